From an optimization exercise on the open Yosys and OpenROAD flow, aimed at small area and a short achievable clock period; shortcuts taken in it are not production practice. The RTL was checked by simulation tests, not by an equivalence proof against the original design. Runs are listed by start time; runs that overlapped did not see each other's results, and the first one shown may already differ from the original design. Not every run is shown, and edits may drop behaviour that the tests do not exercise.

==> design.v <==
module md_sched #(
  parameter int MUL_CYCLES = 5,
  parameter int DIV_CYCLES = 10
) (
  input  logic        clk,
  input  logic        reset,
  input  logic [3:0]  md_op,
  input  logic [31:0] md_a,
  input  logic [31:0] md_b,
  input  logic        d_md_use,
  output logic        busy,
  output logic        md_start,
  output logic        md_stall,
  output logic [31:0] md_rd,
  output logic [31:0] hi,
  output logic [31:0] lo
);
  localparam logic [3:0] OP_MULT  = 4'd1;
  localparam logic [3:0] OP_MULTU = 4'd2;
  localparam logic [3:0] OP_DIV   = 4'd3;
  localparam logic [3:0] OP_DIVU  = 4'd4;
  localparam logic [3:0] OP_MTHI  = 4'd5;
  localparam logic [3:0] OP_MTLO  = 4'd6;
  localparam logic [3:0] OP_MFHI  = 4'd7;
  localparam logic [3:0] OP_MFLO  = 4'd8;
  typedef enum logic [1:0] {ST_IDLE, ST_MUL, ST_DIV} state_t;
  state_t      state, state_nxt;
  logic [3:0]  cnt;
  logic [31:0] opa, opb;
  logic        op_sgn;
  logic is_mul, is_div, idle, last, fast_zero;
  assign is_mul = (md_op == OP_MULT) || (md_op == OP_MULTU);
  assign is_div = (md_op == OP_DIV) || (md_op == OP_DIVU);
  assign idle   = (state == ST_IDLE);
  assign last   = (cnt == 4'd1);
  assign fast_zero = 1'b0;
  logic [63:0] a_ext, b_ext, prod;
  logic        a_neg, b_neg;
  logic [31:0] a_mag, b_mag, q_mag, r_mag, quot, rem;
  assign a_ext = {{32{op_sgn & opa[31]}}, opa};
  assign b_ext = {{32{op_sgn & opb[31]}}, opb};
  assign prod  = a_ext * b_ext;
  assign a_neg = op_sgn & opa[31];
  assign b_neg = op_sgn & opb[31];
  assign a_mag = a_neg ? -opa : opa;
  assign b_mag = b_neg ? -opb : opb;
  assign q_mag = a_mag / b_mag;
  assign r_mag = a_mag % b_mag;
  assign quot  = (a_neg ^ b_neg) ? -q_mag : q_mag;
  assign rem   = a_neg ? -r_mag : r_mag;
  always_ff @(posedge clk) begin
    if (reset) state <= ST_IDLE;
    else       state <= state_nxt;
  end
  always_comb begin
    state_nxt = state;
    case (state)
      ST_IDLE: begin
        if (is_mul && !fast_zero)      state_nxt = ST_MUL;
        else if (is_div && !fast_zero) state_nxt = ST_DIV;
      end
      ST_MUL, ST_DIV: begin
        if (last) state_nxt = ST_IDLE;
      end
      default: state_nxt = ST_IDLE;
    endcase
  end
  always_comb begin
    busy     = !idle;
    md_start = idle && (is_mul || is_div);
    md_stall = (busy || md_start) && d_md_use;
    md_rd    = 32'd0;
    if (md_op == OP_MFHI)      md_rd = hi;
    else if (md_op == OP_MFLO) md_rd = lo;
  end
  always_ff @(posedge clk) begin
    if (reset) begin
      cnt    <= 4'd0;
      opa    <= 32'd0;
      opb    <= 32'd0;
      op_sgn <= 1'b0;
      hi     <= 32'd0;
      lo     <= 32'd0;
    end else begin
      case (state)
        ST_IDLE: begin
          if (md_start && !fast_zero) begin
            opa    <= md_a;
            opb    <= md_b;
            op_sgn <= (md_op == OP_MULT) || (md_op == OP_DIV);
            cnt    <= is_mul ? 4'(MUL_CYCLES) : 4'(DIV_CYCLES);
          end
          if (fast_zero) begin
            hi <= 32'd0;
            lo <= 32'd0;
          end
          if (md_op == OP_MTHI) hi <= md_a;
          if (md_op == OP_MTLO) lo <= md_a;
        end
        default: begin
          cnt <= cnt - 4'd1;
          if (last) begin
            if (state == ST_MUL) begin
              {hi, lo} <= prod;
            end else if (opb != 32'd0) begin
              hi <= rem;
              lo <= quot;
            end
          end
        end
      endcase
    end
  end
endmodule
==> run.sh <==
#!/bin/bash
# synth_recipe.tcl (not shown) runs the flow's synth.tcl, then flattens the netlist and writes it again
# the make line also repeats each setting of config.mk as NAME=value (left out here)
make -C /OpenROAD-flow-scripts/flow DESIGN_CONFIG=/design/flow/config.mk WORK_HOME=/design/flow/orfs CLKGATE_MAP_FILE= SYNTH_SCRIPT=/design/flow/synth_recipe.tcl finish
==> config.mk <==
export PLATFORM = sky130hd
export DESIGN_NAME = md_sched
export DESIGN_NICKNAME = md_sched
export VERILOG_FILES = /design/flow/design.v
export SDC_FILE = /design/flow/constraint.sdc
export NUM_CORES = 4
export LEC_CHECK = 0
export CAP_MARGIN = 20
export CORE_MARGIN = 2
export CORE_UTILIZATION = 40
export SETUP_SLACK_MARGIN = 2
export SLEW_MARGIN = 20
==> constraint.sdc <==
create_clock -name core_clock -period 80.0 [get_ports {clk}]
set_input_delay 16.0000 -clock core_clock [delete_from_list [all_inputs] [get_ports {clk}]]
set_output_delay 16.0000 -clock core_clock [all_outputs]
set_load 0.01 [all_outputs]
==> summary.txt, run 1 <==
Floorplanning
  • Starting Density: roughly two fifths
  • Die W: around 450 um
  • FP Rows: 162
  • Die height: about 450 um
  • Die area: 199000 um^2
  • # IOs: 170
  • Core area: between 150000 and 200000 um^2

Yosys
  • Seq/Total Area, Yosys: under 10%
  • Number of synthesized flops with an enable pin: 0
  • FF+latch count, synth: around 140
  • Primary FF master, synth: dfxtp_1
  • Net Count, Synth: approximately 12000
  • Warnings from Yosys: 1
  • Top cell type's share of synthesized area: between 20% and 30%
  • FFs w/ async S/R, synth: 0%
  • Synthesized instance count: 10200
  • Cell taking the most area after synthesis: fa_1
  • Post-synth top cells: nand2_1, inv_1, fa_1
  • Most frequent cell after synthesis: nand2_1
  • Syn_area_per_cell: ~7.7 um^2
  • Netlist cell types: 120
  • Mapped Area: between 70000 and 80000 um^2
  • Top post-synthesis cells by area: fa_1, ha_1, nand2_1, inv_1, a21oi_1

Detailed routing
  • DR vias: 80700
  • Drt pass-1 iters: 8
  • Routed len/inst: 28.9 um
  • DR iter-0 viols: between 7000 and 8000
  • Total length of routed wires: ~390 mm
  • Post-route ant nets: 0
  • Residual DRC count: 0
  • Vias per cell: ~6

Global route
  • Grt ovf: 0
  • Initial antenna violation count: 43
  • Vias in the first global route: 82100
  • Largest net degree at the start of global routing: 73
  • Global-route wire length before repair: 563 mm
  • Total GRT Usage: 38.6%

STA
  • Rel. slew slack: between 10% and 20%
  • Period utilisation layout: a little over nine tenths
  • Slew Viols, Final: 0
  • Max Fclk: 13.3 MHz
  • Setup Total Neg Slack: 0 ns
  • Final Hold Violating Endpoints: 0
  • Worst-margin pin slew: ~1.3 ns
  • Unrepaired setup endpoints after global routing: no
  • Min Tclk post-route: 75.06 ns
  • Worst Hold Margin: 0.478 ns
  • Clk_skew: 0.0235 ns
  • Setup Viol. Count Final: 0

CTS
  • Clk pin slew, worst setup/hold paths: roughly 0.080 ns
  • Root buffer cell: clkbuf_16
  • CTS tree: built
  • CTS Buf Count: 17
  • Clock buffer depth: 2
  • Worst-Skew Late Latency: roughly 0.49 ns
  • H-tree depth: 4
  • CTS sink count: approximately 140

Worst hold path
  • Worst min-delay path class: reg2reg
  • Min-delay src: hi[6]$_SDFFE_PP0P_

Worst setup path
  • Crit path largest cell delay: approximately 0.69 ns
  • Critical Path AT: about 75 ns
  • Kind of end point of the critical path: flop
  • Critical Path Source: op_sgn$_SDFFE_PP0P_
  • Worst r2r src: op_sgn$_SDFFE_PP0P_
  • Crit-path max FO: 38
  • Crit Path Category: reg2reg
  • CP required: about 80 ns
  • Most frequent CP cell: buf_4
  • Crit-path slowest cell: or4b_2
  • Type of origin of the critical path: flop

Cells and area
  • Share of post-route cells with drive strength above 1: 13.2%
  • Synthesis-to-finish area growth: 15.6%
  • Layout net count: 12700

Run
  • Max_cap viols: 0

Placement
  • PortBufs: 169
  • DP HPWL: roughly 310 mm
  • GPL Wtd Cong: between 1 and 1.5

Outcome
  • Run status: timing/DRC/antenna clean
placed cells by master (no fill, tap or decap), types with 24 or more instances in the layout:
cell             instances
o21bai_1                49
nor4_1                  37
buf_4                  829
fa_1                  1126
a31oi_1                 95
o21a_1                 115
o21ai_0                316
a22o_1                  39
o31ai_1                 36
o21ai_1                 43
a211oi_1                77
nand4_1                 94
a311oi_1                24
nand2_1               1566
inv_1                 1253
a31o_2                  25
or3_1                   62
nand2b_1                89
dfxtp_1                 90
nand3_1                148
clkdlybuf4s50_1        168
mux2_2                  41
ha_1                   745
or2_2                   53
nor3_1                 166
a21o_1                 173
xor2_1                 231
and2_1                 298
nor2_1                 750
dfxtp_2                 42
and3_1                  71
xnor2_1                323
a21oi_1                643
nor2b_1                 67
o211ai_1                89
o22ai_1                 24
kinds of logic after synthesis:
group,Yosys count,share of synthesized area [%]
and+or+nand+nor,3601,21.3
DFF,135,3.45
muxes,66,0.911
buffers and inverters,1769,8.60
AOI/OAI and AO/OA,2192,18.4
adders and majority gates,1876,40.8
xor gates and xnor gates,582,6.57
per-layer routing:
layer | global-route usage [%] | vias to the layer above | wire length [um]
met1 | 47.7 | 40200 | 150000
met2 | 62.0 | 4047 | 174000
met5 | 0 | - | 152
li1 | - | 35200 | -
met4 | 26.8 | 16 | 33900
met3 | 5.45 | 1135 | 30000
worst paths after layout:
check        slack, ns                  end  depth (start not counted)
max               4.94  hi[26]$_SDFFE_PP0P_                        344
min               0.48   hi[6]$_SDFFE_PP0P_                          2
max reg2reg       4.94  hi[26]$_SDFFE_PP0P_                        344
min reg2reg       0.48   hi[6]$_SDFFE_PP0P_                          2
worst max-delay path, delay by kind of cell (launching register included):
family	cells	cell delay [ns]
AO/OA/AOI/OAI	163	35.08
AND/OR/NAND/NOR	85	16.61
buffers and inverters	53	9.67
adder cells (fa/ha/maj)	31	9.66
multiplexers	9	2.47
XOR/XNOR	3	0.63
flip-flops	1	0.57
through the flow:
stage | setup WS [ns] | std cells | area (um^2) | util (%)
floorplan | 2.10 | 10200 | 78400 | -
global placement | -3.46 | 13300 | 87800 | 45.1
detailed placement | -4.42 | 13300 | 87900 | 45.1
CTS | 2.01 | 13300 | 88900 | 45.6
global route | 1.79 | 13400 | 90400 | 46.4
finish | 4.94 | 13400 | 90500 | 46.4
final cells by class:
cell class,count,area [um^2]
inverter,1257,4720
timing repair buffer,1024,8390
multi-input combinational,8318,70700
clock buffer,18,429
antenna,20,50.0
clock inverter,14,168
fill,19600,104000
tap,2624,3280
sequential,135,2770
sequential cells by signal (all words and copies together), names as in the netlist:
| name | count |
|---|---|
| opb | 32 |
| op_sgn | 1 |
| lo | 32 |
| state | 2 |
| hi | 32 |
| opa | 32 |
| cnt | 4 |
what timing repair did:
action	CTS	global route
hold buffers	0	0
setup buffers	15	45
resized for setup	85	257
cloned	0	4
endpoints found under the setup margin	64	64
pin swaps	9	50
Power of run 1 is not shown: default switching activity piles up to over one toggle a cycle in this logic, so the estimate is an artifact.
==> inputs of run 2 (changes only) <==
==> design.v (replaced) <==
module md_sched #(
  parameter int MUL_CYCLES = 5,
  parameter int DIV_CYCLES = 10
) (
  input  logic        clk,
  input  logic        reset,
  input  logic [3:0]  md_op,
  input  logic [31:0] md_a,
  input  logic [31:0] md_b,
  input  logic        d_md_use,
  output logic        busy,
  output logic        md_start,
  output logic        md_stall,
  output logic [31:0] md_rd,
  output logic [31:0] hi,
  output logic [31:0] lo
);
  localparam logic [3:0] OP_MULT  = 4'd1;
  localparam logic [3:0] OP_MULTU = 4'd2;
  localparam logic [3:0] OP_DIV   = 4'd3;
  localparam logic [3:0] OP_DIVU  = 4'd4;
  localparam logic [3:0] OP_MTHI  = 4'd5;
  localparam logic [3:0] OP_MTLO  = 4'd6;
  localparam logic [3:0] OP_MFHI  = 4'd7;
  localparam logic [3:0] OP_MFLO  = 4'd8;
  localparam int W = 35;
  function automatic logic [W-1:0] add_rc(input logic [W-1:0] x, input logic [W-1:0] y, input logic ci);
    logic c;
    c = ci;
    for (int i = 0; i < W; i++) begin
      add_rc[i] = x[i] ^ y[i] ^ c;
      c = (x[i] & y[i]) | (c & (x[i] ^ y[i]));
    end
  endfunction
  function automatic logic [W-1:0] booth_pp(input logic [32:0] m, input logic x1, input logic x0, input logic xp);
    logic one, two, neg;
    logic [W-1:0] me, m2;
    one = x0 ^ xp;
    two = (x1 & ~x0 & ~xp) | (~x1 & x0 & xp);
    neg = x1;
    me  = {{(W-33){m[32]}}, m};
    m2  = {me[W-2:0], 1'b0};
    booth_pp = (({W{one}} & me) | ({W{two}} & m2)) ^ {W{neg}};
  endfunction
  logic [3:0]  cnt;
  logic        dv, sg, nq, qb;
  logic [32:0] M;
  logic [33:0] R;
  logic [31:0] Q;
  logic is_mul, is_div, idle;
  assign is_mul = (md_op == OP_MULT) || (md_op == OP_MULTU);
  assign is_div = (md_op == OP_DIV) || (md_op == OP_DIVU);
  assign idle   = (cnt == 4'd0);
  logic last, first_d, step_d, fin_d, fin_m;
  assign last    = (cnt == 4'd1);
  assign first_d = dv & (cnt == 4'd10);
  assign fin_d   = dv & last;
  assign fin_m   = ~dv & last;
  assign step_d  = dv & ~first_d & ~last;
  logic [W-1:0] A [4];
  logic [W-1:0] S [4];
  logic [W-1:0] O [4];
  logic         x1 [4];
  logic         x0 [4];
  logic         xp [4];
  logic         cx [4];
  logic [3:0]   qd;
  always_comb begin
    for (int k = 0; k < 4; k++) begin
      x1[k] = 1'b0; x0[k] = 1'b0; xp[k] = 1'b0; cx[k] = 1'b0;
      A[k]  = '0;
    end
    if (!dv) begin
      for (int k = 0; k < 4; k++) begin
        x1[k] = Q[2*k+1];
        x0[k] = Q[2*k];
        xp[k] = (k == 0) ? qb : Q[2*k-1];
      end
      if (last) begin
        x1[0] = sg & qb;
        x0[0] = sg & qb;
        xp[0] = qb;
      end
    end else if (first_d) begin
      x1[0] = M[32];
      x0[0] = 1'b0;
      xp[0] = 1'b1;
      cx[1] = sg & Q[31];
    end else if (last) begin
      cx[0] = qb;
      cx[1] = nq;
    end else begin
      for (int k = 0; k < 4; k++) begin
        x1[k] = 1'b1;
        x0[k] = 1'b0;
        xp[k] = 1'b1;
      end
    end
    if (!dv)          A[0] = {R[33], R};
    else if (first_d) A[0] = '0;
    else if (last)    A[0] = {1'b0, R} ^ {W{qb}};
    else              A[0] = {R, Q[31]};
    S[0] = add_rc(A[0], booth_pp(M, x1[0], x0[0], xp[0]), x1[0] | cx[0]);
    qd[0] = ~S[0][W-1];
    O[0] = (dv & ~qd[0]) ? A[0] : S[0];
    for (int k = 1; k < 4; k++) begin
      if (!dv)                     A[k] = {{2{O[k-1][W-1]}}, O[k-1][W-1:2]};
      else if (k == 1 && first_d)  A[k] = {3'b000, Q ^ {32{sg & Q[31]}}};
      else if (k == 1 && last)     A[k] = {3'b000, Q ^ {32{nq}}};
      else                         A[k] = {O[k-1][W-2:0], Q[31-k]};
      S[k] = add_rc(A[k], booth_pp(M, x1[k], x0[k], xp[k]), x1[k] | cx[k]);
      qd[k] = ~S[k][W-1];
      O[k] = (dv & ~qd[k]) ? A[k] : S[k];
    end
  end
  always_ff @(posedge clk) begin
    if (reset) begin
      cnt <= 4'd0;
    end else if (idle) begin
      if (is_mul)      cnt <= 4'(MUL_CYCLES);
      else if (is_div) cnt <= 4'(DIV_CYCLES);
    end else begin
      cnt <= cnt - 4'd1;
    end
  end
  always_ff @(posedge clk) begin
    if (idle) begin
      dv <= is_div;
      sg <= (md_op == OP_MULT) || (md_op == OP_DIV);
      nq <= ((md_op == OP_DIV) & md_a[31]) ^ ((md_op == OP_DIV) & md_b[31]);
      qb <= (md_op == OP_DIV) & md_a[31];
      M  <= {((md_op == OP_MULT) || (md_op == OP_DIV)) & md_b[31], md_b};
      Q  <= md_a;
      R  <= '0;
    end else if (!dv) begin
      R  <= {O[3][W-1], O[3][W-1:2]};
      Q  <= {O[3][1:0], O[2][1:0], O[1][1:0], O[0][1:0], Q[31:8]};
      qb <= Q[7];
    end else if (first_d) begin
      M  <= S[0][32:0];
      Q  <= S[1][31:0];
    end else if (step_d) begin
      R  <= O[3][33:0];
      Q  <= {Q[27:0], qd[0], qd[1], qd[2], qd[3]};
    end
  end
  always_ff @(posedge clk) begin
    if (reset) begin
      hi <= 32'd0;
      lo <= 32'd0;
    end else if (idle) begin
      if (md_op == OP_MTHI) hi <= md_a;
      if (md_op == OP_MTLO) lo <= md_a;
    end else if (fin_m) begin
      hi <= S[0][31:0];
      lo <= Q;
    end else if (fin_d && (M != 33'd0)) begin
      hi <= S[0][31:0];
      lo <= S[1][31:0];
    end
  end
  always_comb begin
    busy     = !idle;
    md_start = idle && (is_mul || is_div);
    md_stall = (busy || md_start) && d_md_use;
    md_rd    = 32'd0;
    if (md_op == OP_MFHI)      md_rd = hi;
    else if (md_op == OP_MFLO) md_rd = lo;
  end
endmodule
==> run 2 against run 1 <==
Effect of this change:
- sequential share of layout area is 16 points higher
- largest cell class unchanged
- worst setup slack better by 5.2 ns
- count of clock-buffer cells in the layout is 1 higher
- fmax is 7.5% higher
- worst hold slack better by 0.031 ns
- still clean on timing, DRC and antenna
- sequential cell count is 36 higher
- critical endpoint is now R[31]$_SDFFE_PP0P_
- synthesized area is 76% lower
- non-clock buffer count is 803 lower
- clock skew is 0.0053 ns higher
- utilization is 0.72 points lower
- global-route usage is 6.0 points lower
==> summary.txt, run 2 <==
Worst hold path
  • Hold Path Sink: lo[26]$_SDFFE_PP0P_
  • Min-delay src: lo[26]$_SDFFE_PP0P_
  • Hold depth: 2
  • Worst min-delay path class: reg2reg

Yosys
  • Seq/Total Area, Yosys: between 20% and 30%
  • Netlist cell types: 85
  • Net Count, Synth: around 2600
  • Warnings from Yosys: 8
  • Syn_area_per_cell: ~8 um^2
  • FF+latch count, synth: between 150 and 200
  • Top post-synthesis cells by area: fa_1, edfxtp_1, dfxtp_1, mux2i_1, nor2_1
  • Synthesized instance count: ~2400
  • Primary FF master, synth: dfxtp_1
  • FFs w/ async S/R, synth: 0%
  • Most frequent cell after synthesis: nor2_1
  • Top cell type's share of synthesized area: 14.1%
  • Mapped Area: ~19000 um^2
  • Cell taking the most area after synthesis: fa_1
  • Number of synthesized flops with an enable pin: a little under 70
  • Post-synth top cells: nor2_1, nand2_1, clkbuf_1

CTS
  • Clock buffer depth: 2
  • CTS tree: built
  • Worst-Skew Late Latency: approximately 0.5 ns
  • # resized after CTS: 0
  • CTS sink count: ~170
  • CTS Buf Count: 17
  • H-tree depth: 4
  • Root buffer cell: clkbuf_16
  • Post-CTS Setup Repair Bufs: 0
  • Hold buffers post-CTS: 0
  • Clk pin slew, worst setup/hold paths: 0.08 ns

Global route
  • Grt ovf: 0
  • Initial antenna violation count: 2
  • Largest net degree at the start of global routing: 92
  • Total GRT Usage: roughly a third
  • Global-route wire length before repair: 121 mm
  • Vias in the first global route: around 18000

Worst setup path
  • Crit path largest cell delay: 0.74 ns
  • R2r worst-path depth: about 180
  • Kind of end point of the critical path: flop
  • CP required: 80.33 ns
  • Crit Path Category: reg2reg
  • Worst r2r src: cnt[1]$_SDFFE_PP0P_
  • Reg2reg end: R[31]$_SDFFE_PP0P_
  • Reg2reg setup slack: 10.16 ns
  • Type of origin of the critical path: flop
  • Crit-path max FO: 34
  • Crit-path slowest cell: xnor2_1
  • Critical Path AT: 70.16 ns
  • Most frequent CP cell: fa_1

Detailed routing
  • Drt pass-1 iters: 9
  • DR vias: slightly below 20000
  • Routed len/inst: between 20 and 30 um
  • DR iter-0 viols: approximately 2500
  • Total length of routed wires: between 80 and 90 mm
  • Post-route ant nets: 0
  • Residual DRC count: 0
  • Vias per cell: ~6.5

STA
  • Period utilisation layout: between 80 and 90%
  • Min Tclk post-route: 69.84 ns
  • Setup Viol. Count Final: 0
  • Final Hold Violating Endpoints: 0
  • Unrepaired setup endpoints after global routing: no
  • Slew Viols, Final: 0
  • Clk_skew: just under 0.03 ns
  • Setup Total Neg Slack: 0 ns
  • Max Fclk: between 10 and 15 MHz
  • Rel. slew slack: about two fifths
  • Worst-margin pin slew: 0.927 ns

Cells and area
  • FF+latch area: 4110 um^2
  • Biggest registers after layout: R (34), M (33)
  • Area of the multi-input gates: approximately 14000 um^2
  • Layout net count: 2582
  • Leading cell type in the layout, fill and taps excluded: nor2_1
  • Number of flip-flops under the largest register name: 34
  • Synthesis-to-finish area growth: 13.6%
  • Share of post-route cells with drive strength above 1: roughly 7.6%
  • Largest reg by FF count: R
  • Most frequent cells in the layout: nor2_1, nand2_1, clkdlybuf4s50_1
  • Layout fillers: 4732

Floorplanning
  • # IOs: 170
  • Die height: between 200 and 250 um
  • FP Rows: 80
  • Starting Density: 40.2%
  • Die W: 222 um
  • Core area: around 47000 um^2
  • Die area: about 49000 um^2

Placement
  • DP HPWL: between 60 and 70 mm
  • GPL Wtd Cong: 0.943
  • PortBufs: between 150 and 200

Outcome
  • Run status: timing/DRC/antenna clean

Run
  • Max_cap viols: 0
[run 2: cell count changes in the layout (fill, tap and decap cells not counted), sizes merged, moves of 232 or more]
cell   change
nand2   -1279
inv     -1220
fa       -992
buf      -800
ha       -747
a21oi    -535
nor2     -422
and2     -295
xnor2    -295
xor2     -232
[run 2: final cells by class]
class                   instances  share of cell area [%]
multi-input cells            1932                    64.6
inverters                      31                   0.536
well taps                     615                    3.55
flip-flops and latches        171                    19.0
clock buffers                  19                    2.14
diodes                          3                  0.0346
clock inverters                13                   0.559
repair buffers                221                    9.64
[run 2: layer usage]
metal	track usage, %	wire (um)	vias up
li1	-	-	8668
met3	7.96	8840	133
met4	10.3	2250	0
met2	48.9	35800	1207
met5	0	0	-
met1	46.0	35400	9609
[run 2: worst max-delay path by stage]
| stage | startpoint | to | slack (ns) | depth (start not counted) |
|---|---|---|---|---|
| 6_report | cnt[1]$_SDFFE_PP0P_ | R[31]$_SDFFE_PP0P_ | 10.16 | 183 |
| 5_1_grt | cnt[1]$_SDFFE_PP0P_ | R[31]$_SDFFE_PP0P_ | 7.38 | 183 |
| 4_1_cts | cnt[1]$_SDFFE_PP0P_ | R[31]$_SDFFE_PP0P_ | 10.06 | 183 |
| 3_5_place_dp | cnt[1]$_SDFFE_PP0P_ | R[31]$_SDFFE_PP0P_ | 10.11 | 183 |
| 3_3_place_gp | dv$_DFFE_PP_ | R[25]$_SDFFE_PP0P_ | 10.74 | 182 |
| 2_1_floorplan | dv$_DFFE_PP_ | R[17]$_SDFFE_PP0P_ | 13.70 | 189 |
[run 2: metrics by stage]
| step | setup slack, ns | utilization [%] | instances | cell area, um^2 | hold slack (ns) |
|---|---|---|---|---|---|
| finish | 10.16 | 45.7 | 3005 | 21700 | 0.510 |
| global route | 7.38 | 45.7 | 3002 | 21700 | 0.545 |
| CTS | 10.06 | 45.7 | 3002 | 21700 | 0.515 |
| detailed placement | 10.11 | 44.5 | 2970 | 21100 | 0.505 |
| global placement | 10.74 | 44.5 | 2970 | 21100 | 0.501 |
| floorplan | 13.70 | - | 2382 | 19100 | 0.494 |
[run 2: cell families (layout without fill, tap and decap cells)]
logic type	Yosys count	in the layout	synth area share, %
compound gates	717	717	26.0
xor+xnor	55	55	2.62
fa+ha+maj	137	137	14.2
buf+inv	279	284	5.68
flops	171	171	21.5
mux	211	211	11.8
other cells	0	3	0
simple gates	812	812	18.1
[run 2: worst max-delay path, delay by kind of cell, from the launching register on]
kind / cells / cell delay, ns
compound gates: 8 / 1.45
xor+xnor: 4 / 1.47
fa+ha+maj: 134 / 58.65
buf+inv: 19 / 2.54
flops: 1 / 0.34
mux: 4 / 1.29
simple gates: 14 / 3.86
Power of run 2 is left out for the same reason.
==> inputs of run 3 (changes only) <==
==> design.v (replaced) <==
module md_sched #(
  parameter int MUL_CYCLES = 5,
  parameter int DIV_CYCLES = 10
) (
  input  logic        clk,
  input  logic        reset,
  input  logic [3:0]  md_op,
  input  logic [31:0] md_a,
  input  logic [31:0] md_b,
  input  logic        d_md_use,
  output logic        busy,
  output logic        md_start,
  output logic        md_stall,
  output logic [31:0] md_rd,
  output logic [31:0] hi,
  output logic [31:0] lo
);
  localparam logic [3:0] OP_MULT  = 4'd1;
  localparam logic [3:0] OP_MULTU = 4'd2;
  localparam logic [3:0] OP_DIV   = 4'd3;
  localparam logic [3:0] OP_DIVU  = 4'd4;
  localparam logic [3:0] OP_MTHI  = 4'd5;
  localparam logic [3:0] OP_MTLO  = 4'd6;
  localparam logic [3:0] OP_MFHI  = 4'd7;
  localparam logic [3:0] OP_MFLO  = 4'd8;
  localparam int W  = 35;
  localparam int BLK = 7;
  function automatic logic [W-1:0] add_cla(input logic [W-1:0] x, input logic [W-1:0] y, input logic ci);
    logic c, cb, gb, pb;
    cb = ci;
    for (int b = 0; b < W; b += BLK) begin
      c  = cb;
      gb = 1'b0;
      pb = 1'b1;
      for (int i = b; i < b + BLK && i < W; i++) begin
        add_cla[i] = x[i] ^ y[i] ^ c;
        c  = (x[i] & y[i]) | (c & (x[i] ^ y[i]));
        gb = (x[i] & y[i]) | ((x[i] ^ y[i]) & gb);
        pb = pb & (x[i] ^ y[i]);
      end
      cb = gb | (pb & cb);
    end
  endfunction
  function automatic logic [W-1:0] booth_pp(input logic [32:0] m, input logic x1, input logic x0, input logic xp);
    logic one, two;
    logic [W-1:0] me, m2;
    one = x0 ^ xp;
    two = (x1 & ~x0 & ~xp) | (~x1 & x0 & xp);
    me  = {{(W-33){m[32]}}, m};
    m2  = {me[W-2:0], 1'b0};
    booth_pp = (({W{one}} & me) | ({W{two}} & m2)) ^ {W{x1}};
  endfunction
  logic [3:0]  cnt;
  logic        dv, sg, nq, qb;
  logic [32:0] M;
  logic [33:0] R;
  logic [31:0] Q;
  logic is_mul, is_div, idle;
  assign is_mul = (md_op == OP_MULT) || (md_op == OP_MULTU);
  assign is_div = (md_op == OP_DIV) || (md_op == OP_DIVU);
  assign idle   = (cnt == 4'd0);
  logic last, first_d, step_d, last_d;
  assign last    = (cnt == 4'd1);
  assign first_d = dv & (cnt == 4'd10);
  assign last_d  = dv & last;
  assign step_d  = dv & ~first_d & ~last;
  logic [W-1:0] A [4];
  logic [W-1:0] S [4];
  logic         x1 [4];
  logic         x0 [4];
  logic         xp [4];
  logic         cx [4];
  logic [3:0]   qd;
  logic [31:0]  qx;
  logic         bn;
  assign bn = M[32];
  assign qx = Q ^ {32{first_d ? (sg & Q[31]) : nq}};
  always_comb begin
    for (int k = 0; k < 4; k++) begin
      x1[k] = 1'b0; x0[k] = 1'b0; xp[k] = 1'b0; cx[k] = 1'b0;
    end
    cx[0] = first_d & sg & Q[31];
    cx[1] = last_d & qb;
    cx[2] = last_d & nq;
    if (!dv) begin
      x1[0] = last ? (sg & qb) : Q[1];
      x0[0] = last ? (sg & qb) : Q[0];
      xp[0] = qb;
    end else if (step_d) begin
      x1[0] = ~(R[33] ^ bn);
      xp[0] = 1'b1;
    end else if (last_d) begin
      x1[0] = R[33] & bn;
      xp[0] = R[33];
    end
    if (first_d)      A[0] = {3'b000, qx};
    else if (step_d)  A[0] = {R, Q[31]};
    else              A[0] = {R[33], R};
    S[0]  = add_cla(A[0], booth_pp(M, x1[0], x0[0], xp[0]), x1[0] | cx[0]);
    qd[0] = ~S[0][W-1];
    for (int k = 1; k < 4; k++) begin
      if (!dv && !last) begin
        x1[k] = Q[2*k+1];
        x0[k] = Q[2*k];
        xp[k] = Q[2*k-1];
      end else if (step_d) begin
        x1[k] = ~(S[k-1][W-1] ^ bn);
        xp[k] = 1'b1;
      end
      if (k == 1 && last)          A[k] = S[0] ^ {W{dv & qb}};
      else if (k == 2 && last)     A[k] = {3'b000, qx};
      else if (!dv)                A[k] = {{2{S[k-1][W-1]}}, S[k-1][W-1:2]};
      else                         A[k] = {S[k-1][W-2:0], Q[31-k]};
      S[k]  = add_cla(A[k], booth_pp(M, x1[k], x0[k], xp[k]), x1[k] | cx[k]);
      qd[k] = ~S[k][W-1];
    end
  end
  always_ff @(posedge clk) begin
    if (reset) begin
      cnt <= 4'd0;
    end else if (idle) begin
      if (is_mul)      cnt <= 4'(MUL_CYCLES);
      else if (is_div) cnt <= 4'(DIV_CYCLES);
    end else begin
      cnt <= cnt - 4'd1;
    end
  end
  always_ff @(posedge clk) begin
    if (idle) begin
      dv <= is_div;
      sg <= (md_op == OP_MULT) || (md_op == OP_DIV);
      nq <= ((md_op == OP_DIV) & md_a[31]) ^ ((md_op == OP_DIV) & md_b[31]);
      qb <= (md_op == OP_DIV) & md_a[31];
      M  <= {((md_op == OP_MULT) || (md_op == OP_DIV)) & md_b[31], md_b};
      Q  <= md_a;
    end else if (!dv) begin
      Q  <= {S[3][1:0], S[2][1:0], S[1][1:0], S[0][1:0], Q[31:8]};
      qb <= Q[7];
    end else if (first_d) begin
      Q  <= S[0][31:0];
    end else if (step_d) begin
      Q  <= {Q[27:0], qd[0], qd[1], qd[2], qd[3]};
    end
  end
  always_ff @(posedge clk) begin
    if (idle | first_d) R <= '0;
    else if (dv)        R <= S[3][33:0];
    else                R <= {S[3][W-1], S[3][W-1:2]};
  end
  always_ff @(posedge clk) begin
    if (reset) begin
      hi <= 32'd0;
      lo <= 32'd0;
    end else if (idle) begin
      if (md_op == OP_MTHI) hi <= md_a;
      if (md_op == OP_MTLO) lo <= md_a;
    end else if (last && !(dv && M == 33'd0)) begin
      hi <= S[1][31:0];
      lo <= S[2][31:0];
    end
  end
  always_comb begin
    busy     = !idle;
    md_start = idle && (is_mul || is_div);
    md_stall = (busy || md_start) && d_md_use;
    md_rd    = 32'd0;
    if (md_op == OP_MFHI)      md_rd = hi;
    else if (md_op == OP_MFLO) md_rd = lo;
  end
endmodule
--- a/config.mk
+++ b/config.mk
@@ -5,8 +5,9 @@
 export SDC_FILE = /design/flow/constraint.sdc
 export NUM_CORES = 4
 export LEC_CHECK = 0
+export ABC_AREA = 1
 export CAP_MARGIN = 20
 export CORE_MARGIN = 2
-export CORE_UTILIZATION = 40
+export CORE_UTILIZATION = 55
 export SETUP_SLACK_MARGIN = 2
 export SLEW_MARGIN = 20
==> run 3 against run 2 <==
Effect of this change:
- clock skew shrank 0.0031 ns
- count of clock-buffer cells in the layout is the same
- worst hold slack lost 0.048 ns
- first-iteration DRC count grew 8.9%
- critical path depth shrank 172
- synthesized area grew 1.2%
- global-route usage grew 6.9 points
- fmax grew 100%
- die area shrank 26%
==> summary.txt, run 3 <==
Placement
  • DP HPWL: 55.0 mm
  • GPL Wtd Cong: 1.00
  • Dpl ws: 45.50 ns
  • PortBufs: 169

STA
  • Min Tclk post-route: ~35 ns
  • Clk_skew: 0.0257 ns
  • Setup Total Neg Slack: 0 ns
  • Setup Viol. Count Final: 0
  • Max Fclk: slightly below 30 MHz
  • Worst Hold Margin: around 0.46 ns
  • Slew Viols, Final: 0
  • Final worst slack: 45.46 ns
  • Worst-margin pin slew: 1.03 ns
  • Period utilisation layout: between 40% and 50%
  • Final Hold Violating Endpoints: 0
  • Rel. slew slack: 31.2%
  • Unrepaired setup endpoints after global routing: no

Yosys
  • Net Count, Synth: 2973
  • Top post-synthesis cells by area: fa_1, nand2_1, edfxtp_1, dfxtp_1, o21ai_0
  • Cell taking the most area after synthesis: fa_1
  • Synthesized instance count: 2667
  • Mapped Area: 19300 um^2
  • Most frequent cell after synthesis: nand2_1
  • Syn_area_per_cell: about 7.2 um^2
  • Top cell type's share of synthesized area: approximately an eighth
  • Netlist cell types: 55
  • Post-synth top cells: nand2_1, inv_1, o21ai_0
  • FFs w/ async S/R, synth: 0%
  • Primary FF master, synth: dfxtp_1
  • Warnings from Yosys: 7
  • Number of synthesized flops with an enable pin: a little under 70
  • FF+latch count, synth: approximately 170
  • Seq/Total Area, Yosys: between 20% and 30%

Global route
  • Grt ovf: 0
  • Largest net degree at the start of global routing: 94
  • Initial antenna violation count: 5
  • Total GRT Usage: slightly below 40%
  • Vias in the first global route: approximately 18000
  • Global-route wire length before repair: ~110 mm

Floorplanning
  • Die area: between 30000 and 40000 um^2
  • Core area: between 30000 and 40000 um^2
  • Die height: 191 um
  • Die W: around 190 um
  • FP Rows: between 60 and 70
  • Starting Density: about 56%
  • # IOs: 170

Outcome
  • Run status: timing/DRC/antenna clean

Worst setup path
  • Reg2reg end: Q[0]$_DFFE_PP_
  • Critical Path Source: md_op[0]
  • Kind of end point of the critical path: output pin
  • Worst r2r src: dv$_DFFE_PP_
  • Critical Path AT: 18.54 ns
  • Critical Path End: md_stall
  • Crit Path Category: in2out
  • CP required: roughly 64 ns
  • Type of origin of the critical path: primary input
  • Reg2reg setup slack: 49.07 ns
  • R2r worst-path depth: 142
  • Crit-path max FO: 33

Cells and area
  • Number of flip-flops under the largest register name: 34
  • Layout fillers: 3173
  • Layout net count: around 3000
  • Leading cell type in the layout, fill and taps excluded: nand2_1
  • Largest reg by FF count: R
  • Biggest registers after layout: R (34), M (33)
  • Synthesis-to-finish area growth: 12.6%
  • Share of post-route cells with drive strength above 1: roughly 4.9%
  • Most frequent cells in the layout: nand2_1, inv_1, o21ai_0

Detailed routing
  • Routed len/inst: between 20 and 25 um
  • DR vias: about 20000
  • Drt pass-1 iters: 10
  • Post-route ant nets: 0
  • Total length of routed wires: 72.7 mm
  • Vias per cell: 6.25
  • DR iter-0 viols: 2705
  • Residual DRC count: 0

CTS
  • Clk pin slew, worst setup/hold paths: 0.07 ns
  • CTS Buf Count: 17
  • Root buffer cell: clkbuf_16
  • # resized after CTS: 0
  • Clock buffer depth: 2
  • Post-CTS Setup Repair Bufs: 0
  • CTS sink count: ~170
  • CTS tree: built
  • Worst-Skew Late Latency: 0.47 ns
  • Hold buffers post-CTS: 0
  • H-tree depth: 4

Worst hold path
  • Worst min-delay path class: reg2reg
  • Hold depth: 2

Run
  • Max_cap viols: 0
run 3: final cells by class:
class	instances	area, um^2	share of cell area, %
inverter	361	1360	6.25
clock buffer	19	433	1.99
timing repair buffer	201	1950	8.97
antenna	6	15.0	0.0690
clock inverter	13	93.8	0.431
multi-input combinational	1974	13200	60.8
tap	455	569	2.62
sequential	171	4110	18.9
run 3: per-stage QoR:
stage	utilization, %	instances	cell area (um^2)
floorplan	-	2667	19300
global placement	61.3	3161	21200
detailed placement	61.3	3161	21200
CTS	62.9	3193	21700
global route	62.9	3194	21700
finish	63.0	3200	21800
run 3: kinds of logic after synthesis:
logic type | share of synthesized area [%]
buf+inv | 10.4
mux | 0.680
xor+xnor | 7.66
simple gates | 18.1
flops | 21.3
fa+ha+maj | 19.8
compound gates | 22.0
run 3: how the worst min path moves through the flow:
stage                                   start                  end  slack, ns
after global routing      lo[23]$_SDFFE_PP0P_  lo[23]$_SDFFE_PP0P_       0.49
after CTS                 lo[11]$_SDFFE_PP0P_  lo[11]$_SDFFE_PP0P_       0.46
after global placement     lo[9]$_SDFFE_PP0P_   lo[9]$_SDFFE_PP0P_       0.45
final                     lo[31]$_SDFFE_PP0P_  lo[31]$_SDFFE_PP0P_       0.46
after floorplan           lo[10]$_SDFFE_PP0P_  lo[10]$_SDFFE_PP0P_       0.48
after detailed placement  lo[11]$_SDFFE_PP0P_  lo[11]$_SDFFE_PP0P_       0.46
run 3: critical path, cell delays in order:
cell and delay, ns:
clkdlybuf4s50_1 0.53, nand2_1 0.10, inv_1 0.75, nor3_1 0.11, inv_1 0.14, nand2_1 0.10, inv_1 0.14, nand2_1 0.09
nand2_1 0.08, inv_1 0.03, clkdlybuf4s50_1 0.46
run 3: routing by layer:
metal | share of wire (%) | wire length [um] | GRT usage [%] | vias up
met5 | 0.085 | 62 | 0.137 | -
met2 | 41 | 29800 | 56.2 | 1375
met1 | 41 | 29500 | 54.7 | 9386
met4 | 4.0 | 2910 | 15.6 | 8
met3 | 14 | 10500 | 13.3 | 218
li1 | - | - | - | 9021
Power of run 3 is left out for the same reason.
==> inputs of run 4 (changes only) <==
==> flow/run.sh (new file) <==
#!/bin/bash
# Standard layout, with the tool output kept in a log beside it.
bash standard.sh > standard.log 2>&1
==> standard.sh (new file) <==
#!/bin/bash
# synth_recipe.tcl (not shown) runs the flow's synth.tcl, then flattens the netlist and writes it again
# the make line also repeats each setting of config.mk as NAME=value (left out here)
make -C /OpenROAD-flow-scripts/flow DESIGN_CONFIG=/design/flow/config.mk WORK_HOME=/design/flow/orfs CLKGATE_MAP_FILE= SYNTH_SCRIPT=/design/flow/synth_recipe.tcl "${@:-finish}"
removed: run.sh
==> run 4 against run 3 <==
Effect of this change:
- critical path depth stayed put
- worst setup slack stayed put
- still clean on timing, DRC and antenna
- design area stayed put
- final cell count stayed put
- critical path type unchanged
- count of clock-buffer cells in the layout stayed put
- routed wire length stayed put
==> summary.txt, run 4 <==
Outcome
  • Run status: timing/DRC/antenna clean

Yosys
  • Syn_area_per_cell: 7.24 um^2
  • Warnings from Yosys: 7
  • Top cell type's share of synthesized area: between 10% and 20%
  • Primary FF master, synth: dfxtp_1
  • Mapped Area: 19300 um^2
  • FFs w/ async S/R, synth: 0%
  • Netlist cell types: 55
  • Top post-synthesis cells by area: fa_1, nand2_1, edfxtp_1, dfxtp_1, o21ai_0
  • Number of synthesized flops with an enable pin: 69
  • Seq/Total Area, Yosys: between 20% and 30%
  • Most frequent cell after synthesis: nand2_1
  • Net Count, Synth: 2973
  • Cell taking the most area after synthesis: fa_1
  • Synthesized instance count: between 2000 and 3000
  • FF+latch count, synth: 171
  • Post-synth top cells: nand2_1, inv_1, o21ai_0

Global route
  • Vias in the first global route: between 15000 and 20000
  • Met1 Track Usage GR: 54.7%
  • Routing usage on met3: 13.3%
  • GRT Max-Usage Layer: met2
  • Grt ovf: 0
  • Largest net degree at the start of global routing: 94
  • Global-route wire length before repair: roughly 110 mm
  • Initial antenna violation count: 5
  • Total GRT Usage: between 30 and 40%
  • Met2 usage: a little under three fifths

Cells and area
  • Leading cell type in the layout, fill and taps excluded: nand2_1
  • Most frequent cells in the layout: nand2_1, inv_1, o21ai_0
  • Final core utilization: 63.0%
  • Number of flip-flops under the largest register name: 34
  • Biggest registers after layout: R (34), M (33)
  • Synthesis-to-finish area growth: 12.6%
  • Layout net count: 3032
  • Share of post-route cells with drive strength above 1: 4.89%
  • Largest reg by FF count: R

CTS
  • H-tree depth: 4
  • CTS sink count: roughly 170
  • CTS Buf Count: 17
  • Hold buffers post-CTS: 0
  • CTS tree: built
  • Post-CTS Setup Repair Bufs: 0
  • # resized after CTS: 0
  • Clock buffer depth: 2
  • Root buffer cell: clkbuf_16
  • Clk pin slew, worst setup/hold paths: about 0.070 ns
  • Worst-Skew Late Latency: roughly 0.47 ns

Detailed routing
  • Total length of routed wires: ~73 mm
  • Vias per cell: ~6.3
  • Routed len/inst: 22.7 um
  • Residual DRC count: 0
  • Post-route ant nets: 0
  • DR vias: 20000
  • Drt pass-1 iters: 10
  • DR iter-0 viols: between 2000 and 3000

Worst setup path
  • Crit-path max FO: 33
  • WP buf/inv: 6
  • CP required: 64.00 ns
  • Worst-path cell chain: clkdlybuf4s50_1, nand2_1, inv_1, nor3_1, inv_1, nand2_1, inv_1, nand2_1, nand2_1, inv_1, clkdlybuf4s50_1
  • Crit-path slowest cell: inv_1
  • Crit path largest cell delay: ~0.75 ns
  • Type of origin of the critical path: primary input
  • Kind of end point of the critical path: output pin
  • Top Family by Delay on Critical Path: buffers and inverters
  • Crit Path Category: in2out
  • Critical Path AT: 18.54 ns

Placement
  • DP HPWL: about 55 mm
  • PortBufs: approximately 170
  • GPL Wtd Cong: between 1 and 1.5

Floorplanning
  • FP Rows: between 60 and 70
  • Die height: ~190 um
  • Core area: 34500 um^2
  • # IOs: between 150 and 200
  • Die W: around 190 um
  • Die area: ~37000 um^2
  • Starting Density: between 50 and 60%

STA
  • Final Hold Violating Endpoints: 0
  • Period utilisation layout: 43.2%
  • Min Tclk post-route: about 35 ns
  • Setup Total Neg Slack: 0 ns
  • Rel. slew slack: a little under a third
  • Worst-margin pin slew: ~1.0 ns
  • Unrepaired setup endpoints after global routing: no
  • Max Fclk: a little under 30 MHz
  • Clk_skew: around 0.026 ns
  • Setup Viol. Count Final: 0
  • Slew Viols, Final: 0

Run
  • Max_cap viols: 0

Worst hold path
  • Worst min-delay path class: reg2reg
==> run 4: cell counts in the layout (fill, tap and decap cells not counted) <==
Identical to the previous run, type by type.
==> run 4: layout make-up <==
type | count | area [um^2]
timing repair buffer | 201 | 1950
sequential | 171 | 4110
clock inverter | 13 | 93.8
multi-input combinational | 1974 | 13200
clock buffer | 19 | 433
antenna | 6 | 15.0
inverter | 361 | 1360
tap | 455 | 569
fill | 3173 | 12800
==> run 4: metrics by stage <==
stage | std cells | setup slack, ns | hold slack [ns] | cell area [um^2]
finish | 3200 | 45.46 | 0.462 | 21800
CTS | 3193 | 45.49 | 0.465 | 21700
floorplan | 2667 | 47.16 | 0.483 | 19300
global placement | 3161 | 45.62 | 0.454 | 21200
detailed placement | 3161 | 45.50 | 0.455 | 21200
global route | 3194 | 45.22 | 0.492 | 21700
==> run 4: path summary, 6_finish.rpt <==
path	startpoint	to	slack [ns]	cells past startpoint
min	lo[31]$_SDFFE_PP0P_	lo[31]$_SDFFE_PP0P_	0.46	2
max	md_op[0]	md_stall	45.46	11
max reg2reg	dv$_DFFE_PP_	Q[0]$_DFFE_PP_	49.07	142
min reg2reg	lo[31]$_SDFFE_PP0P_	lo[31]$_SDFFE_PP0P_	0.46	2
==> run 4: layer usage <==
metal / wire, um / vias to the layer above
met1: 29500 / 9386
li1: - / 9021
met4: 2910 / 8
met2: 29800 / 1375
met5: 62 / -
met3: 10500 / 218
==> run 4: cell families (layout without fill, tap and decap cells) <==
group                      after synthesis  count (layout)  share of synthesized area, %
AOI/OAI and AO/OA                      715             715                          22.0
other                                    0               6                             0
DFF                                    171             171                          21.3
buffers and inverters                  522             594                          10.4
muxes                                   13              13                         0.680
adders and majority gates              235             235                          19.8
xor gates and xnor gates               169             169                          7.66
and+or+nand+nor                        842             842                          18.1
==> run 4: worst register-to-register path, delay by kind of cell (launching register included) <==
kind                       cells  cell delay, ns
muxes                          1            0.33
DFF                            1            0.43
xor gates and xnor gates       4            1.22
AOI/OAI and AO/OA             26            4.77
buffers and inverters         22            4.43
and+or+nand+nor               61            8.22
adders and majority gates     28           11.30
Power of run 4 is left out for the same reason.
==> inputs of run 5 (changes only) <==
--- a/design.v
+++ b/design.v
@@ -51,14 +51,15 @@
     booth_pp = (({W{one}} & me) | ({W{two}} & m2)) ^ {W{x1}};
   endfunction
   logic [3:0]  cnt;
+  logic        bsy;
   logic        dv, sg, nq, qb;
-  logic [32:0] M;
-  logic [33:0] R;
+  logic [31:0] M;
+  logic [32:0] R;
   logic [31:0] Q;
   logic is_mul, is_div, idle;
   assign is_mul = (md_op == OP_MULT) || (md_op == OP_MULTU);
   assign is_div = (md_op == OP_DIV) || (md_op == OP_DIVU);
-  assign idle   = (cnt == 4'd0);
+  assign idle   = ~bsy;
   logic last, first_d, step_d, last_d;
   assign last    = (cnt == 4'd1);
   assign first_d = dv & (cnt == 4'd10);
@@ -73,7 +74,7 @@
   logic [3:0]   qd;
   logic [31:0]  qx;
   logic         bn;
-  assign bn = M[32];
+  assign bn = sg & M[31];
   assign qx = Q ^ {32{first_d ? (sg & Q[31]) : nq}};
   always_comb begin
     for (int k = 0; k < 4; k++) begin
@@ -87,16 +88,16 @@
       x0[0] = last ? (sg & qb) : Q[0];
       xp[0] = qb;
     end else if (step_d) begin
-      x1[0] = ~(R[33] ^ bn);
+      x1[0] = ~(R[32] ^ bn);
       xp[0] = 1'b1;
     end else if (last_d) begin
-      x1[0] = R[33] & bn;
-      xp[0] = R[33];
+      x1[0] = R[32] & bn;
+      xp[0] = R[32];
     end
     if (first_d)      A[0] = {3'b000, qx};
-    else if (step_d)  A[0] = {R, Q[31]};
-    else              A[0] = {R[33], R};
-    S[0]  = add_cla(A[0], booth_pp(M, x1[0], x0[0], xp[0]), x1[0] | cx[0]);
+    else if (step_d)  A[0] = {R[32], R, Q[31]};
+    else              A[0] = {{2{R[32]}}, R};
+    S[0]  = add_cla(A[0], booth_pp({bn, M}, x1[0], x0[0], xp[0]), x1[0] | cx[0]);
     qd[0] = ~S[0][W-1];
     for (int k = 1; k < 4; k++) begin
       if (!dv && !last) begin
@@ -111,17 +112,20 @@
       else if (k == 2 && last)     A[k] = {3'b000, qx};
       else if (!dv)                A[k] = {{2{S[k-1][W-1]}}, S[k-1][W-1:2]};
       else                         A[k] = {S[k-1][W-2:0], Q[31-k]};
-      S[k]  = add_cla(A[k], booth_pp(M, x1[k], x0[k], xp[k]), x1[k] | cx[k]);
+      S[k]  = add_cla(A[k], booth_pp({bn, M}, x1[k], x0[k], xp[k]), x1[k] | cx[k]);
       qd[k] = ~S[k][W-1];
     end
   end
   always_ff @(posedge clk) begin
     if (reset) begin
       cnt <= 4'd0;
+      bsy <= 1'b0;
     end else if (idle) begin
+      bsy <= is_mul | is_div;
       if (is_mul)      cnt <= 4'(MUL_CYCLES);
       else if (is_div) cnt <= 4'(DIV_CYCLES);
     end else begin
+      bsy <= ~last;
       cnt <= cnt - 4'd1;
     end
   end
@@ -131,7 +135,7 @@
       sg <= (md_op == OP_MULT) || (md_op == OP_DIV);
       nq <= ((md_op == OP_DIV) & md_a[31]) ^ ((md_op == OP_DIV) & md_b[31]);
       qb <= (md_op == OP_DIV) & md_a[31];
-      M  <= {((md_op == OP_MULT) || (md_op == OP_DIV)) & md_b[31], md_b};
+      M  <= md_b;
       Q  <= md_a;
     end else if (!dv) begin
       Q  <= {S[3][1:0], S[2][1:0], S[1][1:0], S[0][1:0], Q[31:8]};
@@ -144,8 +148,8 @@
   end
   always_ff @(posedge clk) begin
     if (idle | first_d) R <= '0;
-    else if (dv)        R <= S[3][33:0];
-    else                R <= {S[3][W-1], S[3][W-1:2]};
+    else if (dv)        R <= S[3][32:0];
+    else                R <= S[3][W-1:2];
   end
   always_ff @(posedge clk) begin
     if (reset) begin
@@ -154,7 +158,7 @@
     end else if (idle) begin
       if (md_op == OP_MTHI) hi <= md_a;
       if (md_op == OP_MTLO) lo <= md_a;
-    end else if (last && !(dv && M == 33'd0)) begin
+    end else if (last && !(dv && M == 32'd0)) begin
       hi <= S[1][31:0];
       lo <= S[2][31:0];
     end
@@ -162,7 +166,7 @@
   always_comb begin
     busy     = !idle;
     md_start = idle && (is_mul || is_div);
-    md_stall = (busy || md_start) && d_md_use;
+    md_stall = (bsy || is_mul || is_div) && d_md_use;
     md_rd    = 32'd0;
     if (md_op == OP_MFHI)      md_rd = hi;
     else if (md_op == OP_MFLO) md_rd = lo;
==> flow/run.sh (replaced) <==
#!/bin/bash
# The standard layout, except that the port buffers are the smallest buffer cell.
export BUFFER_PORTS_ARGS="-buffer_cell sky130_fd_sc_hd__buf_1"
bash standard.sh > standard.log 2>&1
--- a/config.mk
+++ b/config.mk
@@ -8,6 +8,7 @@
 export ABC_AREA = 1
 export CAP_MARGIN = 20
 export CORE_MARGIN = 2
-export CORE_UTILIZATION = 55
+export CORE_UTILIZATION = 35
+export CTS_BUF_LIST = sky130_fd_sc_hd__clkbuf_4 sky130_fd_sc_hd__clkbuf_8
 export SETUP_SLACK_MARGIN = 2
 export SLEW_MARGIN = 20
==> run 5 against run 4 <==
Effect of this change:
- still clean
- utilization shrank 25 points
- die area grew 54%
- final cell count grew 7.7%
- sequential share of layout area grew 0.92 points
- count of clock-buffer cells in the layout is the same
- via count shrank 4.4%
- critical path depth shrank 5
- routed wire length grew 1.1%
- fmax grew 2.3%
- critical endpoint is now md_rd[6]
==> summary.txt, run 5 <==
Worst setup path
  • Worst r2r src: cnt[0]$_SDFFE_PP0N_
  • Critical Path Source: md_op[1]
  • Crit Path Category: in2out
  • Crit-path max FO: 23
  • Critical Path AT: 17.78 ns
  • R2r worst-path depth: 143
  • Reg2reg end: Q[0]$_DFFE_PP_
  • Reg2reg setup slack: 51.07 ns
  • Critical Path End: md_rd[6]
  • CP required: around 64 ns
  • Type of origin of the critical path: primary input
  • Kind of end point of the critical path: output pin

Cells and area
  • Leading cell type in the layout, fill and taps excluded: nand2_1
  • Number of flip-flops under the largest register name: 33
  • Most frequent cells in the layout: nand2_1, inv_1, o21ai_0
  • Layout net count: around 3000
  • Layout fillers: between 5000 and 6000
  • Synthesis-to-finish area growth: 7.68%
  • Share of post-route cells with drive strength above 1: under 10%
  • Antenna cell count: 0
  • Largest reg by FF count: R

STA
  • Final Hold Violating Endpoints: 0
  • Setup Viol. Count Final: 0
  • Unrepaired setup endpoints after global routing: no
  • Min Tclk post-route: approximately 34 ns
  • Max Fclk: ~30 MHz
  • Slew Viols, Final: 0
  • Period utilisation layout: between 40% and 50%
  • Rel. slew slack: between 30% and 40%
  • Clk_skew: 0.0190 ns
  • Setup Total Neg Slack: 0 ns
  • Worst-margin pin slew: approximately 1.0 ns

Outcome
  • Run status: timing/DRC/antenna clean

Detailed routing
  • Total length of routed wires: approximately 74 mm
  • Residual DRC count: 0
  • Post-route ant nets: 0
  • Drt pass-1 iters: 7
  • Vias per cell: roughly 5.6
  • Routed len/inst: roughly 21 um
  • DR vias: about 19000
  • DR iter-0 viols: 2246

Global route
  • Largest net degree at the start of global routing: 101
  • Vias in the first global route: ~18000
  • Global-route wire length before repair: around 110 mm
  • Initial antenna violation count: 3
  • Total GRT Usage: 25.9%
  • Grt ovf: 0

Yosys
  • Seq/Total Area, Yosys: between 20% and 30%
  • Synthesized instance count: roughly 2700
  • Netlist cell types: between 50 and 60
  • FF+latch count, synth: between 150 and 200
  • Post-synth top cells: nand2_1, inv_1, o21ai_0
  • Warnings from Yosys: 7
  • Net Count, Synth: 2983
  • Top post-synthesis cells by area: fa_1, nand2_1, dfxtp_1, edfxtp_1, o21ai_0
  • Number of synthesized flops with an enable pin: slightly below 70
  • Top cell type's share of synthesized area: 12.5%
  • FFs w/ async S/R, synth: 0%
  • Cell taking the most area after synthesis: fa_1
  • Most frequent cell after synthesis: nand2_1
  • Syn_area_per_cell: 7.14 um^2
  • Primary FF master, synth: dfxtp_1
  • Mapped Area: approximately 19000 um^2

Floorplanning
  • Starting Density: 35.5%
  • FP Rows: 85
  • Core area: between 50000 and 60000 um^2
  • Die height: ~240 um
  • # IOs: 170
  • Die area: approximately 57000 um^2
  • Die W: 238 um

Placement
  • PortBufs: between 150 and 200
  • DP HPWL: between 50 and 60 mm
  • GPL Wtd Cong: between 0.9 and 1

CTS
  • Worst-Skew Late Latency: between 0.5 and 0.6 ns
  • CTS Buf Count: 17
  • Clock buffer depth: 2
  • # resized after CTS: 0
  • Hold buffers post-CTS: 0
  • Post-CTS Setup Repair Bufs: 0
  • CTS sink count: 170
  • CTS tree: built
  • H-tree depth: 4
  • Clk pin slew, worst setup/hold paths: 0.10 ns
  • Root buffer cell: clkbuf_8

Run
  • Max_cap viols: 0

Worst hold path
  • Worst min-delay path class: reg2reg
-- run 5: critical path, stage by stage --
cell and delay, ns:
buf_1 0.17, nand2_1 0.13, inv_1 0.59, nand2_1 0.42
o22ai_1 0.27, buf_1 0.18
-- run 5: stage by stage --
step	area [um^2]	instances	utilization, %	hold WS, ns	setup slack (ns)
floorplan	19100	2677	-	0.445	47.16
global placement	20200	3413	37.5	0.454	46.36
detailed placement	20200	3413	37.5	0.459	46.26
CTS	20600	3445	38.2	0.473	46.26
global route	20600	3445	38.2	0.497	46.01
finish	20600	3445	38.2	0.475	46.22
-- run 5: per-layer routing --
layer / global-route usage [%] / up-vias / share of wire, %
met4: 8.69 / 6 / 3.0
met5: 0 / - / 0.050
li1: - / 9014 / -
met1: 36.6 / 9039 / 45
met2: 39.1 / 950 / 42
met3: 5.57 / 115 / 9.9
-- run 5: final cells by class --
cell class                 count  area (um^2)  share of cell area (%)
multi-input combinational   1979        13000                    63.3
sequential                   170         4080                    19.8
inverter                     369         1390                    6.76
tap                          696          871                    4.23
timing repair buffer         199          860                    4.17
clock buffer                  19          249                    1.21
clock inverter                13          108                   0.522
-- run 5: logic make-up (layout without fill, tap and decap cells) --
group / after synthesis / count (layout) / share of synthesized area [%]
adders and majority gates: 235 / 235 / 20.0
and+or+nand+nor: 826 / 826 / 17.6
DFF: 170 / 170 / 21.4
xor gates and xnor gates: 165 / 165 / 7.56
buffers and inverters: 528 / 600 / 10.6
AOI/OAI and AO/OA: 743 / 743 / 22.3
muxes: 10 / 10 / 0.523
-- run 5: worst min path at each step --
stage,start,to,slack [ns],cells after the start
finish,lo[23]$_SDFFE_PP0P_,lo[23]$_SDFFE_PP0P_,0.47,2
global route,lo[21]$_SDFFE_PP0P_,lo[21]$_SDFFE_PP0P_,0.50,2
CTS,lo[23]$_SDFFE_PP0P_,lo[23]$_SDFFE_PP0P_,0.47,2
detailed placement,lo[23]$_SDFFE_PP0P_,lo[23]$_SDFFE_PP0P_,0.46,2
global placement,lo[13]$_SDFFE_PP0P_,lo[13]$_SDFFE_PP0P_,0.45,2
floorplan,cnt[2]$_SDFFE_PP0N_,cnt[2]$_SDFFE_PP0N_,0.45,2
Power of run 5 is left out for the same reason.
==> inputs of run 6 (changes only) <==
==> run.sh (new file) <==
#!/bin/bash
# synth_recipe.tcl (not shown) runs the flow's synth.tcl, then flattens the netlist and writes it again
# the make line also repeats each setting of config.mk as NAME=value (left out here)
make -C /OpenROAD-flow-scripts/flow DESIGN_CONFIG=/design/flow/config.mk WORK_HOME=/design/flow/orfs CLKGATE_MAP_FILE= SYNTH_SCRIPT=/design/flow/synth_recipe.tcl finish
--- a/config.mk
+++ b/config.mk
@@ -9,6 +9,5 @@
 export CAP_MARGIN = 20
 export CORE_MARGIN = 2
 export CORE_UTILIZATION = 35
-export CTS_BUF_LIST = sky130_fd_sc_hd__clkbuf_4 sky130_fd_sc_hd__clkbuf_8
 export SETUP_SLACK_MARGIN = 2
 export SLEW_MARGIN = 20
removed: flow/run.sh
removed: standard.sh
==> run 6 against run 5 <==
Effect of this change:
- still clean on timing, DRC and antenna
- final cell count is the same
- synthesized cell count is the same
- fmax shrank 2.2%
- critical path depth is the same
- utilization grew 2.3 points
- clock skew shrank 0.0023 ns
- worst hold slack is essentially flat
- critical path type unchanged
- largest cell class unchanged
- highest routed layer unchanged
==> summary.txt, run 6 <==
STA
  • Clk_skew: approximately 0.017 ns
  • Final worst slack: ~45 ns
  • Slew Viols, Final: 0
  • Rel. slew slack: between 30 and 40%
  • Setup Viol. Count Final: 0
  • Final Hold Violating Endpoints: 0
  • Worst-margin pin slew: 1.04 ns
  • Period utilisation layout: 43.2%
  • Max Fclk: slightly below 30 MHz
  • Unrepaired setup endpoints after global routing: no
  • Worst Hold Margin: 0.474 ns
  • Min Tclk post-route: 34.54 ns
  • Setup Total Neg Slack: 0 ns

Cells and area
  • Number of flip-flops under the largest register name: 33
  • Share of post-route cells with drive strength above 1: between 4 and 5%
  • Antenna cell count: 0
  • Finished Layout Cells: approximately 3400
  • Synthesis-to-finish area growth: 14.2%
  • Largest reg by FF count: R
  • Most frequent cells in the layout: nand2_1, inv_1, o21ai_0
  • Layout fillers: between 5000 and 6000
  • Layout net count: ~3000
  • Leading cell type in the layout, fill and taps excluded: nand2_1

Yosys
  • Primary FF master, synth: dfxtp_1
  • Net Count, Synth: ~3000
  • Syn_area_per_cell: approximately 7 um^2
  • Top cell type's share of synthesized area: 12.5%
  • Mapped Area: ~19000 um^2
  • Cell taking the most area after synthesis: fa_1
  • Post-synth top cells: nand2_1, inv_1, o21ai_0
  • Top post-synthesis cells by area: fa_1, nand2_1, dfxtp_1, edfxtp_1, o21ai_0
  • FFs w/ async S/R, synth: 0%
  • Most frequent cell after synthesis: nand2_1
  • FF+latch count, synth: 170
  • Seq/Total Area, Yosys: 21.4%
  • Number of synthesized flops with an enable pin: approximately 70
  • Netlist cell types: between 50 and 60
  • Warnings from Yosys: 7
  • Synthesized instance count: 2677

Outcome
  • Run status: timing/DRC/antenna clean

Worst setup path
  • Top Family by Delay on Critical Path: buffers and inverters
  • Crit-path slowest cell: clkdlybuf4s50_1
  • Critical Path AT: about 19 ns
  • Worst-path cell chain: clkdlybuf4s50_1, nand2_1, inv_1, nand2_1, o22ai_1, clkdlybuf4s50_1
  • WP buf/inv: 3
  • CP required: between 60 and 70 ns
  • Crit Path Category: in2out
  • Type of origin of the critical path: primary input
  • Crit-path max FO: 23
  • Kind of end point of the critical path: output pin
  • Crit path largest cell delay: around 0.61 ns

Detailed routing
  • Residual DRC count: 0
  • Routed len/inst: approximately 22 um
  • Total length of routed wires: between 70 and 80 mm
  • DR iter-0 viols: 2031
  • Post-route ant nets: 0
  • Drt pass-1 iters: 5
  • Vias per cell: 5.57
  • DR vias: around 19000

Floorplanning
  • Starting Density: about 35%
  • Die W: between 200 and 250 um
  • Core area: approximately 54000 um^2
  • FP Rows: between 80 and 90
  • # IOs: 170
  • Die height: approximately 240 um
  • Die area: 56500 um^2

CTS
  • Clk pin slew, worst setup/hold paths: about 0.07 ns
  • H-tree depth: 4
  • Root buffer cell: clkbuf_16
  • Clock buffer depth: 2
  • CTS Buf Count: 17
  • CTS sink count: 170
  • CTS tree: built
  • Post-CTS Setup Repair Bufs: 0
  • # resized after CTS: 0
  • Hold buffers post-CTS: 0
  • Worst-Skew Late Latency: a little over 0.5 ns

Global route
  • Vias in the first global route: roughly 18000
  • Grt ovf: 0
  • Initial antenna violation count: 2
  • Routing usage on met3: between 7 and 8%
  • Largest net degree at the start of global routing: 94
  • Total GRT Usage: roughly a quarter
  • Global-route wire length before repair: between 100 and 150 mm
  • Met1 Track Usage GR: a little under two fifths
  • Met2 usage: approximately two fifths
  • GRT Max-Usage Layer: met2

Placement
  • Placed cell count: 3413
  • GPL Wtd Cong: between 0.9 and 1
  • Dpl ws: around 45 ns
  • PortBufs: 169
  • DP HPWL: between 50 and 60 mm

Run
  • Max_cap viols: 0

Worst hold path
  • Worst min-delay path class: reg2reg
run 6: path summary, 6_finish.rpt:
kind                                          start  slack [ns]                   to  cells past startpoint
worst max register to register  cnt[0]$_SDFFE_PP0N_       50.25       Q[0]$_DFFE_PP_                    143
worst min register to register  lo[22]$_SDFFE_PP0P_        0.47  lo[22]$_SDFFE_PP0P_                      2
worst min-delay path            lo[22]$_SDFFE_PP0P_        0.47  lo[22]$_SDFFE_PP0P_                      2
worst max-delay path                       md_op[1]       45.46            md_rd[27]                      6
run 6: kinds of logic after synthesis:
kind of cell | synth area share, %
AOI/OAI and AO/OA | 22.3
xor gates and xnor gates | 7.56
adders and majority gates | 20.0
buffers and inverters | 10.6
DFF | 21.4
muxes | 0.523
and+or+nand+nor | 17.6
run 6: layout make-up:
| class | count | area, um^2 | share of cell area [%] |
|---|---|---|---|
| inverter | 369 | 1390 | 6.37 |
| timing repair buffer | 199 | 1920 | 8.78 |
| multi-input combinational | 1979 | 13000 | 59.7 |
| clock inverter | 13 | 109 | 0.498 |
| sequential | 170 | 4080 | 18.7 |
| tap | 696 | 871 | 3.99 |
| clock buffer | 19 | 433 | 1.98 |
run 6: tightest hold or removal path: cells and delay by family, from the launching register on:
kind	cells	cell delay [ns]
flops	1	0.31
compound gates	1	0.05
buf+inv	1	0.06
run 6: through the flow:
step / utilization (%) / cell area, um^2
floorplan: - / 19100
global placement: 39.5 / 21300
detailed placement: 39.5 / 21300
CTS: 40.5 / 21800
global route: 40.5 / 21800
finish: 40.5 / 21800
run 6: routing by layer:
layer / part of all wire, % / up-vias
li1: - / 9027
met1: 44 / 9053
met2: 43 / 980
met3: 11 / 113
met4: 2.9 / 4
met5: 0.041 / -
Power of run 6 is left out for the same reason.
==> inputs of run 7 (changes only) <==
--- a/design.v
+++ b/design.v
@@ -52,7 +52,8 @@
   endfunction
   logic [3:0]  cnt;
   logic        bsy;
-  logic        dv, sg, nq, qb;
+  logic        dv, sg, qb;
+  logic        nq;
   logic [31:0] M;
   logic [32:0] R;
   logic [31:0] Q;
@@ -75,6 +76,7 @@
   logic [31:0]  qx;
   logic         bn;
   assign bn = sg & M[31];
+  assign nq = dv & (qb ^ bn);
   assign qx = Q ^ {32{first_d ? (sg & Q[31]) : nq}};
   always_comb begin
     for (int k = 0; k < 4; k++) begin
@@ -133,7 +135,6 @@
     if (idle) begin
       dv <= is_div;
       sg <= (md_op == OP_MULT) || (md_op == OP_DIV);
-      nq <= ((md_op == OP_DIV) & md_a[31]) ^ ((md_op == OP_DIV) & md_b[31]);
       qb <= (md_op == OP_DIV) & md_a[31];
       M  <= md_b;
       Q  <= md_a;
==> flow/run.sh (new file) <==
#!/bin/bash
# The standard layout, except that:
#  - the port buffers are the smallest buffer cell;
#  - timing repair aims at a 33 ns period (80 ns clock less a 47 ns margin), which only the
#    paths from inputs to outputs (fixed 16 ns + 16 ns I/O delays) come near.
export BUFFER_PORTS_ARGS="-buffer_cell sky130_fd_sc_hd__buf_1"
bash standard.sh SETUP_SLACK_MARGIN=47 finish > standard.log 2>&1
==> standard.sh (new file) <==
#!/bin/bash
# synth_recipe.tcl (not shown) runs the flow's synth.tcl, then flattens the netlist and writes it again
# the make line also repeats each setting of config.mk as NAME=value (left out here)
make -C /OpenROAD-flow-scripts/flow DESIGN_CONFIG=/design/flow/config.mk WORK_HOME=/design/flow/orfs CLKGATE_MAP_FILE= SYNTH_SCRIPT=/design/flow/synth_recipe.tcl "${@:-finish}"
--- a/config.mk
+++ b/config.mk
@@ -9,5 +9,5 @@
 export CAP_MARGIN = 20
 export CORE_MARGIN = 2
 export CORE_UTILIZATION = 35
-export SETUP_SLACK_MARGIN = 2
+export CTS_BUF_LIST = sky130_fd_sc_hd__clkbuf_4 sky130_fd_sc_hd__clkbuf_8
 export SLEW_MARGIN = 20
removed: run.sh
==> run 7 against run 6 <==
Effect of this change:
- die area is 0.11% lower
- worst hold slack worse by 0.0035 ns
- largest cell class unchanged
- count of clock-buffer cells in the layout is 2 lower
- critical path type unchanged
- fmax is 4.6% higher
- global-route usage is 0.49 points lower
==> summary.txt, run 7 <==
Yosys
  • Primary FF master, synth: dfxtp_1
  • Net Count, Synth: approximately 3000
  • Number of synthesized flops with an enable pin: 67
  • Most frequent cell after synthesis: nand2_1
  • Syn_area_per_cell: just over 7 um^2
  • Adder-cell area share of the yosys netlist: ~20%
  • Xor and xnor area share after synthesis: a little under 8%
  • Mapped Area: approximately 19000 um^2
  • Mux share of post-synthesis cell area: less than 1%
  • Simple-gate area share of the yosys netlist: about 18%
  • Seq/Total Area, Yosys: between 20% and 30%
  • Cell taking the most area after synthesis: fa_1
  • Netlist cell types: 49
  • Compound-gate portion of the synthesized area: between 20 and 25%
  • FFs w/ async S/R, synth: 0%
  • Synthesized instance count: roughly 2700
  • Post-synth top cells: nand2_1, inv_1, o21ai_0
  • Main combinational cell family by area after synthesis: compound AO/OA/AOI/OAI gates
  • FF+latch count, synth: between 150 and 200
  • Top post-synthesis cells by area: fa_1, nand2_1, dfxtp_1, edfxtp_1, o21ai_0
  • Warnings from Yosys: 7
  • Top cell type's share of synthesized area: 12.5%

CTS
  • H-tree depth: 4
  • CTS sink count: approximately 170
  • Root buffer cell: clkbuf_8
  • CTS Buf Count: 17
  • Worst-Skew Late Latency: ~0.58 ns
  • Hold buffers post-CTS: 0
  • Clock buffer depth: 2
  • Clk pin slew, worst setup/hold paths: about 0.090 ns
  • CTS tree: built

Run
  • Max_cap viols: 0

Floorplanning
  • Die area: 56500 um^2
  • Starting Density: between 30% and 40%
  • Core area: about 54000 um^2
  • FP Rows: 85
  • Die W: around 240 um
  • Die height: between 200 and 250 um
  • # IOs: 170

Global route
  • Total GRT Usage: a little over a quarter
  • Initial antenna violation count: 3
  • Largest net degree at the start of global routing: between 150 and 200
  • Global-route wire length before repair: 112 mm
  • Grt ovf: 0
  • Vias in the first global route: 18400

STA
  • Slew Viols, Final: 0
  • Setup Viol. Count Final: 0
  • Max Fclk: ~30 MHz
  • Setup Total Neg Slack: 0 ns
  • Unrepaired setup endpoints after global routing: yes
  • Final worst slack: 46.97 ns
  • Clk_skew: ~0.030 ns
  • Rel. slew slack: roughly a quarter
  • Final Hold Violating Endpoints: 0
  • Min Tclk post-route: 33.03 ns
  • Worst-margin pin slew: approximately 1.1 ns
  • Period utilisation layout: between 40% and 50%

Cells and area
  • Leading cell type in the layout, fill and taps excluded: nand2_1
  • Largest reg by FF count: R
  • Number of flip-flops under the largest register name: 33
  • Area of the multi-input gates: 13200 um^2
  • FF+latch area: approximately 4100 um^2
  • Layout net count: 3064
  • Share of post-route cells with drive strength above 1: just under 6%
  • Layout fillers: approximately 5700
  • Most frequent cells in the layout: nand2_1, inv_1, o21ai_0
  • Fin area: 20900 um^2
  • Antenna cell count: 0
  • Finished Layout Cells: about 3500
  • Synthesis-to-finish area growth: 9.57%

Detailed routing
  • Routed len/inst: around 22 um
  • Total length of routed wires: around 75 mm
  • DR vias: between 15000 and 20000
  • Drt pass-1 iters: 6
  • Vias per cell: between 5 and 6
  • Residual DRC count: 0
  • DR iter-0 viols: between 2000 and 2500
  • Post-route ant nets: 0

Worst setup path
  • Crit Path Category: in2out
  • Crit-path slowest cell: nor2_4
  • Kind of end point of the critical path: output pin
  • Crit-path max FO: 3
  • Most frequent CP cell: buf_2
  • Worst r2r src: cnt[0]$_SDFFE_PP0N_
  • Critical Path AT: approximately 17 ns
  • Crit path largest cell delay: roughly 0.21 ns
  • CP required: approximately 64 ns
  • Worst-path cell chain: buf_2, inv_4, nor2_4, nand2_1, nand2_2, inv_2, a21oi_2, buf_2
  • Critical Path Source: md_op[2]
  • Type of origin of the critical path: primary input

Outcome
  • Run status: timing/DRC/antenna clean

Placement
  • Dpl ws: between 40 and 50 ns
  • Dpl cell area: 20300 um^2
  • PortBufs: 169
  • DP HPWL: between 50 and 60 mm
  • GPL Wtd Cong: 0.966
  • Placed cell count: 3422

Worst hold path
  • Worst min-delay path class: reg2reg
  • Min-delay src: lo[15]$_SDFFE_PP0P_
==> run 7: changes by cell type after synthesis, moves of 3 or more <==
cell / before / now
a21o_1: 11 / 8
a21oi_1: 158 / 145
a31oi_1: 24 / 27
buf_2: 6 / 2
clkbuf_1: 110 / 118
nand3_1: 82 / 89
nand4_1: 21 / 15
nor2_1: 118 / 126
nor4_1: 2 / 9
o211ai_1: 44 / 51
o21ai_0: 308 / 326
o22ai_1: 133 / 113
xor2_1: 152 / 158
==> run 7: worst paths after layout <==
check / endpoint / cells after the start / slack, ns
hold / removal: lo[15]$_SDFFE_PP0P_ / 2 / 0.47
hold reg to reg: lo[15]$_SDFFE_PP0P_ / 2 / 0.47
setup / recovery: md_start / 8 / 46.97
setup reg to reg: Q[0]$_DFFE_PP_ / 143 / 51.10
==> run 7: metal layers <==
layer  track usage (%)  part of all wire (%)
met5                 0                 0.017
met4              9.03                   2.9
met3              5.97                    11
met2              39.8                    43
met1              36.5                    43
==> run 7: cell type report <==
| cell class | instances | share of cell area, % |
|---|---|---|
| flip-flops and latches | 169 | 19.4 |
| multi-input cells | 1994 | 63.0 |
| repair inverters | 1 | 0.0359 |
| clock buffers | 17 | 1.12 |
| clock inverters | 15 | 0.902 |
| repair buffers | 211 | 4.88 |
| inverters | 364 | 6.57 |
| well taps | 696 | 4.16 |
==> run 7: kinds of logic (layout without fill, tap and decap cells) <==
group                    Yosys count  after routing
AND/OR/NAND/NOR                  842            843
AO/OA/AOI/OAI                    738            738
buffers and inverters            524            608
adder cells (fa/ha/maj)          235            235
XOR/XNOR                         170            170
flip-flops                       169            169
multiplexers                       8              8
==> run 7: repair_timing <==
action                                  in CTS  in global routing
gates cloned                                 2                  1
setup buffers                                6                  4
endpoints found under the setup margin      34                 34
pin swaps                                    4                  9
gates resized for setup                     23                 20
==> run 7: critical path: cells and delay by family <==
kind	cells	cell delay, ns
AND/OR/NAND/NOR	3	0.43
AO/OA/AOI/OAI	1	0.17
buffers and inverters	4	0.44
==> run 7: per-stage QoR <==
stage	hold WS, ns	utilization (%)
global placement	0.452	37.6
floorplan	0.445	-
CTS	0.474	38.7
finish	0.471	38.8
detailed placement	0.460	37.6
global route	0.489	38.8
Power of run 7 is left out for the same reason.
==> inputs of run 8 (changes only) <==
==> flow/run.sh (replaced) <==
#!/bin/bash
# The standard layout, except that:
#  - the port buffers are the smallest buffer cell;
#  - timing repair aims at a 33.4 ns period (80 ns clock less a 46.6 ns margin), which only the
#    paths from inputs to outputs (fixed 16 ns + 16 ns I/O delays) come near.
export BUFFER_PORTS_ARGS="-buffer_cell sky130_fd_sc_hd__buf_1"
bash standard.sh SETUP_SLACK_MARGIN=46.6 finish > standard.log 2>&1
==> run 8 against run 7 <==
Effect of this change:
- still clean
- design area is 1.0% lower
- via count shrank 1.0%
- die area unchanged
- sequential cell count unchanged
- fmax is 0.74% lower
- first-iteration DRC count increased by 6.6%
- worst setup slack got worse by 0.25 ns
==> summary.txt, run 8 <==
Yosys
  • Mapped Area: between 15000 and 20000 um^2
  • Post-synth top cells: nand2_1, inv_1, o21ai_0
  • Top post-synthesis cells by area: fa_1, nand2_1, dfxtp_1, edfxtp_1, o21ai_0
  • Primary FF master, synth: dfxtp_1
  • FF+latch count, synth: around 170
  • Net Count, Synth: approximately 3000
  • Most frequent cell after synthesis: nand2_1
  • Netlist cell types: between 40 and 50
  • Synthesized instance count: approximately 2700
  • Cell taking the most area after synthesis: fa_1
  • Number of synthesized flops with an enable pin: between 60 and 70
  • Warnings from Yosys: 7
  • Top cell type's share of synthesized area: 12.5%
  • FFs w/ async S/R, synth: 0%
  • Seq/Total Area, Yosys: 21.2%
  • Syn_area_per_cell: 7.11 um^2

CTS
  • Clk pin slew, worst setup/hold paths: roughly 0.10 ns
  • Root buffer cell: clkbuf_8
  • CTS tree: built
  • H-tree depth: 4
  • Worst-Skew Late Latency: between 0.5 and 0.6 ns
  • Clock buffer depth: 2
  • CTS Buf Count: 17
  • CTS sink count: roughly 170

STA
  • Final worst slack: approximately 47 ns
  • Final Hold Violating Endpoints: 0
  • Setup Total Neg Slack: 0 ns
  • Unrepaired setup endpoints after global routing: yes
  • Setup Viol. Count Final: 0
  • Worst Hold Margin: 0.471 ns
  • Clk_skew: between 0.03 and 0.04 ns
  • Rel. slew slack: between 20 and 30%
  • Period utilisation layout: between 40 and 50%
  • Min Tclk post-route: ~33 ns
  • Max Fclk: around 30 MHz
  • Slew Viols, Final: 0
  • Worst-margin pin slew: around 1.1 ns

Placement
  • PortBufs: between 150 and 200
  • GPL Wtd Cong: 0.966
  • Dpl ws: roughly 46 ns
  • Dpl cell area: approximately 20000 um^2
  • DP HPWL: around 58 mm

Cells and area
  • Layout net count: slightly above 3000
  • Synthesis-to-finish area growth: 8.47%
  • Fin area: 20700 um^2
  • Leading cell type in the layout, fill and taps excluded: nand2_1
  • Most frequent cells in the layout: nand2_1, inv_1, o21ai_0
  • Largest reg by FF count: R
  • Number of flip-flops under the largest register name: 33
  • Layout fillers: 5698
  • Antenna cell count: 0
  • Share of post-route cells with drive strength above 1: 4.53%

Floorplanning
  • Die W: 238 um
  • Core area: approximately 54000 um^2
  • FP Rows: between 80 and 90
  • Starting Density: 35.4%
  • Die height: ~240 um
  • # IOs: 170
  • Die area: roughly 56000 um^2

Global route
  • Total GRT Usage: approximately a quarter
  • Global-route wire length before repair: 112 mm
  • Largest net degree at the start of global routing: 169
  • Vias in the first global route: approximately 18000
  • Grt ovf: 0
  • Initial antenna violation count: 2

Worst setup path
  • Critical Path AT: roughly 17 ns
  • Crit-path max FO: 5
  • Type of origin of the critical path: primary input
  • Crit Path Category: in2out
  • Kind of end point of the critical path: output pin
  • CP required: 64.00 ns

Detailed routing
  • Residual DRC count: 0
  • Total length of routed wires: between 70 and 80 mm
  • Post-route ant nets: 0
  • DR iter-0 viols: roughly 2200
  • Drt pass-1 iters: 6
  • DR vias: slightly below 20000
  • Routed len/inst: about 21 um
  • Vias per cell: 5.58

Worst hold path
  • Worst min-delay path class: reg2reg

Outcome
  • Run status: timing/DRC/antenna clean

Run
  • Max_cap viols: 0
[run 8: cell counts after synthesis]
Identical to the previous run, type by type.
[run 8: final timing paths]
path,from,endpoint,slack (ns),cells after the start
max reg2reg,cnt[0]$_SDFFE_PP0N_,Q[0]$_DFFE_PP_,51.21,143
min reg2reg,lo[15]$_SDFFE_PP0P_,lo[15]$_SDFFE_PP0P_,0.47,2
max,md_op[0],md_stall,46.72,9
min,lo[15]$_SDFFE_PP0P_,lo[15]$_SDFFE_PP0P_,0.47,2
[run 8: routing by layer]
layer | GRT usage (%) | up-vias | wire (um)
li1 | - | 9046 | -
met1 | 36.7 | 9100 | 32800
met2 | 39.4 | 1024 | 31300
met3 | 5.67 | 94 | 7720
met4 | 8.35 | 2 | 1950
met5 | 0 | - | 13
[run 8: final cells by class]
class / instances / area [um^2] / area share [%]
Multi-Input combinational cell: 1993 / 13100 / 63.3
Timing Repair Buffer: 200 / 880 / 4.24
Sequential cell: 169 / 4060 / 19.6
Clock inverter: 15 / 189 / 0.912
Inverter: 364 / 1370 / 6.63
Clock buffer: 17 / 234 / 1.13
Tap cell: 696 / 871 / 4.20
[run 8: what timing repair did]
item                       CTS  global route
hold buffers                 0             0
setup endpoints to repair   32            33
pin swaps                    0             0
resized for setup            1             3
setup buffers                0             0
[run 8: per-stage QoR]
step	std cells	utilization (%)
after floorplan	2686	-
final	3454	38.4
after global placement	3422	37.6
after detailed placement	3422	37.6
after global routing	3454	38.4
after CTS	3454	38.4
[run 8: worst max-delay path, stage by stage]
cell	delay [ns]
buf_1	0.17
nor2_1	0.12
o21ai_1	0.27
nand2_1	0.18
nor2_1	0.25
inv_1	0.09
nand2_1	0.06
inv_1	0.03
buf_1	0.11
[run 8: cell families (layout without fill, tap and decap cells)]
kind of cell	after synthesis	in the layout	share of synthesized area (%)
buf+inv	524	596	10.4
mux	8	8	0.419
compound gates	738	738	22.1
simple gates	842	842	17.9
flops	169	169	21.2
fa+ha+maj	235	235	20.1
xor+xnor	170	170	7.79
Power of run 8 is left out for the same reason.
==> inputs of run 9 (changes only) <==
==> flow/run.sh (replaced) <==
#!/bin/bash
# The standard layout, except that:
#  - the port buffers are the smallest buffer cell;
#  - timing repair aims at a 33 ns period (80 ns clock less a 47 ns margin), which only the
#    paths from inputs to outputs (fixed 16 ns + 16 ns I/O delays) come near.
export BUFFER_PORTS_ARGS="-buffer_cell sky130_fd_sc_hd__buf_1"
bash standard.sh SETUP_SLACK_MARGIN=47 finish > standard.log 2>&1
--- a/config.mk
+++ b/config.mk
@@ -9,5 +9,5 @@
 export CAP_MARGIN = 20
 export CORE_MARGIN = 2
 export CORE_UTILIZATION = 35
-export CTS_BUF_LIST = sky130_fd_sc_hd__clkbuf_4 sky130_fd_sc_hd__clkbuf_8
+export CTS_BUF_LIST = sky130_fd_sc_hd__clkbuf_8
 export SLEW_MARGIN = 20
==> run 9 against run 8 <==
Effect of this change:
- synthesized area stayed put
- utilization is 0.39 points higher
- clock skew is 0.0058 ns lower
- critical endpoint is now md_start
- design area is 1.0% higher
- global-route usage is 0.21 points higher
- synthesized cell count stayed put
- highest routed layer unchanged
- non-clock buffer count is 11 higher
- worst setup slack better by 0.25 ns
- sequential share of layout area is 0.20 points lower
==> summary.txt, run 9 <==
Outcome
  • Run status: timing/DRC/antenna clean

Yosys
  • Adder-cell area share of the yosys netlist: between 20 and 25%
  • FF+latch count, synth: about 170
  • Main combinational cell family by area after synthesis: compound AO/OA/AOI/OAI gates
  • Top cell type's share of synthesized area: 12.5%
  • Simple-gate area share of the yosys netlist: 17.9%
  • Seq/Total Area, Yosys: around a fifth
  • Mux share of post-synthesis cell area: 0.419%
  • Netlist cell types: 49
  • Synthesized instance count: ~2700
  • Syn_area_per_cell: just over 7 um^2
  • Net Count, Synth: 2992
  • Mapped Area: between 15000 and 20000 um^2
  • Primary FF master, synth: dfxtp_1
  • Cell taking the most area after synthesis: fa_1
  • Most frequent cell after synthesis: nand2_1
  • Top post-synthesis cells by area: fa_1, nand2_1, dfxtp_1, edfxtp_1, o21ai_0
  • Post-synth top cells: nand2_1, inv_1, o21ai_0
  • Xor and xnor area share after synthesis: under 10%
  • Compound-gate portion of the synthesized area: 22.1%
  • Number of synthesized flops with an enable pin: 67
  • FFs w/ async S/R, synth: 0%
  • Warnings from Yosys: 7

CTS
  • Root buffer cell: clkbuf_8
  • Worst-Skew Late Latency: 0.58 ns
  • H-tree depth: 4
  • CTS tree: built
  • Clk pin slew, worst setup/hold paths: approximately 0.090 ns
  • CTS Buf Count: 17
  • CTS sink count: 169
  • Clock buffer depth: 2
  • Hold buffers post-CTS: 0

Detailed routing
  • Vias per cell: ~5.6
  • Drt pass-1 iters: 6
  • DR iter-0 viols: around 2000
  • Routed len/inst: about 22 um
  • DR vias: 19500
  • Post-route ant nets: 0
  • Residual DRC count: 0
  • Total length of routed wires: approximately 75 mm

Floorplanning
  • Die area: between 50000 and 60000 um^2
  • Die height: roughly 240 um
  • Starting Density: between 30% and 40%
  • # IOs: between 150 and 200
  • FP Rows: between 80 and 90
  • Core area: 53900 um^2
  • Die W: around 240 um

Worst setup path
  • R2r worst-path depth: about 140
  • Worst r2r src: cnt[0]$_SDFFE_PP0N_
  • Reg2reg end: Q[0]$_DFFE_PP_
  • Kind of end point of the critical path: output pin
  • Critical Path Source: md_op[2]
  • Crit-path max FO: 3
  • Type of origin of the critical path: primary input
  • CP required: 64.00 ns
  • Crit Path Category: in2out
  • Critical Path AT: around 17 ns
  • Reg2reg setup slack: about 51 ns

STA
  • Unrepaired setup endpoints after global routing: yes
  • Rel. slew slack: about a quarter
  • Period utilisation layout: a little over 40%
  • Clk_skew: a little under 0.03 ns
  • Slew Viols, Final: 0
  • Final Hold Violating Endpoints: 0
  • Min Tclk post-route: about 33 ns
  • Max Fclk: 30.3 MHz
  • Worst Hold Margin: about 0.47 ns
  • Worst-margin pin slew: between 1 and 1.5 ns
  • Setup Viol. Count Final: 0
  • Setup Total Neg Slack: 0 ns

Global route
  • Total GRT Usage: 26.2%
  • Global-route wire length before repair: around 110 mm
  • Grt ovf: 0
  • Largest net degree at the start of global routing: between 150 and 200
  • Initial antenna violation count: 3
  • Vias in the first global route: 18400

Placement
  • PortBufs: between 150 and 200
  • GPL Wtd Cong: just under 1
  • Dpl cell area: slightly above 20000 um^2
  • DP HPWL: ~58 mm

Cells and area
  • FF+latch area: a little over 4000 um^2
  • Most frequent cells in the layout: nand2_1, inv_1, o21ai_0
  • Antenna cell count: 0
  • Area of the multi-input gates: 13200 um^2
  • Layout net count: approximately 3000
  • Leading cell type in the layout, fill and taps excluded: nand2_1
  • Number of flip-flops under the largest register name: 33
  • Synthesis-to-finish area growth: 9.57%
  • Layout fillers: roughly 5700
  • Largest reg by FF count: R
  • Fin area: about 21000 um^2
  • Share of post-route cells with drive strength above 1: just under 6%

Worst hold path
  • Hold depth: 2
  • Worst min-delay path class: reg2reg
  • Min-delay src: lo[15]$_SDFFE_PP0P_
  • Hold Path Sink: lo[15]$_SDFFE_PP0P_

Run
  • Max_cap viols: 0
[run 9: worst max-delay path by stage]
stage                      endpoint  depth (start not counted)
after floorplan           md_rd[10]                          5
after global placement    md_rd[25]                          5
after detailed placement  md_rd[18]                          5
after CTS                 md_rd[24]                          7
after global routing       md_start                          8
final                      md_start                          8
[run 9: stage by stage]
stage               utilization (%)  worst slack (ns)  cells
finish                         38.8             46.97   3467
global route                   38.8             46.93   3467
CTS                            38.7             47.00   3462
detailed placement             37.6             46.47   3422
global placement               37.6             46.56   3422
floorplan                         -             47.16   2686
[run 9: worst max-delay path: stages]
cell and delay [ns]:
buf_2 0.14, inv_4 0.08, nor2_4 0.21, nand2_1 0.10, nand2_2 0.12, inv_2 0.07
a21oi_2 0.17, buf_2 0.15
[run 9: repair_timing]
action | in CTS | in global routing
gates cloned | 2 | 1
setup buffers | 6 | 4
pin swaps | 4 | 9
resized for setup | 23 | 20
setup endpoints to repair | 34 | 34
[run 9: layer usage]
metal,global-route usage [%],share of wire [%]
met2,39.8,43
met3,5.97,11
met4,9.03,2.9
met1,36.5,43
met5,0,0.017
[run 9: layout make-up]
| cell class | count | share of cell area [%] |
|---|---|---|
| Sequential cell | 169 | 19.4 |
| Inverter | 364 | 6.57 |
| Multi-Input combinational cell | 1994 | 63.0 |
| Timing Repair Buffer | 211 | 4.88 |
| Clock inverter | 15 | 0.902 |
| Clock buffer | 17 | 1.12 |
| Tap cell | 696 | 4.16 |
| Timing Repair inverter | 1 | 0.0359 |
[run 9: cell families after synthesis]
family / count (synthesis)
adder cells (fa/ha/maj): 235
XOR/XNOR: 170
AND/OR/NAND/NOR: 842
AO/OA/AOI/OAI: 738
multiplexers: 8
buffers and inverters: 524
flip-flops: 169
Power of run 9 is left out for the same reason.
==> inputs of run 10 (changes only) <==
--- a/config.mk
+++ b/config.mk
@@ -9,5 +9,4 @@
 export CAP_MARGIN = 20
 export CORE_MARGIN = 2
 export CORE_UTILIZATION = 35
-export CTS_BUF_LIST = sky130_fd_sc_hd__clkbuf_8
 export SLEW_MARGIN = 20
==> run 10 against run 9 <==
Effect of this change:
- synthesized area unchanged
- global-route usage about the same
- worst setup slack better by 0.0033 ns
- clock skew down 0.010 ns
- still clean
- fmax about the same
==> summary.txt, run 10 <==
Worst setup path
  • Type of origin of the critical path: primary input
  • Worst r2r src: cnt[0]$_SDFFE_PP0N_
  • Kind of end point of the critical path: output pin
  • Crit Path Category: in2out
  • Critical Path AT: approximately 17 ns
  • CP required: roughly 64 ns
  • Critical Path Source: md_op[2]
  • Crit-path max FO: 3

Worst hold path
  • Worst min-delay path class: reg2reg
  • Min-delay src: lo[15]$_SDFFE_PP0P_

CTS
  • Worst-Skew Late Latency: 0.50 ns
  • Clock buffer depth: 2
  • CTS tree: built
  • Hold buffers post-CTS: 0
  • Root buffer cell: clkbuf_16
  • Clk pin slew, worst setup/hold paths: 0.07 ns
  • CTS sink count: between 150 and 200
  • H-tree depth: 4
  • CTS Buf Count: 17

STA
  • Period utilisation layout: between 40% and 50%
  • Clk_skew: roughly 0.019 ns
  • Max Fclk: between 30 and 40 MHz
  • Setup Total Neg Slack: 0 ns
  • Slew Viols, Final: 0
  • Unrepaired setup endpoints after global routing: yes
  • Final Hold Violating Endpoints: 0
  • Worst-margin pin slew: around 1.0 ns
  • Setup Viol. Count Final: 0
  • Rel. slew slack: ~29%
  • Min Tclk post-route: between 30 and 40 ns

Global route
  • Largest net degree at the start of global routing: roughly 170
  • Initial antenna violation count: 2
  • Total GRT Usage: between 20% and 30%
  • Grt ovf: 0
  • Met1 Track Usage GR: 36.6%
  • Vias in the first global route: about 18000
  • Global-route wire length before repair: 112 mm
  • GRT Max-Usage Layer: met2
  • Met2 usage: 40.1%
  • Routing usage on met3: under 10%

Detailed routing
  • Post-route ant nets: 0
  • Residual DRC count: 0
  • Routed len/inst: 21.6 um
  • Total length of routed wires: roughly 75 mm
  • DR vias: around 20000
  • Vias per cell: 5.61
  • DR iter-0 viols: 2020
  • Drt pass-1 iters: 5

Yosys
  • Primary FF master, synth: dfxtp_1
  • Net Count, Synth: ~3000
  • Netlist cell types: 49
  • Mux share of post-synthesis cell area: 0.419%
  • Simple-gate area share of the yosys netlist: 17.9%
  • Mapped Area: approximately 19000 um^2
  • Synthesized instance count: about 2700
  • Main combinational cell family by area after synthesis: compound AO/OA/AOI/OAI gates
  • Seq/Total Area, Yosys: a little over a fifth
  • Adder-cell area share of the yosys netlist: approximately a fifth
  • Top cell type's share of synthesized area: around 12%
  • Compound-gate portion of the synthesized area: approximately 22%
  • Syn_area_per_cell: a little over 7 um^2
  • Most frequent cell after synthesis: nand2_1
  • Xor and xnor area share after synthesis: under 10%
  • Post-synth top cells: nand2_1, inv_1, o21ai_0
  • Warnings from Yosys: 7
  • Top post-synthesis cells by area: fa_1, nand2_1, dfxtp_1, edfxtp_1, o21ai_0
  • Number of synthesized flops with an enable pin: 67
  • Cell taking the most area after synthesis: fa_1
  • FFs w/ async S/R, synth: 0%
  • FF+latch count, synth: 169

Floorplanning
  • # IOs: 170
  • FP Rows: 85
  • Core area: roughly 54000 um^2
  • Die area: 56500 um^2
  • Die height: around 240 um
  • Starting Density: 35.4%
  • Die W: 238 um

Cells and area
  • Number of flip-flops under the largest register name: 33
  • Antenna cell count: 0
  • Fin area: 21100 um^2
  • Layout fillers: 5671
  • Largest reg by FF count: R
  • Layout net count: a little over 3000
  • Synthesis-to-finish area growth: 10.5%
  • Leading cell type in the layout, fill and taps excluded: nand2_1
  • Share of post-route cells with drive strength above 1: a little under 6%
  • Most frequent cells in the layout: nand2_1, inv_1, o21ai_0

Placement
  • PortBufs: around 170
  • Dpl cell area: a little over 20000 um^2
  • GPL Wtd Cong: ~0.97
  • DP HPWL: slightly below 60 mm

Outcome
  • Run status: timing/DRC/antenna clean

Run
  • Max_cap viols: 0
[run 10: cell families after synthesis]
group                      Yosys count
adders and majority gates          235
AOI/OAI and AO/OA                  738
and+or+nand+nor                    842
buffers and inverters              524
muxes                                8
DFF                                169
xor gates and xnor gates           170
[run 10: final cells by class]
type / instances / area, um^2 / share of cell area, %
tap: 696 / 871 / 4.12
inverter: 364 / 1380 / 6.52
multi-input combinational: 1994 / 13200 / 62.4
clock buffer: 20 / 500 / 2.37
timing repair buffer: 211 / 1020 / 4.84
clock inverter: 12 / 98.8 / 0.468
timing repair inverter: 1 / 7.51 / 0.0356
sequential: 169 / 4060 / 19.2
[run 10: path summary, 6_finish.rpt]
| path | endpoint | slack (ns) | cells past startpoint |
|---|---|---|---|
| max reg2reg | Q[0]$_DFFE_PP_ | 51.19 | 143 |
| max | md_start | 46.97 | 8 |
| min reg2reg | lo[15]$_SDFFE_PP0P_ | 0.47 | 2 |
| min | lo[15]$_SDFFE_PP0P_ | 0.47 | 2 |
[run 10: what timing repair did]
action	4_1_cts	5_1_grt
pin swaps	4	9
endpoints found under the setup margin	34	34
cloned	2	1
setup buffers	6	4
resized for setup	23	20
[run 10: metal layers]
| metal | vias to the layer above | routed length (um) |
|---|---|---|
| met4 | 0 | 2090 |
| met3 | 120 | 7730 |
| met1 | 9217 | 32800 |
| met5 | - | 0 |
| met2 | 1055 | 32300 |
| li1 | 9068 | - |
[run 10: metrics by stage]
step	setup slack, ns	hold WS (ns)	utilization, %	instances
6_report	46.97	0.466	39.2	3467
5_1_grt	46.94	0.485	39.2	3467
4_1_cts	47.00	0.470	39.0	3462
3_5_place_dp	46.47	0.460	37.6	3422
3_3_place_gp	46.56	0.452	37.6	3422
2_1_floorplan	47.16	0.445	-	2686
[run 10: worst max-delay path, cell delays in order]
cell and delay (ns):
buf_2 0.14, inv_4 0.08, nor2_4 0.20, nand2_1 0.10, nand2_2 0.12, inv_2 0.07, a21oi_2 0.17, buf_2 0.16
Power of run 10 is left out for the same reason.

port drivers added, routing unchanged:
No port has a modelled driver above. Below, the same layouts with a new extraction and two added sets of constraints.
Step 1: set_driving_cell puts a clkbuf_16 on clk and a buf_2 on each other input, an assumption about the parent block.
Step 2 moves the port delays by t, midway between the first and last clock arrival at a register: inputs arrive t later, outputs are due t later. That takes back most of the time a late clock gives input paths.
Three values: ideal, step 1, step 2; two values: the first two.
run | t (ns) | slack for setup (ns) | clock arrival spread, ns | worst data-port slew with drivers (ns)
run 1 | 0.556 | 4.939 / 4.939 / 4.939 | 0.024 / 0.024 | 0.26
run 2 | 0.544 | 10.164 / 10.164 / 10.164 | 0.029 / 0.029 | 0.07
run 3 | 0.514 | 45.458 / 45.432 / 45.432 | 0.025 / 0.026 | 0.06
run 4 | 0.514 | 45.458 / 45.432 / 45.432 | 0.025 / 0.026 | 0.06
run 5 | 0.619 | 46.222 / 46.198 / 46.198 | 0.019 / 0.019 | 0.06
run 6 | 0.564 | 45.457 / 45.432 / 45.432 | 0.017 / 0.016 | 0.07
run 7 | 0.621 | 46.965 / 46.943 / 46.943 | 0.029 / 0.030 | 0.05
run 8 | 0.625 | 46.720 / 46.683 / 46.683 | 0.036 / 0.035 | 0.05
run 9 | 0.621 | 46.965 / 46.943 / 46.943 | 0.029 / 0.030 | 0.05
run 10 | 0.551 | 46.969 / 46.946 / 46.946 | 0.019 / 0.020 | 0.05
After both steps setup and hold are still met in every run listed. The setup slack of run 8, which loses most, moves by -0.037 ns with the drivers and by -0.037 ns with both steps.
